Source: an optimization exercise on an open RTL-to-GDS flow (aim: small area and a short achievable clock period). Production flows keep margins and buffers that such runs may drop. Only simulation tests tie the RTL to the original design; equivalence was not proved. The runs stand in the order in which they began. Some may have run side by side, so a run need not build on the results above it, and the first need not be the original design. The series may have gaps, and a smaller design here may also do less where the tests do not look. In runs 3 to 14 the design's own scripts or RTL, not TritonCTS, make the clock network. The clock port is modelled as an ideal driver, which makes a skipped or thinned clock tree look cheaper than it is; a real chip needs a root buffer or a tree. No activity file was given, so power comes from the tool's default toggle rates.

==> design/flow/design.v <==
package usb_host_pkg;
	typedef logic [15:0] usb_word_t;
	typedef struct packed {
		logic ctl0;
		logic ctl1;
		logic ctl2;
	} usb_ctl_t;
	typedef enum logic [1:0] {
		CMD_NONE,
		CMD_REG_DATA,
		CMD_REG_ADDR,
		CMD_PATTERN_WORD
	} cmd_kind_t;
	typedef struct packed {
		cmd_kind_t kind;
		usb_word_t word;
	} usb_cmd_t;
	localparam usb_ctl_t CTL_REG_DATA = 3'b010;
	localparam usb_ctl_t CTL_REG_ADDR = 3'b110;
	localparam usb_ctl_t CTL_PATTERN  = 3'b011;
	localparam usb_word_t REG_LAST_PATTERN = 16'd30;
	localparam usb_word_t REG_LOAD_RESET   = 16'd31;
	localparam usb_word_t REG_LOAD_ENABLE  = 16'd32;
endpackage
package dmd_pattern_pkg;
	localparam int PATTERN_WORDS = 16;
	localparam int MAX_PATTERNS  = 4;
	typedef logic [$clog2(PATTERN_WORDS)-1:0] row_index_t;
	typedef logic [$clog2(MAX_PATTERNS)-1:0]  pattern_index_t;
	typedef struct packed {
		pattern_index_t pattern;
		row_index_t     row;
	} pat_addr_t;
	typedef struct packed {
		logic           load_reset;
		logic           load_enable;
		pattern_index_t last_pattern;
	} pattern_cfg_t;
	typedef struct packed {
		logic                    we;
		pat_addr_t               addr;
		logic [15:0]              data;
	} pat_write_t;
endpackage
module usb_port_decoder (
	input  logic                    clk_usb,
	input  logic                    reset_i,
	input  usb_host_pkg::usb_ctl_t  ctl_i,
	input  usb_host_pkg::usb_word_t usb_data_i,
	output usb_host_pkg::usb_cmd_t  cmd_o
);
	usb_host_pkg::cmd_kind_t kind_q;
	usb_host_pkg::usb_word_t word_q;
	always_ff @(posedge clk_usb) begin
		if (reset_i) begin
			kind_q <= usb_host_pkg::CMD_NONE;
		end else begin
			case (ctl_i)
				usb_host_pkg::CTL_REG_DATA: kind_q <= usb_host_pkg::CMD_REG_DATA;
				usb_host_pkg::CTL_REG_ADDR: kind_q <= usb_host_pkg::CMD_REG_ADDR;
				usb_host_pkg::CTL_PATTERN:  kind_q <= usb_host_pkg::CMD_PATTERN_WORD;
				default:      kind_q <= usb_host_pkg::CMD_NONE;
			endcase
		end
	end
	always_ff @(posedge clk_usb) begin
		word_q <= usb_data_i;
	end
	assign cmd_o.kind = kind_q;
	assign cmd_o.word = word_q;
endmodule
module control_regs (
	input  logic                          clk_usb,
	input  logic                          reset_i,
	input  usb_host_pkg::usb_cmd_t        cmd_i,
	output dmd_pattern_pkg::pattern_cfg_t cfg_o
);
	usb_host_pkg::usb_word_t      pending_q;
	logic           load_reset_q;
	logic           load_enable_q;
	dmd_pattern_pkg::pattern_index_t last_pattern_q;
	always_ff @(posedge clk_usb) begin
		if (reset_i) begin
			pending_q <= '0;
		end else if (cmd_i.kind == usb_host_pkg::CMD_REG_DATA) begin
			pending_q <= cmd_i.word;
		end
	end
	always_ff @(posedge clk_usb) begin
		if (reset_i) begin
			load_reset_q   <= 1'b0;
			load_enable_q  <= 1'b0;
			last_pattern_q <= '0;
		end else if (cmd_i.kind == usb_host_pkg::CMD_REG_ADDR) begin
			case (cmd_i.word)
				usb_host_pkg::REG_LOAD_RESET: load_reset_q <= (pending_q != '0);
				usb_host_pkg::REG_LAST_PATTERN: begin
					last_pattern_q <= dmd_pattern_pkg::pattern_index_t'(pending_q);
				end
				usb_host_pkg::REG_LOAD_ENABLE: load_enable_q <= pending_q[0];
				default: begin
				end
			endcase
		end
	end
	assign cfg_o.load_reset   = load_reset_q;
	assign cfg_o.load_enable  = load_enable_q;
	assign cfg_o.last_pattern = last_pattern_q;
endmodule
module pattern_loader (
	input  logic                          clk_usb,
	input  logic                          reset_i,
	input  usb_host_pkg::usb_cmd_t        cmd_i,
	input  dmd_pattern_pkg::pattern_cfg_t cfg_i,
	output dmd_pattern_pkg::pat_write_t   wr_o,
	output logic                          load_done_o
);
	dmd_pattern_pkg::pat_addr_t pos_q;
	logic      load_done_q;
	logic      we_q;
	dmd_pattern_pkg::pat_addr_t wr_addr_q;
	usb_host_pkg::usb_word_t wr_data_q;
	logic      accept;
	logic      last_row;
	assign accept = (cmd_i.kind == usb_host_pkg::CMD_PATTERN_WORD) && cfg_i.load_enable &&
		!cfg_i.load_reset && !load_done_q;
	assign last_row = (pos_q.row == dmd_pattern_pkg::row_index_t'(dmd_pattern_pkg::PATTERN_WORDS - 1));
	always_ff @(posedge clk_usb) begin
		if (reset_i || cfg_i.load_reset) begin
			pos_q       <= '0;
			load_done_q <= 1'b0;
			we_q        <= 1'b0;
		end else begin
			we_q <= accept;
			if (accept) begin
				if (last_row) begin
					pos_q.row     <= '0;
					pos_q.pattern <= pos_q.pattern + 1'b1;
					load_done_q   <= (pos_q.pattern == cfg_i.last_pattern);
				end else begin
					pos_q.row <= pos_q.row + 1'b1;
				end
			end
		end
	end
	always_ff @(posedge clk_usb) begin
		if (accept) begin
			wr_addr_q <= pos_q;
			wr_data_q <= cmd_i.word;
		end
	end
	assign wr_o.we      = we_q;
	assign wr_o.addr    = wr_addr_q;
	assign wr_o.data    = wr_data_q;
	assign load_done_o  = load_done_q;
endmodule
module pattern_store (
	input  logic                        clk_usb,
	input  dmd_pattern_pkg::pat_write_t wr_i,
	input  dmd_pattern_pkg::pat_addr_t  rd_addr_i,
	output usb_host_pkg::usb_word_t     rd_data_o
);
	usb_host_pkg::usb_word_t mem [dmd_pattern_pkg::MAX_PATTERNS*dmd_pattern_pkg::PATTERN_WORDS];
	usb_host_pkg::usb_word_t rd_data_q;
	always_ff @(posedge clk_usb) begin
		if (wr_i.we) begin
			mem[wr_i.addr] <= wr_i.data;
		end
	end
	always_ff @(posedge clk_usb) begin
		rd_data_q <= mem[rd_addr_i];
	end
	assign rd_data_o = rd_data_q;
endmodule
module pattern_sequencer (
	input  logic                          clk_usb,
	input  logic                          reset_i,
	input  logic                          trigger_i,
	input  dmd_pattern_pkg::pattern_cfg_t cfg_i,
	input  logic                          load_done_i,
	output dmd_pattern_pkg::pat_addr_t    rd_addr_o,
	input  usb_host_pkg::usb_word_t       rd_data_i,
	output usb_host_pkg::usb_word_t       dout_o,
	output logic                          dvalid_o
);
	logic           trig_s_q;
	logic           trig_d_q;
	logic           active_q;
	dmd_pattern_pkg::row_index_t     row_q;
	dmd_pattern_pkg::pattern_index_t disp_pat_q;
	logic           rd_valid_q;
	logic           dvalid_q;
	usb_host_pkg::usb_word_t      dout_q;
	logic           busy;
	logic           start;
	always_ff @(posedge clk_usb) begin
		if (reset_i) begin
			trig_s_q <= 1'b0;
			trig_d_q <= 1'b0;
		end else begin
			trig_s_q <= trigger_i;
			trig_d_q <= trig_s_q;
		end
	end
	assign busy  = active_q || rd_valid_q || dvalid_q;
	assign start = trig_s_q && !trig_d_q && !busy && !cfg_i.load_enable && load_done_i;
	always_ff @(posedge clk_usb) begin
		if (reset_i) begin
			active_q   <= 1'b0;
			row_q      <= '0;
			disp_pat_q <= '0;
		end else begin
			if (start) begin
				active_q <= 1'b1;
				row_q    <= '0;
			end else if (active_q) begin
				row_q <= row_q + 1'b1;
				if (row_q == dmd_pattern_pkg::row_index_t'(dmd_pattern_pkg::PATTERN_WORDS - 1)) begin
					active_q <= 1'b0;
					if (disp_pat_q == cfg_i.last_pattern) begin
						disp_pat_q <= '0;
					end else begin
						disp_pat_q <= disp_pat_q + 1'b1;
					end
				end
			end
			if (cfg_i.load_reset) begin
				disp_pat_q <= '0;
			end
		end
	end
	assign rd_addr_o.pattern = disp_pat_q;
	assign rd_addr_o.row     = row_q;
	always_ff @(posedge clk_usb) begin
		if (reset_i) begin
			rd_valid_q <= 1'b0;
			dvalid_q   <= 1'b0;
		end else begin
			rd_valid_q <= active_q;
			dvalid_q   <= rd_valid_q;
		end
	end
	always_ff @(posedge clk_usb) begin
		dout_q <= rd_data_i;
	end
	assign dout_o   = dout_q;
	assign dvalid_o = dvalid_q;
endmodule
module pattern_top (
	input  logic                    clk_usb,
	input  logic                    reset_i,
	input  usb_host_pkg::usb_ctl_t  ctl_i,
	input  usb_host_pkg::usb_word_t usb_data_i,
	input  logic                    trigger_i,
	output usb_host_pkg::usb_word_t dout_o,
	output logic                    dvalid_o,
	output logic                    load_done_o
);
	usb_host_pkg::usb_cmd_t     cmd;
	dmd_pattern_pkg::pattern_cfg_t cfg;
	dmd_pattern_pkg::pat_write_t   wr;
	dmd_pattern_pkg::pat_addr_t    rd_addr;
	usb_host_pkg::usb_word_t    rd_data;
	usb_port_decoder u_decoder (
		.clk_usb    (clk_usb),
		.reset_i    (reset_i),
		.ctl_i      (ctl_i),
		.usb_data_i (usb_data_i),
		.cmd_o      (cmd)
	);
	control_regs u_regs (
		.clk_usb (clk_usb),
		.reset_i (reset_i),
		.cmd_i   (cmd),
		.cfg_o   (cfg)
	);
	pattern_loader u_loader (
		.clk_usb     (clk_usb),
		.reset_i     (reset_i),
		.cmd_i       (cmd),
		.cfg_i       (cfg),
		.wr_o        (wr),
		.load_done_o (load_done_o)
	);
	pattern_store u_store (
		.clk_usb   (clk_usb),
		.wr_i      (wr),
		.rd_addr_i (rd_addr),
		.rd_data_o (rd_data)
	);
	pattern_sequencer u_sequencer (
		.clk_usb     (clk_usb),
		.reset_i     (reset_i),
		.trigger_i   (trigger_i),
		.cfg_i       (cfg),
		.load_done_i (load_done_o),
		.rd_addr_o   (rd_addr),
		.rd_data_i   (rd_data),
		.dout_o      (dout_o),
		.dvalid_o    (dvalid_o)
	);
endmodule
==> design/flow/run.sh <==
#!/bin/bash
# synth_recipe.tcl (not shown) runs the flow's synth.tcl, then flattens the netlist and writes it again
# the make line also repeats each setting of config.mk as NAME=value (left out here)
make -C /OpenROAD-flow-scripts/flow DESIGN_CONFIG=/design/flow/config.mk WORK_HOME=/design/flow/orfs CLKGATE_MAP_FILE= SYNTH_SCRIPT=/design/flow/synth_recipe.tcl finish
==> design/flow/config.mk <==
export PLATFORM = sky130hd
export DESIGN_NAME = pattern_top
export DESIGN_NICKNAME = pattern_top
export VERILOG_FILES = /design/flow/design.v
export SDC_FILE = /design/flow/constraint.sdc
export NUM_CORES = 4
export LEC_CHECK = 0
export CAP_MARGIN = 20
export CORE_MARGIN = 2
export CORE_UTILIZATION = 40
export SLEW_MARGIN = 20
==> design/flow/constraint.sdc <==
create_clock -name core_clock -period 4.0 [get_ports {clk_usb}]
set_input_delay 0.8000 -clock core_clock [delete_from_list [all_inputs] [get_ports {clk_usb}]]
set_output_delay 0.8000 -clock core_clock [all_outputs]
set_load 0.01 [all_outputs]
==> results.cfg, run 1 <==
[outcome]
status = complete, no violations

[layout]
final.fill_count = 8922
fin_nets = 2292
area_growth_pct = 14.31
fin_cells = 3766
final_layout_size_suffix_gt1_share_pct = 21.00

[clocking]
clkTransAtPathRegs_ns = 0.06
cts_sinks = 1135
ctsResizeCount = 0
numCtsBuffers = 114
cts_tree = built
holdBufCountCts = 0
root_buffer = clkbuf_16
cts_max_level = 3
worst_skew_pair.late_latency_ns = 0.70
post_cts_buffers = 0
cts_buffer_depth = 3

[global_route]
antenna_found_initial = 1
track_usage_pct = 18.68
grt_max_degree = 84
gr-total-overflow = 0
grt_pass1_wl_mm = 150.6
grt_pass1_vias = 21320

[detailed_routing]
drt_first_pass_iters = 5
drt_wl_total_mm = 104.2
viasPerCell = 5.633
vias = 21210
wire_per_inst_um = 27.67
ant_nets = 0
drt_iter0_markers = 2343
drc = 0

[place]
dp_hpwl_mm = 63.27
place_congestion = 0.8298
port_buffers = 39
dp_cells = 3554

[critical_path]
worst-path-stages = 6
worstPathArrival_ns = 3.75
cp_top_family = compound AO/OA/AOI/OAI gates
cp_max_fo = 44
crit_slowest_cell = dfxtp_4
start_kind = flip-flop
slowest_delay_ns = 0.71
rrSetupSlack_ns = 0.77
r2r_cells = 6
cp_cell_sequence = buf_12, mux4_2, o22ai_1, nor3_1, a21oi_1, o31ai_1
path_class = reg2reg
cp.required_ns = 4.52
path_buf_inv = 1
worstSetupEndpointType = flip-flop

[synthesis]
syn_nets = 2133
ys_seq_area_share_pct = 77.20
synth-seq-cells = 1135
synth_warnings = 5
ys_top_cells_by_area = edfxtp_1 73%, mux4_2 9.7%, dfxtp_1 4.1%
ys.flop_type = edfxtp_1
synth_cell_types = 51
syn_area_mm2 = 0.04300
avgSynthCellArea_um2 = 20.39
synth_top_cell_area_share_pct = 73.05
synthArstFlopShare_pct = 0
synthCells = 2109
synth_edf_count = 1046
synth_top_cell_by_area = edfxtp_1

[sta]
rsz0062_at_grt = no
final.setup.tns_ns = 0
slew_headroom_pct = 23.53
drv_slew = 0
min_period_ns = 3.232
max_freq_mhz = 309.4
clock_skew_ns = 0.03115
hold_viol_final = 0
fin_crit_sh_pct = 80.81
worst_pin_slew_ns = 1.143
setup_viol = 0

[die]
die-area_mm2 = 0.1101
row_count = 120
start_util_pct = 40.22
io_pins = 40
coreArea_mm2 = 0.1069
die_x_um = 331.9
die_h_um = 331.9

[job]
cap_violations = 0

[min_path]
min_path_type = reg2reg
holdPathStages = 0
state kept, by name, summed over array words and instances, names as in the netlist, 2 cells and up:
register,count
u_loader.wr_data_q,16
u_decoder.kind_q,2
u_store.mem,1024
u_sequencer.dout_q,16
u_sequencer.disp_pat_q,2
u_store.rd_data_q,16
u_regs.pending_q,16
u_sequencer.row_q,4
u_regs.last_pattern_q,2
u_loader.wr_addr_q,6
u_decoder.word_q,16
u_loader.pos_q,6
synthesized netlist by cell type (8+ instances only):
cell type / n
a211oi_1: 14
nor2b_1: 37
a31oi_1: 9
buf_4: 15
mux2i_1: 150
o221ai_1: 21
buf_6: 20
dfxtp_1: 89
nand3_1: 13
nor2_1: 99
a22oi_1: 13
nor4_1: 8
nand2_1: 62
o31ai_1: 9
a2111oi_0: 9
buf_2: 37
mux4_2: 186
edfxtp_1: 1046
xnor2_1: 8
a21oi_1: 57
a211o_1: 11
clkbuf_1: 33
o22ai_1: 40
mux4_1: 16
nor3_1: 16
nand2b_1: 8
final timing paths:
check,startpoint,endpoint
setup / recovery,u_sequencer.row_q[1],u_store.rd_data_q[14]
hold / removal,u_store.rd_data_q[14],u_sequencer.dout_q[14]
setup reg to reg,u_sequencer.row_q[1],u_store.rd_data_q[14]
hold reg to reg,u_store.rd_data_q[14],u_sequencer.dout_q[14]
worst register-to-register path: cells and delay by family, from the launching register on:
kind,cells,cell delay (ns)
AOI/OAI and AO/OA,3,1.14
DFF,1,0.71
buffers and inverters,1,0.40
and+or+nand+nor,1,0.22
muxes,1,0.60
stage by stage:
| stage | util, % | cell area, um2 | setup slack [ns] | hold WS (ns) |
|---|---|---|---|---|
| floorplan | - | 43000 | 1.587 | 0.3096 |
| global placement | 42.41 | 45340 | 0.9392 | 0.3360 |
| detailed placement | 42.44 | 45370 | 0.8652 | 0.3147 |
| CTS | 45.96 | 49130 | 0.8487 | 0.3286 |
| global route | 45.97 | 49150 | 0.7220 | 0.3338 |
| finish | 45.98 | 49150 | 0.7678 | 0.3276 |
layout make-up:
cell class	count	area [um2]	share of cell area (%)
antenna	1	2.502	0.005092
tap	1403	1755	3.572
multi-input combinational	850	8986	18.28
timing repair buffer	159	1414	2.877
clock buffer	149	3163	6.436
sequential	1135	33200	67.56
clock inverter	61	593.1	1.207
inverter	8	30.03	0.06110
cells by family (layout without fill, tap and decap cells):
family                   after synthesis  in the layout  synth area share (%)
other                                  0              1                     0
XOR/XNOR                              11             11                0.2241
buffers and inverters                124            377                 1.953
multiplexers                         354            354                 14.26
AO/OA/AOI/OAI                        213            213                 3.338
adder cells (fa/ha/maj)                2              2               0.05819
AND/OR/NAND/NOR                      270            270                 2.965
flip-flops                          1135           1135                 77.20
placed cells by master, fill, tap and decap left out, types with 8 or more instances in the layout:
master / instances
a2111oi_0: 9
nor3_1: 14
clkdlybuf4s50_1: 39
bufinv_16: 10
dfxtp_1: 85
buf_12: 8
clkbuf_16: 116
a211o_1: 11
buf_4: 109
a22oi_1: 13
a211oi_1: 14
clkinv_2: 26
nand3_1: 13
o221ai_1: 21
edfxtp_1: 1046
o22ai_1: 40
mux2i_1: 150
mux4_1: 16
nand2_1: 62
mux4_2: 186
nor2b_1: 36
nand2b_1: 8
o31ai_1: 9
clkinv_1: 18
clkbuf_1: 17
xnor2_1: 8
nor4_1: 8
clkbuf_8: 13
a21oi_1: 57
a31oi_1: 9
nor2_1: 98
layer usage:
metal / vias up / track usage, % / part of all wire (%)
li1: 8988 / - / -
met1: 11230 / 25.74 / 42
met2: 848 / 30.24 / 48
met3: 150 / 3.118 / 6.9
met4: 0 / 6.489 / 3.2
met5: - / 0 / 0
Power of run 1 is not shown: the default activity estimate is doubtful for this run.
==> run 2, diff against run 1 <==
==> design/flow/design.v (replaced) <==
module pattern_top (
	input  logic        clk_usb,
	input  logic        reset_i,
	input  logic [2:0]  ctl_i,
	input  logic [15:0] usb_data_i,
	input  logic        trigger_i,
	output logic [15:0] dout_o,
	output logic        dvalid_o,
	output logic        load_done_o
);
	logic        c_data_q, c_addr_q, c_pat_q;
	logic [15:0] word_q;
	always_ff @(posedge clk_usb) begin
		if (reset_i) begin
			c_data_q <= 1'b0;
			c_addr_q <= 1'b0;
			c_pat_q  <= 1'b0;
		end else begin
			c_data_q <= (ctl_i == 3'b010);
			c_addr_q <= (ctl_i == 3'b110);
			c_pat_q  <= (ctl_i == 3'b011);
		end
	end
	always_ff @(posedge clk_usb) word_q <= usb_data_i;
	logic [1:0] pend_lo_q;
	logic       pend_nz_q;
	logic       load_reset_q, load_enable_q;
	logic [1:0] last_q;
	always_ff @(posedge clk_usb) begin
		if (reset_i) begin
			pend_lo_q <= 2'd0;
			pend_nz_q <= 1'b0;
		end else if (c_data_q) begin
			pend_lo_q <= word_q[1:0];
			pend_nz_q <= |word_q;
		end
	end
	always_ff @(posedge clk_usb) begin
		if (reset_i) begin
			load_reset_q  <= 1'b0;
			load_enable_q <= 1'b0;
			last_q        <= 2'd0;
		end else if (c_addr_q) begin
			if (word_q == 16'd30) last_q        <= pend_lo_q;
			if (word_q == 16'd31) load_reset_q  <= pend_nz_q;
			if (word_q == 16'd32) load_enable_q <= pend_lo_q[0];
		end
	end
	logic [5:0]  pos_q;
	logic        done_q;
	logic [15:0] wr_row_q;
	logic [3:0]  wr_pat_q;
	logic [15:0] wr_data_q;
	logic        accept;
	assign accept = c_pat_q && load_enable_q && !load_reset_q && !done_q;
	always_ff @(posedge clk_usb) begin
		if (reset_i || load_reset_q) begin
			pos_q    <= 6'd0;
			done_q   <= 1'b0;
			wr_row_q <= 16'd0;
		end else begin
			wr_row_q <= accept ? (16'd1 << pos_q[3:0]) : 16'd0;
			if (accept) begin
				pos_q <= pos_q + 6'd1;
				if (pos_q[3:0] == 4'd15) done_q <= (pos_q[5:4] == last_q);
			end
		end
	end
	always_ff @(posedge clk_usb) begin
		wr_pat_q  <= 4'd1 << pos_q[5:4];
		wr_data_q <= word_q;
	end
	logic [15:0] mem [64];
	always_ff @(posedge clk_usb) begin
		for (int k = 0; k < 64; k++)
			if (wr_pat_q[k / 16] && wr_row_q[k % 16]) mem[k] <= wr_data_q;
	end
	logic       trig_s_q, trig_d_q;
	logic       active_q, rd_valid_q, dvalid_q;
	logic       start;
	logic [15:0] rd_data_q, dout_q;
	assign start = trig_s_q && !trig_d_q && !(active_q || rd_valid_q || dvalid_q) &&
		!load_enable_q && done_q;
	always_ff @(posedge clk_usb) begin
		if (reset_i) begin
			trig_s_q   <= 1'b0;
			trig_d_q   <= 1'b0;
			rd_valid_q <= 1'b0;
			dvalid_q   <= 1'b0;
		end else begin
			trig_s_q   <= trigger_i;
			trig_d_q   <= trig_s_q;
			rd_valid_q <= active_q;
			dvalid_q   <= rd_valid_q;
		end
	end
	logic [15:0] row_oh_q;
	logic [3:0]  disp_oh_q;
	logic [3:0]  last_oh;
	logic        disp_is_last;
	assign last_oh      = 4'b0001 << last_q;
	assign disp_is_last = |(disp_oh_q & last_oh);
	always_ff @(posedge clk_usb) begin
		if (reset_i) begin
			active_q  <= 1'b0;
			row_oh_q  <= 16'h0001;
			disp_oh_q <= 4'b0001;
		end else begin
			if (start) begin
				active_q <= 1'b1;
			end else if (active_q) begin
				row_oh_q <= {row_oh_q[14:0], row_oh_q[15]};
				if (row_oh_q[15]) begin
					active_q  <= 1'b0;
					disp_oh_q <= disp_is_last ? 4'b0001 : {disp_oh_q[2:0], disp_oh_q[3]};
				end
			end
			if (load_reset_q) disp_oh_q <= 4'b0001;
		end
	end
	logic [63:0] rd_sel;
	logic [15:0] rd_mux;
	always_comb begin
		for (int k = 0; k < 64; k++) rd_sel[k] = disp_oh_q[k / 16] & row_oh_q[k % 16];
		rd_mux = 16'd0;
		for (int k = 0; k < 64; k++) rd_mux = rd_mux | (mem[k] & {16{rd_sel[k]}});
	end
	always_ff @(posedge clk_usb) begin
		rd_data_q <= rd_mux;
		dout_q    <= rd_data_q;
	end
	assign dout_o      = dout_q;
	assign dvalid_o    = dvalid_q;
	assign load_done_o = done_q;
endmodule
--- a/design/flow/config.mk
+++ b/design/flow/config.mk
@@ -5,7 +5,11 @@
 export SDC_FILE = /design/flow/constraint.sdc
 export NUM_CORES = 4
 export LEC_CHECK = 0
+export ABC_CLOCK_PERIOD_IN_PS = 1700
 export CAP_MARGIN = 20
 export CORE_MARGIN = 2
 export CORE_UTILIZATION = 40
+export CTS_CLUSTER_DIAMETER = 100
+export CTS_CLUSTER_SIZE = 25
+export SETUP_SLACK_MARGIN = 2.3
 export SLEW_MARGIN = 20
==> run 2 against run 1 <==
  * Global-route usage rose by 3.3 points
  * Utilization rose by 0.23 points
  * Worst setup slack improved by 1.2 ns
  * Critical path depth rose by 1
  * Critical endpoint is now rd_data_q[13]
  * First-iteration DRC count rose by 33%
  * Clock-buffer cell count fell by 56
  * Via count rose by 7.7%
  * Cell count fell by 0.90%
==> results.cfg, run 2 <==
[outcome]
status = complete, no violations

[detailed_routing]
drt_wl_total_mm = 117.0
drc = 0
ant_nets = 0
vias = 22840
viasPerCell = 6.120
drt_iter0_markers = 3105
wire_per_inst_um = 31.35
drt_first_pass_iters = 6

[synthesis]
synth_edf_count = 1024
synth_top_cell_area_share_pct = 75.64
synth_warnings = 2
synth_common_cells = 1024 x edfxtp_1, 395 x a22oi_1, 126 x dfxtp_1
ys_seq_area_share_pct = 81.84
yosysMostFrequentCell = edfxtp_1
ys.flop_type = edfxtp_1
synth_cell_types = 46
synth_top_cell_by_area = edfxtp_1
syn_area_mm2 = 0.04065
syn_nets = 2270
synthArstFlopShare_pct = 0
synth-seq-cells = 1150
avgSynthCellArea_um2 = 18.13
synthCells = 2242
ys_top_cells_by_area = edfxtp_1 76%, a22oi_1 7.3%, dfxtp_1 6.2%

[critical_path]
worstSetupEndpointType = flip-flop
path_class = reg2reg
cp.required_ns = 4.52
start_kind = flip-flop
cp_max_fo = 7
worstPathArrival_ns = 2.53

[clocking]
cts_buffer_depth = 3
cts_max_level = 2
cts_sinks = 1150
cts_tree = built
numCtsBuffers = 51
worst_skew_pair.late_latency_ns = 0.65
root_buffer = clkbuf_16
holdBufCountCts = 0
clkTransAtPathRegs_ns = 0.10

[die]
row_count = 116
die_h_um = 322.8
io_pins = 40
start_util_pct = 40.48
die_x_um = 322.8
coreArea_mm2 = 0.1004
die-area_mm2 = 0.1042

[sta]
drv_slew = 0
max_freq_mhz = 498.4
min_period_ns = 2.007
worst_pin_slew_ns = 0.8249
setup_viol = 0
final.setup.tns_ns = 0
hold_viol_final = 0
slew_headroom_pct = 45.01
rsz0062_at_grt = yes
clock_skew_ns = 0.03129
fin_crit_sh_pct = 50.17

[place]
dp_cells = 3545
dp_hpwl_mm = 62.89
port_buffers = 39
place_congestion = 0.8282
dpl-instance-area_mm2 = 0.04263

[global_route]
gr-total-overflow = 0
grt_pass1_vias = 21990
track_usage_pct = 21.94
grt_max_degree = 65
antenna_found_initial = 4
grt_pass1_wl_mm = 162.4

[layout]
fin_cells = 3732
final.fill_count = 8490
largest_register_ffs = 1024
regMostFlops = mem
design_area_mm2 = 0.04641
final_layout_size_suffix_gt1_share_pct = 18.49
layout_commonest_cell = edfxtp_1
area_growth_pct = 14.15
fin_nets = 2361
final_cell_mix = 1024 x edfxtp_1, 362 x a22oi_1, 85 x buf_4, 83 x dfxtp_1, 61 x a31oi_1

[job]
cap_violations = 0

[power_and_ir_drop]
p_leak_nw = 13.61
p_per_area_mw_per_mm2 = 416.2
peakVddDrop_v = 0.0003172
power_mw = 19.31

[min_path]
min_path_type = reg2reg
-- run 2: where the power goes --
part	leakage (nW)	total, mW	internal, mW	switching, mW
Sequential	10.3	13.1	13.0	0.0859
Clock	0.683	6.03	2.45	3.58
Combinational	2.67	0.157	0.0310	0.126
-- run 2: cells by family (layout without fill, tap and decap cells) --
family                     after synthesis  after routing  synth area share, %
DFF                                   1150           1150                81.84
xor gates and xnor gates                 6              6               0.1293
and+or+nand+nor                        232            233                3.213
AOI/OAI and AO/OA                      670            670                12.50
buffers and inverters                  160            291                1.659
muxes                                   18             18               0.4740
other                                    0              1                    0
adders and majority gates                6              6               0.1847
-- run 2: worst max-delay path, cell delays in order, from the launching register on --
cell	delay, ns
dfxtp_4	0.39
buf_12	0.14
buf_16	0.14
buf_12	0.15
a222oi_1	0.32
a31oi_1	0.21
nor3_2	0.39
nand4_1	0.14
-- run 2: per-stage QoR --
step | hold WS (ns) | util (%) | setup WS (ns)
after floorplan | 0.3096 | - | 2.460
after global placement | 0.3326 | 42.42 | 1.405
after detailed placement | 0.3355 | 42.44 | 1.397
after CTS | 0.3500 | 45.69 | 2.042
after global routing | 0.3564 | 46.21 | 1.946
final | 0.3519 | 46.21 | 1.993
-- run 2: what timing repair did --
action	CTS	global route
setup endpoints to repair	902	242
pin swaps	60	51
setup buffers	67	19
cloned	3	3
gates resized for setup	294	61
-- run 2: worst paths after layout --
path | slack, ns | depth (start not counted) | from | to
setup / recovery | 1.99 | 7 | row_oh_q[4] | rd_data_q[13]
setup reg to reg | 1.99 | 7 | row_oh_q[4] | rd_data_q[13]
hold reg to reg | 0.35 | 0 | rd_data_q[2] | dout_q[2]
hold / removal | 0.35 | 0 | rd_data_q[2] | dout_q[2]
-- run 2: area by class of cell --
class	count	area, um2	share of cell area [%]
Sequential cell	1150	33390	71.94
Multi-Input combinational cell	933	7647	16.48
Timing Repair Buffer	186	2175	4.686
Tap cell	1357	1698	3.659
Clock buffer	93	1434	3.090
Inverter	11	57.56	0.1240
Clock inverter	1	8.758	0.01887
Antenna cell	1	2.502	0.005392
-- run 2: layer usage --
layer  track usage [%]  share of wire [%]  up-vias
met3             3.974                9.7      187
met1             30.57                 40    11970
met4             7.421                3.4        0
li1                  -                  -     9508
met2             34.84                 47     1170
met5                 0                  0        -
==> run 3, diff against run 2 <==
==> design/flow/flow/run.sh (new file) <==
#!/bin/bash
# The standard layout, except that the clock tree is built by
# flow/cts_hook.tcl: clock port -> 4 root buffers -> leaf buffers -> flops.
set -o pipefail
export PRE_CTS_TCL=$PWD/flow/cts_hook.tcl
export MYCTS_LEAVES=${MYCTS_LEAVES:-46}
export MYCTS_ROOTS=${MYCTS_ROOTS:-4}
bash standard.sh > standard_flow.log 2>&1
st=$?
cp orfs/logs/sky130hd/pattern_top/base/4_1_cts.log cts_step.log 2>/dev/null
exit $st
==> design/flow/flow/cts_hook.tcl (new file) <==
# Sourced by ORFS's cts.tcl (PRE_CTS_TCL) before it builds the clock tree:
# replace TritonCTS with a two-level tree built by build_tree (mytree.tcl).
# The rest of cts.tcl (legalisation, timing repair) runs unchanged.
source [file join [file dirname [info script]] mytree.tcl]
rename clock_tree_synthesis __tritoncts
proc clock_tree_synthesis {args} {
  build_tree clk_usb $::env(MYCTS_LEAVES) $::env(MYCTS_ROOTS) \
    sky130_fd_sc_hd__clkbuf_16 sky130_fd_sc_hd__clkbuf_16
  set_propagated_clock [all_clocks]
}
==> design/flow/flow/mytree.tcl (new file) <==
# Build a two-level clock tree: clock port -> NR root buffers -> K leaf buffers -> flops.
proc kmeans {pts k iters} {
  # pts: list of {x y}; returns list of assignments and centroids
  set n [llength $pts]
  # init: sort by x then pick evenly spaced
  set cents {}
  set sorted [lsort -real -index 0 $pts]
  set side [expr {int(ceil(sqrt($k)))}]
  # grid init over bounding box
  set xs [lmap p $pts {lindex $p 0}]; set ys [lmap p $pts {lindex $p 1}]
  set x0 [tcl::mathfunc::min {*}$xs]; set x1 [tcl::mathfunc::max {*}$xs]
  set y0 [tcl::mathfunc::min {*}$ys]; set y1 [tcl::mathfunc::max {*}$ys]
  for {set i 0} {$i < $k} {incr i} {
    set p [lindex $pts [expr {int(($i + 0.5) * $n / $k)}]]
    lappend cents $p
  }
  # better init: grid
  set cents {}
  set rows [expr {int(ceil(double($k) / $side))}]
  for {set r 0} {$r < $rows} {incr r} {
    for {set c 0} {$c < $side} {incr c} {
      if {[llength $cents] >= $k} break
      lappend cents [list [expr {$x0 + ($c + 0.5) * ($x1 - $x0) / $side}] [expr {$y0 + ($r + 0.5) * ($y1 - $y0) / $rows}]]
    }
  }
  set cap [expr {int(ceil(1.15 * $n / $k))}]
  for {set it 0} {$it < $iters} {incr it} {
    # capacitated assignment: greedy by distance
    set cand {}
    set i 0
    foreach p $pts {
      set j 0
      foreach c $cents {
        set d [expr {abs([lindex $p 0] - [lindex $c 0]) + abs([lindex $p 1] - [lindex $c 1])}]
        lappend cand [list $d $i $j]
        incr j
      }
      incr i
    }
    set cand [lsort -real -index 0 $cand]
    set asg [lrepeat $n -1]
    set cnt [lrepeat $k 0]
    foreach e $cand {
      lassign $e d i j
      if {[lindex $asg $i] >= 0} continue
      if {[lindex $cnt $j] >= $cap} continue
      lset asg $i $j
      lset cnt $j [expr {[lindex $cnt $j] + 1}]
    }
    set sx [lrepeat $k 0.0]; set sy [lrepeat $k 0.0]
    set i 0
    foreach p $pts {
      set j [lindex $asg $i]
      lset sx $j [expr {[lindex $sx $j] + [lindex $p 0]}]
      lset sy $j [expr {[lindex $sy $j] + [lindex $p 1]}]
      incr i
    }
    set nc {}
    for {set j 0} {$j < $k} {incr j} {
      set m [lindex $cnt $j]
      if {$m > 0} { lappend nc [list [expr {[lindex $sx $j] / $m}] [expr {[lindex $sy $j] / $m}]] } else { lappend nc [lindex $cents $j] }
    }
    set cents $nc
  }
  return [list $asg $cents $cnt]
}

proc build_tree {clknet_name K NR leaf_master root_master} {
  set block [ord::get_db_block]
  set db [ord::get_db]
  set clknet [$block findNet $clknet_name]
  set lm [$db findMaster $leaf_master]
  set rm [$db findMaster $root_master]
  set sinks {}
  set pts {}
  foreach it [$clknet getITerms] {
    set inst [$it getInst]
    set b [$inst getBBox]
    lappend sinks $it
    lappend pts [list [expr {([$b xMin] + [$b xMax]) / 2.0}] [expr {([$b yMin] + [$b yMax]) / 2.0}]]
  }
  puts "sinks [llength $sinks]"
  lassign [kmeans $pts $K 8] asg cents cnt
  puts "cluster sizes $cnt"
  # leaf buffers
  set leaves {}
  for {set j 0} {$j < $K} {incr j} {
    set inst [odb::dbInst_create $block $lm "ctsleaf_$j"]
    set net [odb::dbNet_create $block "clk_leaf_$j"]
    $net setSigType CLOCK
    lassign [lindex $cents $j] cx cy
    $inst setLocation [expr {int($cx) - [$lm getWidth] / 2}] [expr {int($cy)}]
    $inst setPlacementStatus PLACED
    [$inst findITerm X] connect $net
    lappend leaves [list $inst $net $cx $cy]
  }
  set i 0
  foreach it $sinks {
    set j [lindex $asg $i]
    $it disconnect
    $it connect [lindex [lindex $leaves $j] 1]
    incr i
  }
  # roots: split leaves by angle/quadrant around the centroid
  set mx 0.0; set my 0.0
  foreach l $leaves { set mx [expr {$mx + [lindex $l 2]}]; set my [expr {$my + [lindex $l 3]}] }
  set mx [expr {$mx / $K}]; set my [expr {$my / $K}]
  set rpts [lmap l $leaves {list [lindex $l 2] [lindex $l 3]}]
  if {$NR > 1} {
    lassign [kmeans $rpts $NR 8] rasg rcents rcnt
  } else {
    set rasg [lrepeat $K 0]; set rcents [list [list $mx $my]]; set rcnt [list $K]
  }
  puts "root sizes $rcnt"
  for {set r 0} {$r < $NR} {incr r} {
    set inst [odb::dbInst_create $block $rm "ctsroot_$r"]
    set net [odb::dbNet_create $block "clk_root_$r"]
    $net setSigType CLOCK
    lassign [lindex $rcents $r] cx cy
    $inst setLocation [expr {int($cx) - [$rm getWidth] / 2}] [expr {int($cy)}]
    $inst setPlacementStatus PLACED
    [$inst findITerm X] connect $net
    [$inst findITerm A] connect $clknet
    set roots($r) $net
  }
  set j 0
  foreach l $leaves {
    [[lindex $l 0] findITerm A] connect $roots([lindex $rasg $j])
    incr j
  }
}
==> design/flow/standard.sh (new file) <==
#!/bin/bash
# synth_recipe.tcl (not shown) runs the flow's synth.tcl, then flattens the netlist and writes it again
# the make line also repeats each setting of config.mk as NAME=value (left out here)
make -C /OpenROAD-flow-scripts/flow DESIGN_CONFIG=/design/flow/config.mk WORK_HOME=/design/flow/orfs CLKGATE_MAP_FILE= SYNTH_SCRIPT=/design/flow/synth_recipe.tcl "${@:-finish}"
--- a/design/flow/config.mk
+++ b/design/flow/config.mk
@@ -11,5 +11,5 @@
 export CORE_UTILIZATION = 40
 export CTS_CLUSTER_DIAMETER = 100
 export CTS_CLUSTER_SIZE = 25
-export SETUP_SLACK_MARGIN = 2.3
+export SETUP_SLACK_MARGIN = 2.25
 export SLEW_MARGIN = 20
removed: design/flow/run.sh
==> run 3 against run 2 <==
  * Sequential share of layout area is 1.0 points higher
  * Worst hold slack worse by 0.093 ns
  * Still clean
  * Critical path depth is 1 lower
  * Maximum frequency is 4.5% higher
  * Clock skew is 0.083 ns higher
  * Area after synthesis stayed put
  * Largest power group unchanged
  * Global-route usage is 0.52 points lower
==> results.cfg, run 3 <==
[power_and_ir_drop]
p_per_area_mw_per_mm2 = 411.9
switchingPower_mw = 3.532
p_int_mw = 15.31
p_comb_share_pct = 0.8
p_sw_share_pct = 18.74
peakVddDrop_v = 0.0003958
clkPwrFrac_pct = 29.5
seqPwrFrac_pct = 69.7
p_leak_nw = 13.38

[job]
cap_violations = 0

[sta]
final.setup.tns_ns = 0
rsz0062_at_grt = yes
setup_ws_ns = 2.080
whs_ns = 0.2589
fin_crit_sh_pct = 48.00
drv_slew = 0
clock_skew_ns = 0.1143
hold_viol_final = 0
max_freq_mhz = 520.8
slew_headroom_pct = 39.51
setup_viol = 0
min_period_ns = 1.920
worst_pin_slew_ns = 0.9073

[place]
port_buffers = 39
dp_cells = 3545
place_ws_ns = 1.397
dp_hpwl_mm = 62.89
place_congestion = 0.8282

[detailed_routing]
vias = 22620
drt_first_pass_iters = 5
drt_iter0_markers = 3028
viasPerCell = 6.170
drt_wl_total_mm = 114.2
wire_per_inst_um = 31.14
ant_nets = 0
drc = 0

[layout]
final.fill_count = 8541
layout_commonest_cell = edfxtp_1
largest_register_ffs = 1024
area_growth_pct = 12.53
regMostFlops = mem
fin_cells = 3666
final_core_util_pct = 45.55
final_layout_size_suffix_gt1_share_pct = 16.51
final_cell_mix = 1024 x edfxtp_1, 381 x a22oi_1, 87 x dfxtp_1, 67 x buf_4, 66 x a31oi_1
fin_nets = 2337

[die]
die_x_um = 322.8
die-area_mm2 = 0.1042
row_count = 116
die_h_um = 322.8
start_util_pct = 40.48
io_pins = 40
coreArea_mm2 = 0.1004

[critical_path]
cp_max_fo = 8
worstSetupEndpointType = flip-flop
r2r_cells = 6
rr_endpoint = rd_data_q[14]
path_class = reg2reg
rrSetupSlack_ns = 2.08
worstPathArrival_ns = 2.25
start_kind = flip-flop
r2r-start = row_oh_q[4]
cp.required_ns = 4.33

[synthesis]
synth_top_cell_by_area = edfxtp_1
synth_common_cells = 1024 x edfxtp_1, 395 x a22oi_1, 126 x dfxtp_1
ys.flop_type = edfxtp_1
ys_top_cells_by_area = edfxtp_1 76%, a22oi_1 7.3%, dfxtp_1 6.2%
synthArstFlopShare_pct = 0
synth_top_cell_area_share_pct = 75.64
synth_edf_count = 1024
synth_warnings = 2
synthCells = 2242
syn_area_mm2 = 0.04065
syn_nets = 2270
synth-seq-cells = 1150
ys_seq_area_share_pct = 81.84
avgSynthCellArea_um2 = 18.13
yosysMostFrequentCell = edfxtp_1
synth_cell_types = 46

[clocking]
holdBufCountCts = 0
clkTransAtPathRegs_ns = 0.10
worst_skew_pair.late_latency_ns = 0.48

[min_path]
min_path_type = reg2reg
holdCritStartpoint = word_q[13]
holdPathStages = 0
min_to = wr_data_q[13]

[global_route]
track_usage_pct = 21.41
grt_max_degree = 65
grt_pass1_wl_mm = 160.5
antenna_found_initial = 0
grt_pass1_vias = 21840
gr-total-overflow = 0

[outcome]
status = complete, no violations
-- run 3: repair_timing --
action / CTS / global route
setup buffers: 59 / 5
pin swaps: 57 / 31
endpoints found under the setup margin: 905 / 125
gates resized for setup: 271 / 41
cloned: 5 / 0
-- run 3: cell families after synthesis --
kind of cell,Yosys count,share of synthesized area [%]
XOR/XNOR,6,0.1293
multiplexers,18,0.4740
AND/OR/NAND/NOR,232,3.213
adder cells (fa/ha/maj),6,0.1847
AO/OA/AOI/OAI,670,12.50
buffers and inverters,160,1.659
flip-flops,1150,81.84
-- run 3: worst max-delay path by stage --
stage,startpoint,end,cells past startpoint
after floorplan,reset_i,pend_lo_q[0],3
after global placement,row_oh_q[12],rd_data_q[10],5
after detailed placement,row_oh_q[2],rd_data_q[10],5
after CTS,row_oh_q[1],rd_data_q[14],6
after global routing,row_oh_q[4],rd_data_q[14],6
final,row_oh_q[4],rd_data_q[14],6
-- run 3: layout make-up --
| type | count | area, um2 | area share [%] |
|---|---|---|---|
| Inverter | 11 | 57.56 | 0.1258 |
| Antenna cell | 2 | 5.005 | 0.01094 |
| Tap cell | 1357 | 1698 | 3.712 |
| Buffer | 50 | 1251 | 2.735 |
| Sequential cell | 1150 | 33380 | 72.96 |
| Timing Repair Buffer | 164 | 1903 | 4.160 |
| Multi-Input combinational cell | 932 | 7456 | 16.30 |
-- run 3: layer usage --
| layer | share of wire, % | global-route usage [%] | up-vias | wire length, um |
|---|---|---|---|---|
| met5 | 0 | 0 | - | 0 |
| met4 | 3.4 | 6.160 | 0 | 3869 |
| met3 | 9.4 | 3.466 | 169 | 10780 |
| met2 | 47 | 34.60 | 1160 | 53530 |
| met1 | 40 | 30.03 | 11870 | 45990 |
| li1 | - | - | 9417 | - |
-- run 3: worst max-delay path: stages (launching register included) --
cell and delay (ns):
dfxtp_4 0.40, buf_8 0.14, buf_16 0.14, a222oi_1 0.44, a31oi_2 0.21, nor3_4 0.39
nand4_1 0.14
-- run 3: stage by stage --
step	cell area, um2	power [mW]
floorplan	40650	13.43
global placement	42610	13.56
detailed placement	42630	13.57
CTS	45510	18.87
global route	45740	19.28
finish	45750	18.84
-- run 3: power by group through the flow --
stage                     clock (mW)  combinational [mW]  sequential, mW
final                           5.56               0.157            13.1
after global placement             0               0.149            13.4
after CTS                       5.58               0.156            13.1
after global routing            5.98               0.168            13.1
after detailed placement           0               0.156            13.4
after floorplan                    0              0.0113            13.4
==> run 4, diff against run 3 <==
--- a/design/flow/design.v
+++ b/design/flow/design.v
@@ -78,7 +78,7 @@
 	logic       trig_s_q, trig_d_q;
 	logic       active_q, rd_valid_q, dvalid_q;
 	logic       start;
-	logic [15:0] rd_data_q, dout_q;
+	logic [15:0] dout_q;
 	assign start = trig_s_q && !trig_d_q && !(active_q || rd_valid_q || dvalid_q) &&
 		!load_enable_q && done_q;
 	always_ff @(posedge clk_usb) begin
@@ -118,16 +118,29 @@
 			if (load_reset_q) disp_oh_q <= 4'b0001;
 		end
 	end
-	logic [63:0] rd_sel;
-	logic [15:0] rd_mux;
+	logic [15:0] rd_part_q [4];
+	logic [3:0]  rd_pat_q;
+	logic [15:0] rd_t1 [4][8];
+	logic [15:0] rd_t2 [4][4];
+	logic [15:0] rd_t3 [4][2];
+	logic [15:0] rd_row [4];
 	always_comb begin
-		for (int k = 0; k < 64; k++) rd_sel[k] = disp_oh_q[k / 16] & row_oh_q[k % 16];
-		rd_mux = 16'd0;
-		for (int k = 0; k < 64; k++) rd_mux = rd_mux | (mem[k] & {16{rd_sel[k]}});
+		for (int p = 0; p < 4; p++) begin
+			for (int i = 0; i < 8; i++)
+				rd_t1[p][i] = (mem[p * 16 + 2 * i] & {16{row_oh_q[2 * i]}}) |
+					(mem[p * 16 + 2 * i + 1] & {16{row_oh_q[2 * i + 1]}});
+			for (int i = 0; i < 4; i++) rd_t2[p][i] = rd_t1[p][2 * i] | rd_t1[p][2 * i + 1];
+			for (int i = 0; i < 2; i++) rd_t3[p][i] = rd_t2[p][2 * i] | rd_t2[p][2 * i + 1];
+			rd_row[p] = rd_t3[p][0] | rd_t3[p][1];
+		end
 	end
 	always_ff @(posedge clk_usb) begin
-		rd_data_q <= rd_mux;
-		dout_q    <= rd_data_q;
+		for (int p = 0; p < 4; p++) rd_part_q[p] <= rd_row[p];
+		rd_pat_q <= disp_oh_q;
+	end
+	always_ff @(posedge clk_usb) begin
+		dout_q <= (rd_part_q[0] & {16{rd_pat_q[0]}}) | (rd_part_q[1] & {16{rd_pat_q[1]}}) |
+			(rd_part_q[2] & {16{rd_pat_q[2]}}) | (rd_part_q[3] & {16{rd_pat_q[3]}});
 	end
 	assign dout_o      = dout_q;
 	assign dvalid_o    = dvalid_q;
==> run 4 against run 3 <==
  * Synthesized cell count fell by 3.1%
  * Cell count down 1.4%
  * Sequential share of layout area is 2.4 points higher
  * Maximum frequency up 8.7%
  * Highest routed layer is now met5
  * Global-route usage grew 1.5 points
  * Clock power increased by 3%
  * Area after synthesis rose by 1.9%
  * Routed wire length grew 12%
==> results.cfg, run 4 <==
[place]
dp_hpwl_mm = 59.78
place_congestion = 0.8210
dpl-instance-area_mm2 = 0.04373
port_buffers = 39
dp_cells = 3535

[synthesis]
synth_top_cell_by_area = edfxtp_1
synth_xor_area_share_pct = 0.1057
synthMuxAreaShare_pct = 0.5378
synth_comb_area_leader = compound AO/OA/AOI/OAI gates
syn_nets = 2201
avgSynthCellArea_um2 = 19.06
synth_top_cell_area_share_pct = 74.25
synth-seq-cells = 1202
ys_seq_area_share_pct = 82.85
synth_compound_area_share_pct = 11.61
synth_warnings = 7
synthArstFlopShare_pct = 0
yosys.area_share.simple_pct = 3.372
ys.flop_type = edfxtp_1
synthCells = 2173
synth_common_cells = 1024 x edfxtp_1, 256 x a221oi_1, 256 x a22o_1
yosys.area_share.adder_pct = 0.1813
syn_area_mm2 = 0.04141
ys_top_cells_by_area = edfxtp_1 74%, dfxtp_1 8.6%, a221oi_1 5.4%
yosysMostFrequentCell = edfxtp_1
synth_cell_types = 40
synth_edf_count = 1024

[outcome]
status = complete, no violations

[critical_path]
r2r_cells = 4
crit_end = load_done_o
rr_endpoint = rd_part_q[1][15]
crit_slowest_cell = dfxtp_4
worstPathArrival_ns = 0.97
cp.required_ns = 3.20
r2r-start = row_oh_q[0]
cp_top_family = flip-flops
slowest_delay_ns = 0.38
worst-path-stages = 1
critPathLaunch = done_q
worstSetupEndpointType = output port
path_buf_inv = 1
cp_cell_sequence = clkbuf_2
start_kind = flip-flop
cp_max_fo = 4
rrSetupSlack_ns = 2.25
path_class = reg2out

[sta]
min_period_ns = 1.766
drv_slew = 0
clock_skew_ns = 0.06226
whs_ns = 0.3355
slew_headroom_pct = 31.37
fin_crit_sh_pct = 44.15
setup_viol = 0
max_freq_mhz = 566.3
hold_viol_final = 0
rsz0062_at_grt = yes
final.setup.tns_ns = 0
worst_pin_slew_ns = 1.028

[global_route]
grt_max_degree = 65
track_usage_pct = 22.95
grt_pass1_wl_mm = 171.6
gr-total-overflow = 0
grt_pass1_vias = 21660
antenna_found_initial = 7

[layout]
largest_registers = mem: 1024 flops, rd_part_q: 64 flops
final_layout_size_suffix_gt1_share_pct = 12.39
area_growth_pct = 10.37
layout_commonest_cell = edfxtp_1
fin_cells = 3616
regMostFlops = mem
final_core_util_pct = 44.35
final_cell_mix = 1024 x edfxtp_1, 256 x a22o_1, 256 x a221oi_1, 137 x dfxtp_1, 72 x buf_4
largest_register_ffs = 1024
final.fill_count = 8774
design_area_mm2 = 0.04571
fin_nets = 2265

[clocking]
worst_skew_pair.late_latency_ns = 0.47
clkTransAtPathRegs_ns = 0.09
holdBufCountCts = 0

[min_path]
min_path_type = reg2reg
holdPathStages = 0

[die]
die_h_um = 325.8
die-area_mm2 = 0.1061
row_count = 118
start_util_pct = 40.19
coreArea_mm2 = 0.1031
die_x_um = 325.8
io_pins = 40

[detailed_routing]
drt_wl_total_mm = 128.1
vias = 23060
wire_per_inst_um = 35.43
drt_iter0_markers = 3662
drc = 0
viasPerCell = 6.378
drt_first_pass_iters = 5
ant_nets = 0

[power_and_ir_drop]
peakVddDrop_v = 0.0002868
p_per_area_mw_per_mm2 = 426.5
p_leak_nw = 14.15

[job]
cap_violations = 0
-- run 4: cell types whose count changed after synthesis, moves of 25 or more --
cell      delta
a22oi_1    -363
a222oi_1    -48
a41oi_1     -30
a31oi_1     -77
a22o_1     +223
o22ai_1     -32
a221oi_1   +238
nand2_1     +25
dfxtp_1     +52
nand4_1     +39
-- run 4: area by class of cell --
cell class | instances | area, um2 | share of cell area, %
Sequential cell | 1202 | 34430 | 75.34
Antenna cell | 1 | 2.502 | 0.005475
Multi-Input combinational cell | 831 | 6630 | 14.51
Tap cell | 1380 | 1727 | 3.778
Inverter | 7 | 26.28 | 0.05749
Timing Repair Buffer | 145 | 1637 | 3.581
Buffer | 50 | 1251 | 2.737
-- run 4: worst min path at each step --
stage                    end       start  slack (ns)
2_1_floorplan  wr_data_q[13]  word_q[13]        0.33
3_3_place_gp    wr_data_q[6]   word_q[6]        0.34
3_5_place_dp   wr_data_q[11]  word_q[11]        0.34
4_1_cts         wr_data_q[6]   word_q[6]        0.34
5_1_grt         wr_data_q[6]   word_q[6]        0.34
6_report        wr_data_q[6]   word_q[6]        0.34
-- run 4: cells by family after synthesis --
logic type	count (synthesis)
DFF	1202
adders and majority gates	6
AOI/OAI and AO/OA	558
buffers and inverters	140
and+or+nand+nor	241
xor gates and xnor gates	5
muxes	21
-- run 4: metal layers --
metal	part of all wire [%]	global-route usage, %	vias up	wire (um)
met1	39	33.35	12120	50480
met3	12	3.970	223	15030
met4	3.1	5.750	8	3971
met5	0.039	0	-	50
li1	-	-	9162	-
met2	46	36.04	1552	58590
-- run 4: repair_timing --
item / in CTS / in global routing
setup buffers: 21 / 9
resized for setup: 118 / 15
pin swaps: 1 / 4
endpoints found under the setup margin: 644 / 37
-- run 4: power by group --
part	switching [mW]	leakage, nW	internal (mW)	total, mW
Clock	3.47	0.616	2.24	5.71
Sequential	0.139	10.7	13.6	13.7
Combinational	0.0583	2.84	0.0269	0.0852
Total	3.67	14.2	15.8	19.5
-- run 4: through the flow --
step / worst slack, ns / power (mW)
6_report: 2.234 / 19.50
5_1_grt: 2.216 / 19.89
4_1_cts: 2.079 / 19.49
3_5_place_dp: 1.463 / 14.07
3_3_place_gp: 1.535 / 14.06
2_1_floorplan: 2.302 / 13.96
-- run 4: worst register-to-register path: cells and delay by family, from the launching register on --
family	cells	cell delay [ns]
AO/OA/AOI/OAI	2	0.44
buffers and inverters	1	0.24
flip-flops	1	0.47
AND/OR/NAND/NOR	1	0.37
==> run 5, diff against run 4 <==
--- a/design/flow/design.v
+++ b/design/flow/design.v
@@ -47,22 +47,27 @@
 		end
 	end
 	logic [5:0]  pos_q;
-	logic        done_q;
+	logic        done_q;        
+	logic        done_n_q;      
 	logic [15:0] wr_row_q;
 	logic [3:0]  wr_pat_q;
 	logic [15:0] wr_data_q;
 	logic        accept;
-	assign accept = c_pat_q && load_enable_q && !load_reset_q && !done_q;
+	assign accept = c_pat_q && load_enable_q && !load_reset_q && done_n_q;
 	always_ff @(posedge clk_usb) begin
 		if (reset_i || load_reset_q) begin
 			pos_q    <= 6'd0;
 			done_q   <= 1'b0;
+			done_n_q <= 1'b1;
 			wr_row_q <= 16'd0;
 		end else begin
 			wr_row_q <= accept ? (16'd1 << pos_q[3:0]) : 16'd0;
 			if (accept) begin
 				pos_q <= pos_q + 6'd1;
-				if (pos_q[3:0] == 4'd15) done_q <= (pos_q[5:4] == last_q);
+				if (pos_q[3:0] == 4'd15) begin
+					done_q   <= (pos_q[5:4] == last_q);
+					done_n_q <= (pos_q[5:4] != last_q);
+				end
 			end
 		end
 	end
@@ -76,22 +81,25 @@
 			if (wr_pat_q[k / 16] && wr_row_q[k % 16]) mem[k] <= wr_data_q;
 	end
 	logic       trig_s_q, trig_d_q;
-	logic       active_q, rd_valid_q, dvalid_q;
+	logic       active_q, rd_valid_q, dvalid_q;    
+	logic       dvalid_n_q;                        
 	logic       start;
 	logic [15:0] dout_q;
-	assign start = trig_s_q && !trig_d_q && !(active_q || rd_valid_q || dvalid_q) &&
-		!load_enable_q && done_q;
+	assign start = trig_s_q && !trig_d_q && !(active_q || rd_valid_q || !dvalid_n_q) &&
+		!load_enable_q && !done_n_q;
 	always_ff @(posedge clk_usb) begin
 		if (reset_i) begin
 			trig_s_q   <= 1'b0;
 			trig_d_q   <= 1'b0;
 			rd_valid_q <= 1'b0;
 			dvalid_q   <= 1'b0;
+			dvalid_n_q <= 1'b1;
 		end else begin
 			trig_s_q   <= trigger_i;
 			trig_d_q   <= trig_s_q;
 			rd_valid_q <= active_q;
 			dvalid_q   <= rd_valid_q;
+			dvalid_n_q <= !rd_valid_q;
 		end
 	end
 	logic [15:0] row_oh_q;
--- a/design/flow/config.mk
+++ b/design/flow/config.mk
@@ -11,5 +11,5 @@
 export CORE_UTILIZATION = 40
 export CTS_CLUSTER_DIAMETER = 100
 export CTS_CLUSTER_SIZE = 25
-export SETUP_SLACK_MARGIN = 2.25
+export SETUP_SLACK_MARGIN = 2.45
 export SLEW_MARGIN = 20
==> run 5 against run 4 <==
  * Die area barely moved
  * Register-to-register slack improved by 0.11 ns
  * Maximum frequency up 3.2%
  * Critical path depth stayed put
  * Largest power group unchanged
  * Utilization up 1.8 points
  * Design area is 4.3% higher
  * Total power up 0.37%
  * Area after synthesis is essentially flat
  * Sequential power hardly changed
  * Sequential share of layout area down 3.0 points
  * Sequential cell count rose by 2
==> results.cfg, run 5 <==
[layout]
multi_input_area_mm2 = 0.007453
fin_cells = 3680
fin_nets = 2329
final.fill_count = 8475
area_growth_pct = 15.00
final_cell_mix = 1024 x edfxtp_1, 256 x a22o_1, 150 x a221oi_1, 127 x dfxtp_1, 105 x a221oi_2
layout_commonest_cell = edfxtp_1
regMostFlops = mem
largest_register_ffs = 1024
regArea_mm2 = 0.03449
largest_registers = mem: 1024 flops, rd_part_q: 64 flops
design_area_mm2 = 0.04765
final_layout_size_suffix_gt1_share_pct = 20.53

[die]
start_util_pct = 40.15
io_pins = 40
row_count = 118
die-area_mm2 = 0.1062
coreArea_mm2 = 0.1032
die_x_um = 325.9
die_h_um = 325.9

[critical_path]
cp_max_fo = 1
crit_slowest_cell = dfxtp_2
cp_top_family = flip-flops
worstSetupEndpointType = output port
path_buf_inv = 1
slowest_delay_ns = 0.34
path_class = reg2out
worstPathArrival_ns = 0.91
cp.required_ns = 3.20
start_kind = flip-flop
cp_cell_sequence = buf_6

[global_route]
grt_max_degree = 65
antenna_found_initial = 5
grt_pass1_vias = 22240
gr-total-overflow = 0
track_usage_pct = 23.81
grt_pass1_wl_mm = 177.9

[sta]
min_period_ns = 1.711
drv_slew = 0
worst_pin_slew_ns = 0.9234
hold_viol_final = 0
clock_skew_ns = 0.1001
rsz0062_at_grt = yes
setup_viol = 0
final.setup.tns_ns = 0
setup_ws_ns = 2.289
fin_crit_sh_pct = 42.77
slew_headroom_pct = 38.36
max_freq_mhz = 584.5

[place]
dpl-instance-area_mm2 = 0.04354
port_buffers = 39
place_congestion = 0.8028
dp_hpwl_mm = 59.87
place_ws_ns = 1.295
dp_cells = 3507

[clocking]
clkTransAtPathRegs_ns = 0.11
holdBufCountCts = 0
worst_skew_pair.late_latency_ns = 0.49

[synthesis]
yosysMostFrequentCell = edfxtp_1
synth_top_cell_by_area = edfxtp_1
ys_top_cells_by_area = edfxtp_1 74%, dfxtp_1 8.7%, a221oi_1 5.4%
syn_nets = 2203
synth_cell_types = 41
synth_top_cell_area_share_pct = 74.21
synth_warnings = 7
synth_common_cells = 1024 x edfxtp_1, 256 x a221oi_1, 256 x a22o_1
synth_edf_count = 1024
ys_seq_area_share_pct = 82.91
avgSynthCellArea_um2 = 19.05
synthCells = 2175
synthArstFlopShare_pct = 0
syn_area_mm2 = 0.04143
ys.flop_type = edfxtp_1
synth-seq-cells = 1204

[detailed_routing]
wire_per_inst_um = 36.27
wl_met1_mm = 51.91
drt_iter0_markers = 3762
drt_wl_total_mm = 133.5
drc = 0
vias = 23490
viasPerCell = 6.383
wl_met2_mm = 61.44
ant_nets = 0
wl_met3_mm = 15.09
drt_first_pass_iters = 5
highest_layer = met5

[power_and_ir_drop]
peakVddDrop_v = 0.0003431
p_per_area_mw_per_mm2 = 410.6
power_mw = 19.57
p_leak_nw = 15.05

[min_path]
min_path_type = reg2reg

[outcome]
status = complete, no violations

[job]
cap_violations = 0
-- run 5: changes by cell type in the layout (fill, tap and decap cells not counted), moves of 12 or more --
cell,change
a221oi_1,-106
a221oi_2,+105
and2_2,-48
and2_4,+51
buf_12,+31
buf_6,+12
-- run 5: metrics by stage --
| stage | hold slack, ns | utilization (%) |
|---|---|---|
| 5_1_grt | 0.3701 | 46.17 |
| 4_1_cts | 0.3558 | 45.16 |
| 3_5_place_dp | 0.3402 | 42.19 |
| 2_1_floorplan | 0.3311 | - |
| 6_report | 0.3638 | 46.17 |
| 3_3_place_gp | 0.3359 | 42.12 |
-- run 5: worst paths after layout --
path,slack (ns),cells past startpoint,to,from
max,2.29,1,dout_o[4],dout_q[4]
min,0.36,0,wr_data_q[9],word_q[9]
max reg2reg,2.36,4,rd_part_q[1][1],row_oh_q[12]
min reg2reg,0.36,0,wr_data_q[9],word_q[9]
-- run 5: where the power goes --
group / switching [mW] / internal (mW) / leakage (nW)
clock network: 3.51 / 2.24 / 0.616
logic: 0.0752 / 0.0270 / 3.72
registers: 0.126 / 13.6 / 10.7
-- run 5: cells by family after synthesis --
| kind of cell | synth area share, % |
|---|---|
| flops | 82.91 |
| xor+xnor | 0.1057 |
| buf+inv | 1.286 |
| mux | 0.5375 |
| simple gates | 3.358 |
| compound gates | 11.62 |
| fa+ha+maj | 0.1812 |
-- run 5: what timing repair did --
action	in CTS	in global routing
setup buffers	82	31
pin swaps	23	43
endpoints found under the setup margin	1461	501
resized for setup	250	128
gates cloned	2	7
-- run 5: cell type report --
class | instances | area share [%]
Sequential cell | 1204 | 72.38
Antenna cell | 1 | 0.005251
Buffer | 50 | 2.626
Timing Repair Buffer | 207 | 5.666
Inverter | 7 | 0.05514
Multi-Input combinational cell | 831 | 15.64
Tap cell | 1380 | 3.623
-- run 5: routing by layer --
metal  GRT usage, %  vias to the layer above
met2          37.57                     1574
li1               -                     9314
met5              0                        -
met3          4.488                      261
met4          7.173                        2
met1          33.67                    12340
==> run 6, diff against run 5 <==
==> design/flow/flow/run.sh (replaced) <==
#!/bin/bash
# The standard layout, except that the clock tree is built by
# flow/cts_hook.tcl: clock port -> 4 root inverters -> leaf inverters -> flops
# (two inversions, so every flop sees the clock's rising edge).
set -o pipefail
export PRE_CTS_TCL=$PWD/flow/cts_hook.tcl
export MYCTS_LEAVES=${MYCTS_LEAVES:-60}
export MYCTS_ROOTS=${MYCTS_ROOTS:-4}
export MYCTS_LEAF_CELL=${MYCTS_LEAF_CELL:-sky130_fd_sc_hd__clkinv_8}
export MYCTS_ROOT_CELL=${MYCTS_ROOT_CELL:-sky130_fd_sc_hd__clkinv_16}
bash standard.sh > standard_flow.log 2>&1
st=$?
cp orfs/logs/sky130hd/pattern_top/base/4_1_cts.log cts_step.log 2>/dev/null
exit $st
--- a/design/flow/flow/cts_hook.tcl
+++ b/design/flow/flow/cts_hook.tcl
@@ -5,6 +5,6 @@
 rename clock_tree_synthesis __tritoncts
 proc clock_tree_synthesis {args} {
   build_tree clk_usb $::env(MYCTS_LEAVES) $::env(MYCTS_ROOTS) \
-    sky130_fd_sc_hd__clkbuf_16 sky130_fd_sc_hd__clkbuf_16
+    $::env(MYCTS_LEAF_CELL) $::env(MYCTS_ROOT_CELL)
   set_propagated_clock [all_clocks]
 }
--- a/design/flow/flow/mytree.tcl
+++ b/design/flow/flow/mytree.tcl
@@ -1,5 +1,5 @@
 # Build a two-level clock tree: clock port -> NR root buffers -> K leaf buffers -> flops.
-proc kmeans {pts k iters} {
+proc kmeans {pts k iters {capf 1.15}} {
   # pts: list of {x y}; returns list of assignments and centroids
   set n [llength $pts]
   # init: sort by x then pick evenly spaced
@@ -23,7 +23,7 @@
       lappend cents [list [expr {$x0 + ($c + 0.5) * ($x1 - $x0) / $side}] [expr {$y0 + ($r + 0.5) * ($y1 - $y0) / $rows}]]
     }
   }
-  set cap [expr {int(ceil(1.15 * $n / $k))}]
+  set cap [expr {int(ceil($capf * $n / $k))}]
   for {set it 0} {$it < $iters} {incr it} {
     # capacitated assignment: greedy by distance
     set cand {}
@@ -65,6 +65,12 @@
   return [list $asg $cents $cnt]
 }
 
+proc outpin {inst} {
+  set it [$inst findITerm X]
+  if {$it == "NULL" || $it == ""} { set it [$inst findITerm Y] }
+  return $it
+}
+
 proc build_tree {clknet_name K NR leaf_master root_master} {
   set block [ord::get_db_block]
   set db [ord::get_db]
@@ -80,7 +86,7 @@
     lappend pts [list [expr {([$b xMin] + [$b xMax]) / 2.0}] [expr {([$b yMin] + [$b yMax]) / 2.0}]]
   }
   puts "sinks [llength $sinks]"
-  lassign [kmeans $pts $K 8] asg cents cnt
+  lassign [kmeans $pts $K 8 1.06] asg cents cnt
   puts "cluster sizes $cnt"
   # leaf buffers
   set leaves {}
@@ -91,7 +97,7 @@
     lassign [lindex $cents $j] cx cy
     $inst setLocation [expr {int($cx) - [$lm getWidth] / 2}] [expr {int($cy)}]
     $inst setPlacementStatus PLACED
-    [$inst findITerm X] connect $net
+    [outpin $inst] connect $net
     lappend leaves [list $inst $net $cx $cy]
   }
   set i 0
@@ -107,7 +113,7 @@
   set mx [expr {$mx / $K}]; set my [expr {$my / $K}]
   set rpts [lmap l $leaves {list [lindex $l 2] [lindex $l 3]}]
   if {$NR > 1} {
-    lassign [kmeans $rpts $NR 8] rasg rcents rcnt
+    lassign [kmeans $rpts $NR 8 1.0] rasg rcents rcnt
   } else {
     set rasg [lrepeat $K 0]; set rcents [list [list $mx $my]]; set rcnt [list $K]
   }
@@ -119,7 +125,7 @@
     lassign [lindex $rcents $r] cx cy
     $inst setLocation [expr {int($cx) - [$rm getWidth] / 2}] [expr {int($cy)}]
     $inst setPlacementStatus PLACED
-    [$inst findITerm X] connect $net
+    [outpin $inst] connect $net
     [$inst findITerm A] connect $clknet
     set roots($r) $net
   }
--- a/design/flow/config.mk
+++ b/design/flow/config.mk
@@ -8,8 +8,8 @@
 export ABC_CLOCK_PERIOD_IN_PS = 1700
 export CAP_MARGIN = 20
 export CORE_MARGIN = 2
-export CORE_UTILIZATION = 40
+export CORE_UTILIZATION = 55
 export CTS_CLUSTER_DIAMETER = 100
 export CTS_CLUSTER_SIZE = 25
-export SETUP_SLACK_MARGIN = 2.45
+export SETUP_SLACK_MARGIN = 2.42
 export SLEW_MARGIN = 20
==> run 6 against run 5 <==
  * Largest power group unchanged
  * Via count decreased by 1.0%
  * Global-route usage increased by 8.5 points
  * Still clean on timing, DRC and antenna
  * Clock power decreased by 15%
  * Clock skew decreased by 0.037 ns
  * First-iteration DRC count decreased by 14%
  * Total power decreased by 4.3%
==> results.cfg, run 6 <==
[min_path]
holdPathStages = 0
min_path_type = reg2reg

[synthesis]
syn_nets = 2203
synth_common_cells = 1024 x edfxtp_1, 256 x a221oi_1, 256 x a22o_1
ys_seq_area_share_pct = 82.91
synth_cell_types = 41
synthArstFlopShare_pct = 0
synth_top_cell_by_area = edfxtp_1
yosysMostFrequentCell = edfxtp_1
synthCells = 2175
synth-seq-cells = 1204
synth_warnings = 7
avgSynthCellArea_um2 = 19.05
ys_top_cells_by_area = edfxtp_1 74%, dfxtp_1 8.7%, a221oi_1 5.4%
syn_area_mm2 = 0.04143
synth_top_cell_area_share_pct = 74.21
ys.flop_type = edfxtp_1
synth_edf_count = 1024

[power_and_ir_drop]
p_sw_share_pct = 23.85
seqPwrFrac_pct = 73.0
peakVddDrop_v = 0.0005643
clkPwrFrac_pct = 26.2
power_mw = 18.73
p_int_mw = 14.26
switchingPower_mw = 4.468
p_leak_nw = 14.22
p_per_area_mw_per_mm2 = 410.9
p_comb_share_pct = 0.8

[critical_path]
cp.required_ns = 3.20
worst-path-stages = 1
crit_slowest_cell = dfxtp_2
cp_cell_sequence = clkbuf_2
worstSetupEndpointType = output port
cp_max_fo = 2
path_buf_inv = 1
r2r_cells = 1
worstPathArrival_ns = 0.88
path_class = reg2out
slowest_delay_ns = 0.38
start_kind = flip-flop
cp_top_family = flip-flops

[detailed_routing]
ant_nets = 0
drc = 0
drt_wl_total_mm = 127.1
wire_per_inst_um = 39.25
vias = 23260
viasPerCell = 7.182
drt_first_pass_iters = 5
drt_iter0_markers = 3233

[sta]
drv_slew = 0
final.setup.tns_ns = 0
min_period_ns = 1.684
setup_viol = 0
worst_pin_slew_ns = 0.7980
clock_skew_ns = 0.06287
rsz0062_at_grt = yes
fin_crit_sh_pct = 42.10
hold_viol_final = 0
slew_headroom_pct = 46.80
max_freq_mhz = 593.9

[global_route]
gr-total-overflow = 0
track_usage_pct = 32.32
grt_pass1_wl_mm = 173.2
antenna_found_initial = 7
grt_pass1_vias = 21910
grt_max_degree = 65

[layout]
fin_cells = 3238
regArea_mm2 = 0.03447
regMostFlops = mem
largest_register_ffs = 1024
layout_commonest_cell = edfxtp_1
area_growth_pct = 10.03
final_cell_mix = 1024 x edfxtp_1, 256 x a22o_1, 239 x a221oi_1, 136 x dfxtp_1, 71 x buf_4
multi_input_area_mm2 = 0.006902
largest_registers = mem: 1024 flops, rd_part_q: 64 flops
final.fill_count = 5298
final_layout_size_suffix_gt1_share_pct = 15.21
fin_nets = 2298

[job]
cap_violations = 0

[place]
dp_hpwl_mm = 58.69
port_buffers = 39
dp_cells = 3105
place_congestion = 0.7885

[die]
die-area_mm2 = 0.07755
coreArea_mm2 = 0.07457
die_x_um = 278.5
start_util_pct = 55.56
row_count = 100
die_h_um = 278.5
io_pins = 40

[clocking]
worst_skew_pair.late_latency_ns = 0.40
clkTransAtPathRegs_ns = 0.10
holdBufCountCts = 0

[outcome]
status = complete, no violations
## run 6: cell counts after synthesis
No cell type changed its count.
## run 6: final cells by class
| cell class | count | share of cell area (%) |
|---|---|---|
| antenna | 1 | 0.005489 |
| inverter | 71 | 2.462 |
| multi-input combinational | 831 | 15.14 |
| sequential | 1204 | 75.60 |
| tap | 969 | 2.659 |
| timing repair buffer | 162 | 4.136 |
## run 6: power groups by stage
stage / Combinational (mW) / Clock [mW] / Sequential (mW)
after detailed placement: 0.142 / 0 / 14.0
after floorplan: 0.0141 / 0 / 14.0
after global routing: 0.155 / 5.39 / 13.7
after global placement: 0.127 / 0 / 14.0
final: 0.147 / 4.91 / 13.7
after CTS: 0.143 / 4.94 / 13.7
## run 6: cells by family after synthesis
family,after synthesis,synth area share [%]
and+or+nand+nor,240,3.358
DFF,1204,82.91
xor gates and xnor gates,5,0.1057
adders and majority gates,6,0.1812
muxes,21,0.5375
buffers and inverters,140,1.286
AOI/OAI and AO/OA,559,11.62
## run 6: metrics by stage
| step | utilization (%) | hold WS, ns | setup slack [ns] | area, um2 |
|---|---|---|---|---|
| finish | 61.14 | 0.3630 | 2.316 | 45590 |
| global placement | 57.66 | 0.3328 | 1.727 | 43000 |
| CTS | 60.51 | 0.3615 | 2.148 | 45120 |
| global route | 61.13 | 0.3683 | 2.296 | 45590 |
| detailed placement | 57.83 | 0.3338 | 1.683 | 43130 |
| floorplan | - | 0.3311 | 2.398 | 41450 |
## run 6: metal layers
| metal | global-route usage [%] | share of wire, % | vias to the layer above |
|---|---|---|---|
| met2 | 50.02 | 46 | 1520 |
| met5 | 0 | 0.026 | - |
| li1 | - | - | 9247 |
| met4 | 9.553 | 3.7 | 4 |
| met1 | 48.13 | 39 | 12240 |
| met3 | 5.012 | 12 | 248 |
## run 6: repair_timing
action | CTS | global route
gates resized for setup | 141 | 83
setup buffers | 49 | 19
pin swaps | 3 | 4
setup endpoints to repair | 738 | 635
## run 6: worst paths after layout
| path | startpoint | endpoint | slack, ns |
|---|---|---|---|
| hold / removal | word_q[7] | wr_data_q[7] | 0.36 |
| setup / recovery | done_q | load_done_o | 2.32 |
| hold reg to reg | word_q[7] | wr_data_q[7] | 0.36 |
| setup reg to reg | wr_pat_q[0] | mem[15][4] | 2.39 |
==> run 7, diff against run 6 <==
--- a/design/flow/config.mk
+++ b/design/flow/config.mk
@@ -8,7 +8,7 @@
 export ABC_CLOCK_PERIOD_IN_PS = 1700
 export CAP_MARGIN = 20
 export CORE_MARGIN = 2
-export CORE_UTILIZATION = 55
+export CORE_UTILIZATION = 65
 export CTS_CLUSTER_DIAMETER = 100
 export CTS_CLUSTER_SIZE = 25
 export SETUP_SLACK_MARGIN = 2.42
==> run 7 against run 6 <==
  * Sequential power is essentially flat
  * Design area grew 0.92%
  * Via count grew 2.0%
  * Clock power is essentially flat
  * Worst setup slack gained 0.0034 ns
  * Critical endpoint is now mem[15][0]
  * Still clean
  * Maximum frequency grew 0.20%
==> results.cfg, run 7 <==
[die]
die_x_um = 256.5
io_pins = 40
die-area_mm2 = 0.06578
coreArea_mm2 = 0.06308
die_h_um = 256.5
start_util_pct = 65.69
row_count = 92

[critical_path]
critPathLaunch = wr_pat_q[0]
r2r-start = wr_pat_q[0]
path_buf_inv = 0
crit_end = mem[15][0]
slowest_delay_ns = 0.68
rr_endpoint = mem[15][0]
worst-path-stages = 1
cp_cell_sequence = and2_2
cp.required_ns = 3.99
worstPathArrival_ns = 1.67
cp_top_family = simple AND/OR/NAND/NOR gates
rrSetupSlack_ns = 2.32
crit_slowest_cell = and2_2
start_kind = flip-flop
r2r_cells = 1
cp_max_fo = 16
path_class = reg2reg
worstSetupEndpointType = flip-flop

[layout]
regArea_mm2 = 0.03448
regMostFlops = mem
final_core_util_pct = 72.94
final_layout_size_suffix_gt1_share_pct = 17.82
multi_input_area_mm2 = 0.007028
fin_nets = 2337
final.fill_count = 3883
area_growth_pct = 11.04
fin_cells = 3163
design_area_mm2 = 0.04601
largest_register_ffs = 1024
final_cell_mix = 1024 x edfxtp_1, 256 x a22o_1, 213 x a221oi_1, 130 x dfxtp_1, 106 x buf_4
layout_commonest_cell = edfxtp_1
largest_registers = mem: 1024 flops, rd_part_q: 64 flops

[sta]
setup_viol = 0
worst_pin_slew_ns = 0.7952
setup_ws_ns = 2.320
drv_slew = 0
whs_ns = 0.3265
min_period_ns = 1.680
max_freq_mhz = 595.1
fin_crit_sh_pct = 42.01
clock_skew_ns = 0.04841
rsz0062_at_grt = yes
final.setup.tns_ns = 0
slew_headroom_pct = 46.99
hold_viol_final = 0

[global_route]
grt_pass1_vias = 22220
antenna_found_initial = 10
grt_max_degree = 65
track_usage_pct = 39.00
gr-total-overflow = 0
grt_pass1_wl_mm = 175.7

[synthesis]
syn_area_mm2 = 0.04143
synth_edf_count = 1024
synth_common_cells = 1024 x edfxtp_1, 256 x a221oi_1, 256 x a22o_1
avgSynthCellArea_um2 = 19.05
syn_nets = 2203
synth_top_cell_by_area = edfxtp_1
ys_seq_area_share_pct = 82.91
yosysMostFrequentCell = edfxtp_1
synth-seq-cells = 1204
ys.flop_type = edfxtp_1
synthArstFlopShare_pct = 0
ys_top_cells_by_area = edfxtp_1 74%, dfxtp_1 8.7%, a221oi_1 5.4%
synth_top_cell_area_share_pct = 74.21
synth_warnings = 7
synthCells = 2175
synth_cell_types = 41

[place]
dpl-instance-area_mm2 = 0.04299
dp_cells = 2991
place_congestion = 0.8272
dp_hpwl_mm = 57.77
port_buffers = 39
place_ws_ns = 1.660

[detailed_routing]
ant_nets = 0
drc = 0
vias = 23710
drt_wl_total_mm = 130.1
wire_per_inst_um = 41.13
viasPerCell = 7.497
drt_iter0_markers = 4619
drt_first_pass_iters = 7

[power_and_ir_drop]
p_per_area_mw_per_mm2 = 406.6
p_leak_nw = 14.56
power_mw = 18.71
peakVddDrop_v = 0.0006083

[job]
cap_violations = 0

[outcome]
status = complete, no violations

[clocking]
clkTransAtPathRegs_ns = 0.10
worst_skew_pair.late_latency_ns = 0.40

[min_path]
min_path_type = reg2reg
==> run 7: layout make-up <==
class	instances	share of cell area (%)
multi-input cells	831	15.28
inverters	71	2.439
flip-flops and latches	1204	74.94
well taps	846	2.301
repair buffers	201	4.990
diodes	10	0.05439
==> run 7: cells by family after synthesis <==
family | synth area share (%)
adder cells (fa/ha/maj) | 0.1812
buffers and inverters | 1.286
AO/OA/AOI/OAI | 11.62
AND/OR/NAND/NOR | 3.358
flip-flops | 82.91
XOR/XNOR | 0.1057
multiplexers | 0.5375
==> run 7: metal layers <==
metal  routed length [um]  GRT usage, %
met1                46120         55.65
met2                59750         60.17
met3                18420         9.747
met4                 5748         12.71
met5                   63             0
==> run 7: timing repair <==
action,CTS,global route
gates resized for setup,167,76
setup buffers,75,22
hold buffers,0,0
endpoints found under the setup margin,842,636
gates cloned,1,0
pin swaps,7,15
==> run 7: worst min path at each step <==
stage | start | end | slack, ns | cells past startpoint
2_1_floorplan | word_q[13] | wr_data_q[13] | 0.33 | 0
3_3_place_gp | word_q[8] | wr_data_q[8] | 0.33 | 0
3_5_place_dp | word_q[9] | wr_data_q[9] | 0.34 | 0
4_1_cts | word_q[6] | wr_data_q[6] | 0.33 | 0
5_1_grt | word_q[6] | wr_data_q[6] | 0.34 | 0
6_report | word_q[6] | wr_data_q[6] | 0.33 | 0
==> run 7: power breakdown <==
group | switching [mW] | internal (mW) | leakage, nW
logic | 0.104 | 0.0342 | 3.39
registers | 0.0992 | 13.6 | 10.7
clock network | 4.24 | 0.642 | 0.459
total | 4.44 | 14.3 | 14.6
==> run 8, diff against run 7 <==
--- a/design/flow/design.v
+++ b/design/flow/design.v
@@ -62,6 +62,7 @@
 			wr_row_q <= 16'd0;
 		end else begin
 			wr_row_q <= accept ? (16'd1 << pos_q[3:0]) : 16'd0;
+			done_q <= !done_n_q;
 			if (accept) begin
 				pos_q <= pos_q + 6'd1;
 				if (pos_q[3:0] == 4'd15) begin
--- a/design/flow/config.mk
+++ b/design/flow/config.mk
@@ -8,7 +8,7 @@
 export ABC_CLOCK_PERIOD_IN_PS = 1700
 export CAP_MARGIN = 20
 export CORE_MARGIN = 2
-export CORE_UTILIZATION = 65
+export CORE_UTILIZATION = 55
 export CTS_CLUSTER_DIAMETER = 100
 export CTS_CLUSTER_SIZE = 25
 export SETUP_SLACK_MARGIN = 2.42
==> run 8 against run 7 <==
  * Critical path depth is 3 higher
  * First-iteration DRC count down 21%
  * Sequential cell count stayed put
  * Still clean
  * Sequential power hardly changed
  * Design area grew 2.4%
  * Sequential share of layout area down 1.8 points
  * Largest cell class unchanged
  * Total power increased by 0.22%
  * Area after synthesis barely moved
  * Critical path type unchanged
  * Global-route usage down 5.6 points
  * Clock skew fell by 0.011 ns
==> results.cfg, run 8 <==
[die]
die_h_um = 278.6
coreArea_mm2 = 0.07457
io_pins = 40
die_x_um = 278.6
start_util_pct = 55.60
row_count = 100
die-area_mm2 = 0.07760

[critical_path]
crit_slowest_cell = dfxtp_4
cp_max_fo = 7
cp_cell_sequence = buf_12, a22o_1, a221oi_2, nand4_1
cp.required_ns = 4.11
cp_top_family = flip-flops
slowest_delay_ns = 0.45
start_kind = flip-flop
path_class = reg2reg
path_buf_inv = 1
worstSetupEndpointType = flip-flop
worstPathArrival_ns = 1.80

[place]
dpl-instance-area_mm2 = 0.04312
place_ws_ns = 1.443
place_congestion = 0.7965
dp_hpwl_mm = 60.08
port_buffers = 39
dp_cells = 3108

[detailed_routing]
drt_first_pass_iters = 6
vias = 23640
drt_wl_total_mm = 133.7
viasPerCell = 7.184
ant_nets = 0
drt_iter0_markers = 3638
wire_per_inst_um = 40.64
drc = 0

[synthesis]
synth_edf_count = 1024
synth_top_cell_by_area = edfxtp_1
ys.flop_type = edfxtp_1
syn_area_mm2 = 0.04146
synth_top_cell_area_share_pct = 74.16
synth_warnings = 7
synth_common_cells = 1024 x edfxtp_1, 256 x a221oi_1, 256 x a22o_1
synthCells = 2175
synth_cell_types = 41
yosysMostFrequentCell = edfxtp_1
avgSynthCellArea_um2 = 19.06
synthArstFlopShare_pct = 0
ys_top_cells_by_area = edfxtp_1 74%, dfxtp_1 8.7%, a221oi_1 5.4%
ys_seq_area_share_pct = 82.85
syn_nets = 2203
synth-seq-cells = 1204

[layout]
regMostFlops = mem
fin_cells = 3290
area_growth_pct = 13.67
fin_nets = 2348
largest_registers = mem: 1024 flops, rd_part_q: 64 flops
layout_commonest_cell = edfxtp_1
final_layout_size_suffix_gt1_share_pct = 22.17
design_area_mm2 = 0.04713
largest_register_ffs = 1024
final_cell_mix = 1024 x edfxtp_1, 256 x a22o_1, 141 x a221oi_2, 136 x dfxtp_1, 114 x a221oi_1

[job]
cap_violations = 0

[sta]
rsz0062_at_grt = yes
min_period_ns = 1.689
setup_viol = 0
max_freq_mhz = 592.2
hold_viol_final = 0
worst_pin_slew_ns = 1.100
setup_ws_ns = 2.312
fin_crit_sh_pct = 42.21
drv_slew = 0
final.setup.tns_ns = 0
slew_headroom_pct = 26.57
clock_skew_ns = 0.03785

[clocking]
worst_skew_pair.late_latency_ns = 0.38
holdBufCountCts = 0
clkTransAtPathRegs_ns = 0.10

[global_route]
grt_max_degree = 65
grt_pass1_vias = 22230
antenna_found_initial = 4
grt_pass1_wl_mm = 177.7
track_usage_pct = 33.43
gr-total-overflow = 0

[power_and_ir_drop]
p_per_area_mw_per_mm2 = 397.8
peakVddDrop_v = 0.0006059
p_leak_nw = 15.00

[min_path]
min_path_type = reg2reg

[outcome]
status = complete, no violations
-- run 8: cell families after synthesis --
family,synth area share [%]
fa+ha+maj,0.1810
xor+xnor,0.1056
flops,82.85
mux,0.5371
buf+inv,1.325
simple gates,3.407
compound gates,11.60
-- run 8: timing repair --
action,in CTS,in global routing
setup endpoints to repair,1027,521
setup buffers,89,20
gates resized for setup,246,132
gates cloned,1,5
pin swaps,25,35
-- run 8: metal layers --
| layer | routed length [um] | track usage, % |
|---|---|---|
| met1 | 51680 | 47.35 |
| met4 | 5809 | 11.79 |
| met5 | 13 | 0 |
| met2 | 61460 | 52.05 |
| met3 | 14760 | 7.077 |
-- run 8: worst reg2reg max path, stage by stage, from the launching register on --
cell and delay (ns):
dfxtp_4 0.45, buf_12 0.19, a22o_1 0.23, a221oi_2 0.21
nand4_1 0.36
-- run 8: report_power, final --
group / switching (mW) / internal [mW]
logic: 0.0935 / 0.0303
registers: 0.109 / 13.6
clock network: 4.29 / 0.643
total: 4.49 / 14.3
-- run 8: layout make-up --
class / count / area (um2)
Sequential cell: 1204 / 34470
Fill cell: 5109 / 27440
Multi-Input combinational cell: 831 / 7642
Timing Repair Buffer: 212 / 2678
Tap cell: 969 / 1212
Inverter: 71 / 1122
Antenna cell: 3 / 7.507
-- run 8: path summary, 6_finish.rpt --
path,startpoint,end,slack (ns),cells past startpoint
min reg2reg,word_q[12],wr_data_q[12],0.36,0
min,word_q[12],wr_data_q[12],0.36,0
max reg2reg,row_oh_q[4],rd_part_q[3][3],2.31,4
max,row_oh_q[4],rd_part_q[3][3],2.31,4
-- run 8: per-stage QoR --
stage	power [mW]	hold WS (ns)	util [%]
after floorplan	13.98	0.3311	-
after global placement	14.08	0.3327	57.69
after detailed placement	14.10	0.3400	57.82
after CTS	18.75	0.3614	61.91
after global routing	19.18	0.3665	63.19
final	18.75	0.3625	63.20
==> run 9, diff against run 8 <==
--- a/design/flow/config.mk
+++ b/design/flow/config.mk
@@ -11,5 +11,5 @@
 export CORE_UTILIZATION = 55
 export CTS_CLUSTER_DIAMETER = 100
 export CTS_CLUSTER_SIZE = 25
-export SETUP_SLACK_MARGIN = 2.42
+export SETUP_SLACK_MARGIN = 2.36
 export SLEW_MARGIN = 20
==> run 9 against run 8 <==
  * Clock skew is 0.0022 ns lower
  * Worst setup slack worse by 0.057 ns
  * Global-route usage is 0.42 points lower
  * Sequential share of layout area is 1.9 points higher
  * Die area stayed put
  * Routed wire length is 2.9% lower
  * Largest power group unchanged
  * Clock power hardly changed
  * Worst hold slack worse by 0.00089 ns
  * Via count is 1.4% lower
  * Still clean
  * Critical path type unchanged
  * Area after synthesis stayed put
==> results.cfg, run 9 <==
[place]
dpl-instance-area_mm2 = 0.04302
port_buffers = 39
place_congestion = 0.7841
dp_hpwl_mm = 59.17

[synthesis]
ys.flop_type = edfxtp_1
ys_top_cells_by_area = edfxtp_1 74%, dfxtp_1 8.7%, a221oi_1 5.4%
synthArstFlopShare_pct = 0
synth_cell_types = 41
synth_top_cell_by_area = edfxtp_1
synth_common_cells = 1024 x edfxtp_1, 256 x a221oi_1, 256 x a22o_1
avgSynthCellArea_um2 = 19.06
synth_warnings = 7
yosysMostFrequentCell = edfxtp_1
synth_edf_count = 1024
syn_nets = 2203
syn_area_mm2 = 0.04146
synth-seq-cells = 1204
synth_top_cell_area_share_pct = 74.16
ys_seq_area_share_pct = 82.85
synthCells = 2175

[die]
coreArea_mm2 = 0.07457
io_pins = 40
die-area_mm2 = 0.07760
die_h_um = 278.6
start_util_pct = 55.60
die_x_um = 278.6
row_count = 100

[layout]
design_area_mm2 = 0.04593
fin_nets = 2303
regMostFlops = mem
final_layout_size_suffix_gt1_share_pct = 16.59
area_growth_pct = 10.77
largest_registers = mem: 1024 flops, rd_part_q: 64 flops
final_core_util_pct = 61.59
final_cell_mix = 1024 x edfxtp_1, 256 x a22o_1, 204 x a221oi_1, 140 x dfxtp_1, 65 x nand4_1
final.fill_count = 5241
largest_register_ffs = 1024
layout_commonest_cell = edfxtp_1
diodes = 0

[min_path]
min_path_type = reg2reg

[sta]
clock_skew_ns = 0.03568
hold_viol_final = 0
setup_viol = 0
slew_headroom_pct = 14.54
final.setup.tns_ns = 0
drv_slew = 0
min_period_ns = 1.745
whs_ns = 0.3616
max_freq_mhz = 572.9
rsz0062_at_grt = yes
fin_crit_sh_pct = 43.63
worst_pin_slew_ns = 1.280

[power_and_ir_drop]
peakVddDrop_v = 0.0005498
p_int_mw = 14.26
p_leak_nw = 14.40
p_comb_share_pct = 0.7
power_mw = 18.72
p_sw_share_pct = 23.81
seqPwrFrac_pct = 73.1
p_per_area_mw_per_mm2 = 407.5
switchingPower_mw = 4.456
clkPwrFrac_pct = 26.2

[critical_path]
cp_max_fo = 6
worstPathArrival_ns = 1.78
worstSetupEndpointType = flip-flop
cp.required_ns = 4.03
path_class = reg2reg
start_kind = flip-flop

[job]
cap_violations = 0

[detailed_routing]
wire_per_inst_um = 40.07
vias = 23310
viasPerCell = 7.188
drt_first_pass_iters = 5
drt_iter0_markers = 3390
drc = 0
ant_nets = 0
drt_wl_total_mm = 129.9

[clocking]
worst_skew_pair.late_latency_ns = 0.38
clkTransAtPathRegs_ns = 0.10

[global_route]
antenna_found_initial = 4
gr-total-overflow = 0
grt_pass1_vias = 21590
grt_pass1_wl_mm = 175.0
track_usage_pct = 33.02
grt_max_degree = 65

[outcome]
status = complete, no violations
[run 9: changes by cell type in the layout (fill, tap and decap cells not counted), moves of 3 or more]
cell       previous run  this run
a221oi_2            141        50
a221oi_1            114       204
buf_4                86        55
and2_2               24        50
and2_4               34        10
buf_16               13         8
buf_8                11         6
clkbuf_16             5         1
dfxtp_1             136       140
buf_12               44        41
diode_2               3         0
[run 9: metal layers]
metal  share of wire (%)  track usage [%]  vias to the layer above  routed length [um]
li1                    -                -                     9271                   -
met2                  46            51.49                     1483               59850
met3                  11            5.557                      287               13940
met1                  39            47.33                    12260               50280
met5               0.022                0                        -                  28
met4                 4.5            12.46                        4                5797
[run 9: through the flow]
step                      cells  worst slack, ns
after floorplan            2175            2.392
after global placement     3094            1.488
after detailed placement   3096            1.450
after CTS                  3237            2.313
after global routing       3242            2.270
final                      3242            2.255
[run 9: layout make-up]
type	instances	area, um2	area share, %
Sequential cell	1204	34460	75.03
Multi-Input combinational cell	831	7043	15.33
Timing Repair Buffer	167	2093	4.557
Tap cell	969	1212	2.640
Inverter	71	1122	2.443
[run 9: final timing paths]
| path | startpoint | endpoint | slack, ns | depth (start not counted) |
|---|---|---|---|---|
| setup reg to reg | row_oh_q[2] | rd_part_q[3][10] | 2.25 | 3 |
| setup / recovery | row_oh_q[2] | rd_part_q[3][10] | 2.25 | 3 |
| hold reg to reg | word_q[13] | wr_data_q[13] | 0.36 | 0 |
| hold / removal | word_q[13] | wr_data_q[13] | 0.36 | 0 |
[run 9: worst max-delay path, stage by stage (launching register included)]
cell      delay, ns
dfxtp_4        0.47
buf_6          0.18
a221oi_4       0.27
nand4_1        0.49
[run 9: what timing repair did]
item                       CTS  global route
resized for setup          162            72
cloned                       0             1
setup buffers               77             4
hold buffers                 0             0
setup endpoints to repair  768           152
pin swaps                   13            16
[run 9: logic make-up (layout without fill, tap and decap cells)]
family	Yosys count	in the layout	share of synthesized area, %
AOI/OAI and AO/OA	558	558	11.60
buffers and inverters	140	238	1.325
muxes	21	21	0.5371
adders and majority gates	6	6	0.1810
and+or+nand+nor	241	241	3.407
xor gates and xnor gates	5	5	0.1056
DFF	1204	1204	82.85
[run 9: power by group through the flow]
| stage | Combinational (mW) | Sequential, mW | Clock [mW] |
|---|---|---|---|
| 2_1_floorplan | 0.0133 | 14.0 | 0 |
| 3_3_place_gp | 0.116 | 14.0 | 0 |
| 3_5_place_dp | 0.123 | 14.0 | 0 |
| 4_1_cts | 0.123 | 13.7 | 4.91 |
| 5_1_grt | 0.134 | 13.7 | 5.35 |
| 6_report | 0.127 | 13.7 | 4.90 |
==> run 10, diff against run 9 <==
--- a/design/flow/design.v
+++ b/design/flow/design.v
@@ -103,7 +103,8 @@
 			dvalid_n_q <= !rd_valid_q;
 		end
 	end
-	logic [15:0] row_oh_q;
+	logic [15:0] row_oh_q;      
+	logic [15:0] row_ohn_q;     
 	logic [3:0]  disp_oh_q;
 	logic [3:0]  last_oh;
 	logic        disp_is_last;
@@ -113,12 +114,14 @@
 		if (reset_i) begin
 			active_q  <= 1'b0;
 			row_oh_q  <= 16'h0001;
+			row_ohn_q <= 16'hfffe;
 			disp_oh_q <= 4'b0001;
 		end else begin
 			if (start) begin
 				active_q <= 1'b1;
 			end else if (active_q) begin
-				row_oh_q <= {row_oh_q[14:0], row_oh_q[15]};
+				row_oh_q  <= {row_oh_q[14:0], row_oh_q[15]};
+				row_ohn_q <= {row_ohn_q[14:0], row_ohn_q[15]};
 				if (row_oh_q[15]) begin
 					active_q  <= 1'b0;
 					disp_oh_q <= disp_is_last ? 4'b0001 : {disp_oh_q[2:0], disp_oh_q[3]};
@@ -133,11 +136,16 @@
 	logic [15:0] rd_t2 [4][4];
 	logic [15:0] rd_t3 [4][2];
 	logic [15:0] rd_row [4];
+	logic [15:0] rd_rsel [4];
+	assign rd_rsel[0] = row_oh_q;
+	assign rd_rsel[1] = row_oh_q;
+	assign rd_rsel[2] = ~row_ohn_q;
+	assign rd_rsel[3] = ~row_ohn_q;
 	always_comb begin
 		for (int p = 0; p < 4; p++) begin
 			for (int i = 0; i < 8; i++)
-				rd_t1[p][i] = (mem[p * 16 + 2 * i] & {16{row_oh_q[2 * i]}}) |
-					(mem[p * 16 + 2 * i + 1] & {16{row_oh_q[2 * i + 1]}});
+				rd_t1[p][i] = (mem[p * 16 + 2 * i] & {16{rd_rsel[p][2 * i]}}) |
+					(mem[p * 16 + 2 * i + 1] & {16{rd_rsel[p][2 * i + 1]}});
 			for (int i = 0; i < 4; i++) rd_t2[p][i] = rd_t1[p][2 * i] | rd_t1[p][2 * i + 1];
 			for (int i = 0; i < 2; i++) rd_t3[p][i] = rd_t2[p][2 * i] | rd_t2[p][2 * i + 1];
 			rd_row[p] = rd_t3[p][0] | rd_t3[p][1];
--- a/design/flow/config.mk
+++ b/design/flow/config.mk
@@ -11,5 +11,5 @@
 export CORE_UTILIZATION = 55
 export CTS_CLUSTER_DIAMETER = 100
 export CTS_CLUSTER_SIZE = 25
-export SETUP_SLACK_MARGIN = 2.36
+export SETUP_SLACK_MARGIN = 2.4
 export SLEW_MARGIN = 20
==> run 10 against run 9 <==
  * Area after synthesis rose by 1.4%
  * Largest cell class unchanged
  * Sequential power barely moved
  * Routed wire length decreased by 8.4%
  * Design area rose by 1.4%
  * Critical path type unchanged
  * Global-route usage fell by 3.5 points
==> results.cfg, run 10 <==
[outcome]
status = complete, no violations

[detailed_routing]
ant_nets = 0
drt_iter0_markers = 3378
drt_first_pass_iters = 7
vias = 22840
wire_per_inst_um = 35.73
drt_wl_total_mm = 118.9
drc = 0
viasPerCell = 6.860

[critical_path]
rrSetupSlack_ns = 2.26
critPathLaunch = wr_pat_q[1]
worstPathArrival_ns = 1.83
start_kind = flip-flop
rr_endpoint = mem[17][12]
r2r_cells = 2
cp.required_ns = 4.09
path_class = reg2reg
cp_max_fo = 16
worstSetupEndpointType = flip-flop
r2r-start = wr_pat_q[1]

[die]
die_x_um = 280.4
io_pins = 40
die-area_mm2 = 0.07865
start_util_pct = 55.44
row_count = 101
coreArea_mm2 = 0.07582
die_h_um = 280.4

[power_and_ir_drop]
p_leak_nw = 14.67
peakVddDrop_v = 0.0005718
seqPwrFrac_pct = 73.3
p_sw_share_pct = 23.77
p_int_mw = 14.42
p_per_area_mw_per_mm2 = 406.2
p_comb_share_pct = 0.5
switchingPower_mw = 4.496
clkPwrFrac_pct = 26.1

[layout]
largest_registers = mem: 1024 flops, rd_part_q: 64 flops
layout_commonest_cell = edfxtp_1
final_layout_size_suffix_gt1_share_pct = 18.33
multi_input_area_mm2 = 0.007315
final.fill_count = 5357
diodes = 0
final_cell_mix = 1024 x edfxtp_1, 255 x a22o_1, 189 x a221oi_1, 134 x dfxtp_1, 89 x buf_4
regMostFlops = mem
fin_nets = 2381
design_area_mm2 = 0.04656
area_growth_pct = 10.78
largest_register_ffs = 1024
regArea_mm2 = 0.03482

[sta]
max_freq_mhz = 576.0
hold_viol_final = 0
drv_slew = 0
final.setup.tns_ns = 0
rsz0062_at_grt = yes
worst_pin_slew_ns = 0.7700
setup_viol = 0
fin_crit_sh_pct = 43.40
clock_skew_ns = 0.05006
slew_headroom_pct = 48.67
min_period_ns = 1.736

[synthesis]
synth_edf_count = 1024
synth_top_cell_by_area = edfxtp_1
ys_top_cells_by_area = edfxtp_1 73%, dfxtp_1 9.3%, a221oi_1 5.3%
ys_seq_area_share_pct = 82.49
synth_cell_types = 43
synth_warnings = 8
synth-seq-cells = 1220
syn_area_mm2 = 0.04203
syn_nets = 2272
ys.flop_type = edfxtp_1
synth_common_cells = 1024 x edfxtp_1, 256 x a221oi_1, 256 x a22o_1
yosysMostFrequentCell = edfxtp_1
synthCells = 2244
synth_top_cell_area_share_pct = 73.16
synthArstFlopShare_pct = 0
avgSynthCellArea_um2 = 18.73

[global_route]
antenna_found_initial = 2
track_usage_pct = 29.56
grt_max_degree = 65
grt_pass1_wl_mm = 162.5
grt_pass1_vias = 21670
gr-total-overflow = 0

[place]
dp_hpwl_mm = 58.07
place_congestion = 0.8031
port_buffers = 39
dpl-instance-area_mm2 = 0.04372

[clocking]
worst_skew_pair.late_latency_ns = 0.39
clkTransAtPathRegs_ns = 0.10

[min_path]
holdCritStartpoint = word_q[6]
holdPathStages = 0
min_to = wr_data_q[6]
min_path_type = reg2reg

[job]
cap_violations = 0
[run 10: final cells by class]
type,count,area share [%]
sequential,1220,74.77
timing repair inverter,1,0.01612
multi-input combinational,862,15.71
inverter,88,2.636
timing repair buffer,180,4.243
tap,978,2.628
[run 10: critical path: stages (launching register included)]
cell and delay, ns:
dfxtp_1 0.56, and2_2 0.66, buf_4 0.22
[run 10: layer usage]
metal	GRT usage, %	wire length [um]	vias to the layer above
met3	5.521	12690	163
met5	0	0	-
li1	-	-	9502
met1	44.30	49130	11950
met4	6.595	3077	0
met2	45.60	54040	1227
[run 10: cells by family after synthesis]
family	count (synthesis)	share of synthesized area, %
AO/OA/AOI/OAI	572	11.71
XOR/XNOR	5	0.1042
adder cells (fa/ha/maj)	6	0.1786
buffers and inverters	162	1.482
flip-flops	1220	82.49
multiplexers	22	0.5537
AND/OR/NAND/NOR	257	3.483
[run 10: repair_timing]
action	in CTS	in global routing
gates cloned	4	3
pin swaps	8	15
resized for setup	226	120
hold buffers	0	0
setup buffers	27	38
endpoints found under the setup margin	705	580
[run 10: worst max-delay path by stage]
| stage | to | slack, ns |
|---|---|---|
| 6_report | mem[17][12] | 2.26 |
| 5_1_grt | rd_part_q[3][9] | 2.22 |
| 4_1_cts | mem[51][14] | 2.30 |
| 3_5_place_dp | wr_row_q[6] | 1.57 |
| 3_3_place_gp | wr_row_q[1] | 1.66 |
| 2_1_floorplan | c_data_q | 2.42 |
[run 10: per-stage QoR]
stage          worst slack [ns]  total power, mW  std cells  hold slack [ns]  util, %
3_5_place_dp              1.570            14.27       3193           0.3401    57.66
5_1_grt                   2.219            19.38       3329           0.3551    61.41
4_1_cts                   2.303            18.96       3288           0.3537    60.14
2_1_floorplan             2.422            14.15       2244           0.3314        -
3_3_place_gp              1.655            14.26       3193           0.3394    57.61
6_report                  2.264            18.91       3329           0.3518    61.41
[run 10: power by group through the flow]
| stage | registers, mW | logic (mW) | clock network [mW] |
|---|---|---|---|
| after floorplan | 14.1 | 0.0146 | 0 |
| after global placement | 14.2 | 0.0977 | 0 |
| after detailed placement | 14.2 | 0.103 | 0 |
| after CTS | 13.9 | 0.103 | 4.99 |
| after global routing | 13.9 | 0.111 | 5.39 |
| final | 13.9 | 0.103 | 4.94 |
==> run 11, diff against run 10 <==
--- a/design/flow/design.v
+++ b/design/flow/design.v
@@ -103,8 +103,7 @@
 			dvalid_n_q <= !rd_valid_q;
 		end
 	end
-	logic [15:0] row_oh_q;      
-	logic [15:0] row_ohn_q;     
+	logic [15:0] row_oh_q;
 	logic [3:0]  disp_oh_q;
 	logic [3:0]  last_oh;
 	logic        disp_is_last;
@@ -114,14 +113,12 @@
 		if (reset_i) begin
 			active_q  <= 1'b0;
 			row_oh_q  <= 16'h0001;
-			row_ohn_q <= 16'hfffe;
 			disp_oh_q <= 4'b0001;
 		end else begin
 			if (start) begin
 				active_q <= 1'b1;
 			end else if (active_q) begin
-				row_oh_q  <= {row_oh_q[14:0], row_oh_q[15]};
-				row_ohn_q <= {row_ohn_q[14:0], row_ohn_q[15]};
+				row_oh_q <= {row_oh_q[14:0], row_oh_q[15]};
 				if (row_oh_q[15]) begin
 					active_q  <= 1'b0;
 					disp_oh_q <= disp_is_last ? 4'b0001 : {disp_oh_q[2:0], disp_oh_q[3]};
@@ -136,16 +133,11 @@
 	logic [15:0] rd_t2 [4][4];
 	logic [15:0] rd_t3 [4][2];
 	logic [15:0] rd_row [4];
-	logic [15:0] rd_rsel [4];
-	assign rd_rsel[0] = row_oh_q;
-	assign rd_rsel[1] = row_oh_q;
-	assign rd_rsel[2] = ~row_ohn_q;
-	assign rd_rsel[3] = ~row_ohn_q;
 	always_comb begin
 		for (int p = 0; p < 4; p++) begin
 			for (int i = 0; i < 8; i++)
-				rd_t1[p][i] = (mem[p * 16 + 2 * i] & {16{rd_rsel[p][2 * i]}}) |
-					(mem[p * 16 + 2 * i + 1] & {16{rd_rsel[p][2 * i + 1]}});
+				rd_t1[p][i] = (mem[p * 16 + 2 * i] & {16{row_oh_q[2 * i]}}) |
+					(mem[p * 16 + 2 * i + 1] & {16{row_oh_q[2 * i + 1]}});
 			for (int i = 0; i < 4; i++) rd_t2[p][i] = rd_t1[p][2 * i] | rd_t1[p][2 * i + 1];
 			for (int i = 0; i < 2; i++) rd_t3[p][i] = rd_t2[p][2 * i] | rd_t2[p][2 * i + 1];
 			rd_row[p] = rd_t3[p][0] | rd_t3[p][1];
==> run 11 against run 10 <==
  * Sequential share of layout area is 1.3 points lower
  * Sequential power hardly changed
  * Synthesized cell count is 3.1% lower
  * Worst hold slack better by 0.011 ns
  * Critical path depth is 2 higher
  * Design area is 0.81% higher
  * Critical path type unchanged
==> results.cfg, run 11 <==
[sta]
clock_skew_ns = 0.03826
rsz0062_at_grt = yes
fin_crit_sh_pct = 42.02
max_freq_mhz = 595.0
setup_ws_ns = 2.319
whs_ns = 0.3626
final.setup.tns_ns = 0
min_period_ns = 1.681
worst_pin_slew_ns = 1.144
slew_headroom_pct = 23.62
drv_slew = 0
hold_viol_final = 0
setup_viol = 0

[layout]
final_cell_mix = 1024 x edfxtp_1, 256 x a22o_1, 139 x a221oi_1, 138 x dfxtp_1, 116 x a221oi_2
design_area_mm2 = 0.04694
final_core_util_pct = 62.95
largest_registers = mem: 1024 flops, rd_part_q: 64 flops
layout_commonest_cell = edfxtp_1
final_layout_size_suffix_gt1_share_pct = 20.98
area_growth_pct = 13.21
fin_cells = 3290
final.fill_count = 5139
largest_register_ffs = 1024
fin_nets = 2347
regMostFlops = mem

[synthesis]
synth_cell_types = 41
ys_top_cells_by_area = edfxtp_1 74%, dfxtp_1 8.7%, a221oi_1 5.4%
syn_area_mm2 = 0.04146
synthArstFlopShare_pct = 0
synth_common_cells = 1024 x edfxtp_1, 256 x a221oi_1, 256 x a22o_1
synthCells = 2175
synth_top_cell_by_area = edfxtp_1
synth_warnings = 7
ys_seq_area_share_pct = 82.85
synth_edf_count = 1024
syn_nets = 2203
avgSynthCellArea_um2 = 19.06
synth-seq-cells = 1204
ys.flop_type = edfxtp_1
yosysMostFrequentCell = edfxtp_1
synth_top_cell_area_share_pct = 74.16

[critical_path]
worstSetupEndpointType = flip-flop
path_class = reg2reg
slowest_delay_ns = 0.44
rrSetupSlack_ns = 2.32
path_buf_inv = 2
cp_top_family = flip-flops
critPathLaunch = row_oh_q[4]
cp.required_ns = 4.12
r2r-start = row_oh_q[4]
start_kind = flip-flop
worstPathArrival_ns = 1.80
crit_slowest_cell = dfxtp_4
cp_max_fo = 7
cp_cell_sequence = buf_12, buf_6, a221oi_2, nand4_1

[min_path]
holdCritStartpoint = word_q[12]
min_path_type = reg2reg

[detailed_routing]
drt_first_pass_iters = 6
wire_per_inst_um = 40.27
viasPerCell = 7.147
drc = 0
drt_wl_total_mm = 132.5
vias = 23520
ant_nets = 0
drt_iter0_markers = 3733

[power_and_ir_drop]
p_leak_nw = 14.92
peakVddDrop_v = 0.0006066
power_mw = 18.73
p_per_area_mw_per_mm2 = 398.9

[place]
dp_hpwl_mm = 60.08
place_ws_ns = 1.443
place_congestion = 0.7965
dpl-instance-area_mm2 = 0.04312
port_buffers = 39
dp_cells = 3108

[outcome]
status = complete, no violations

[die]
coreArea_mm2 = 0.07457
die_h_um = 278.6
die-area_mm2 = 0.07760
io_pins = 40
die_x_um = 278.6
start_util_pct = 55.60
row_count = 100

[global_route]
grt_pass1_wl_mm = 177.5
track_usage_pct = 33.41
grt_max_degree = 65
gr-total-overflow = 0
grt_pass1_vias = 22250
antenna_found_initial = 7

[job]
cap_violations = 0

[clocking]
clkTransAtPathRegs_ns = 0.10
holdBufCountCts = 0
worst_skew_pair.late_latency_ns = 0.39
==> run 11: cell count changes after synthesis, sizes merged, moves of 5 or more <==
| cell | change |
|---|---|
| buf | +15 |
| nand2b | +5 |
| clkbuf | -20 |
| dfxtp | -16 |
| nand2 | -20 |
| inv | -17 |
| o211ai | -16 |
==> run 11: kinds of logic after synthesis <==
family | after synthesis | synth area share [%]
flops | 1204 | 82.85
compound gates | 558 | 11.60
simple gates | 241 | 3.407
buf+inv | 140 | 1.325
mux | 21 | 0.5371
fa+ha+maj | 6 | 0.1810
xor+xnor | 5 | 0.1056
==> run 11: report_power, final <==
group          switching [mW]  internal, mW
clock                    4.27         0.642
combinational          0.0928        0.0302
sequential              0.109          13.6
total                    4.47          14.3
==> run 11: worst reg2reg max path: stages, from the launching register on <==
cell,delay (ns)
dfxtp_4,0.44
buf_12,0.18
buf_6,0.13
a221oi_2,0.29
nand4_1,0.38
==> run 11: cell type report <==
class	instances	area, um2	share of cell area [%]
inverters	71	1122	2.391
well taps	969	1212	2.583
diodes	4	10.01	0.02132
repair buffers	211	2670	5.688
multi-input cells	831	7461	15.89
flip-flops and latches	1204	34470	73.42
==> run 11: repair_timing <==
| item | CTS | global route |
|---|---|---|
| endpoints found under the hold margin | 0 | 0 |
| pin swaps | 21 | 30 |
| gates cloned | 1 | 5 |
| setup buffers | 88 | 20 |
| resized for setup | 210 | 122 |
| setup endpoints to repair | 901 | 320 |
==> run 11: metal layers <==
layer	share of wire (%)	up-vias	track usage [%]
li1	-	9373	-
met1	39	12270	47.75
met2	46	1601	51.47
met3	11	266	6.741
met4	4.4	6	12.50
met5	0.026	-	0
==> run 11: worst paths after layout <==
kind,depth (start not counted),endpoint
min,0,wr_data_q[12]
max,4,rd_part_q[3][8]
max reg2reg,4,rd_part_q[3][8]
min reg2reg,0,wr_data_q[12]
==> run 12, diff against run 11 <==
--- a/design/flow/design.v
+++ b/design/flow/design.v
@@ -49,8 +49,7 @@
 	logic [5:0]  pos_q;
 	logic        done_q;        
 	logic        done_n_q;      
-	logic [15:0] wr_row_q;
-	logic [3:0]  wr_pat_q;
+	logic [63:0] wr_en_q;
 	logic [15:0] wr_data_q;
 	logic        accept;
 	assign accept = c_pat_q && load_enable_q && !load_reset_q && done_n_q;
@@ -59,9 +58,9 @@
 			pos_q    <= 6'd0;
 			done_q   <= 1'b0;
 			done_n_q <= 1'b1;
-			wr_row_q <= 16'd0;
+			wr_en_q  <= 64'd0;
 		end else begin
-			wr_row_q <= accept ? (16'd1 << pos_q[3:0]) : 16'd0;
+			wr_en_q  <= accept ? (64'd1 << pos_q) : 64'd0;
 			done_q <= !done_n_q;
 			if (accept) begin
 				pos_q <= pos_q + 6'd1;
@@ -73,13 +72,12 @@
 		end
 	end
 	always_ff @(posedge clk_usb) begin
-		wr_pat_q  <= 4'd1 << pos_q[5:4];
 		wr_data_q <= word_q;
 	end
 	logic [15:0] mem [64];
 	always_ff @(posedge clk_usb) begin
 		for (int k = 0; k < 64; k++)
-			if (wr_pat_q[k / 16] && wr_row_q[k % 16]) mem[k] <= wr_data_q;
+			if (wr_en_q[k]) mem[k] <= wr_data_q;
 	end
 	logic       trig_s_q, trig_d_q;
 	logic       active_q, rd_valid_q, dvalid_q;    
--- a/design/flow/flow/run.sh
+++ b/design/flow/flow/run.sh
@@ -4,6 +4,8 @@
 # (two inversions, so every flop sees the clock's rising edge).
 set -o pipefail
 export PRE_CTS_TCL=$PWD/flow/cts_hook.tcl
+# plain buffers (not delay cells) on the ports
+export BUFFER_PORTS_ARGS="-buffer_cell sky130_fd_sc_hd__buf_2"
 export MYCTS_LEAVES=${MYCTS_LEAVES:-60}
 export MYCTS_ROOTS=${MYCTS_ROOTS:-4}
 export MYCTS_LEAF_CELL=${MYCTS_LEAF_CELL:-sky130_fd_sc_hd__clkinv_8}
==> run 12 against run 11 <==
  * Clock power rose by 2%
  * Worst setup slack improved by 0.046 ns
  * Sequential power rose by 4%
  * Still clean
  * Via count rose by 0.26%
  * Synthesized cell count rose by 1.8%
  * Critical path type is now reg2out
  * Utilization fell by 2.1 points
  * Cell count rose by 1.6%
  * Worst hold slack got worse by 0.0093 ns
  * Clock skew rose by 0.0039 ns
  * Largest power group unchanged
==> results.cfg, run 12 <==
[outcome]
status = complete, no violations

[synthesis]
ys.flop_type = edfxtp_1
synthArstFlopShare_pct = 0
ys_top_cells_by_area = edfxtp_1 73%, dfxtp_1 11%, a221oi_1 5.3%
avgSynthCellArea_um2 = 19.02
synth_cell_types = 39
synth_common_cells = 1024 x edfxtp_1, 256 x a221oi_1, 256 x a22o_1
synth_top_cell_by_area = edfxtp_1
ys_seq_area_share_pct = 83.63
synthCells = 2215
syn_nets = 2243
synth_edf_count = 1024
synth-seq-cells = 1248
syn_area_mm2 = 0.04213
synth_top_cell_area_share_pct = 72.99
synth_warnings = 7
yosysMostFrequentCell = edfxtp_1

[global_route]
grt_max_degree = 65
antenna_found_initial = 7
grt_pass1_vias = 21660
track_usage_pct = 32.33
gr-total-overflow = 0
grt_pass1_wl_mm = 174.0

[place]
dpl-instance-area_mm2 = 0.04368
port_buffers = 39
dp_hpwl_mm = 56.66
place_congestion = 0.7763

[critical_path]
start_kind = flip-flop
path_class = reg2out
slowest_delay_ns = 0.31
crit_slowest_cell = dfxtp_1
worstSetupEndpointType = output port
cp.required_ns = 3.20
worstPathArrival_ns = 0.83
cp_max_fo = 1
cp_cell_sequence = buf_2
cp_top_family = flip-flops
path_buf_inv = 1

[detailed_routing]
drc = 0
viasPerCell = 7.051
wire_per_inst_um = 38.44
drt_wl_total_mm = 128.5
ant_nets = 0
vias = 23580
drt_first_pass_iters = 5
drt_iter0_markers = 3870

[sta]
clock_skew_ns = 0.04218
rsz0062_at_grt = yes
final.setup.tns_ns = 0
fin_crit_sh_pct = 40.86
whs_ns = 0.3533
worst_pin_slew_ns = 1.216
min_period_ns = 1.634
max_freq_mhz = 611.9
drv_slew = 0
hold_viol_final = 0
setup_viol = 0
slew_headroom_pct = 18.83

[die]
die_x_um = 280.8
coreArea_mm2 = 0.07595
row_count = 101
die-area_mm2 = 0.07883
io_pins = 40
start_util_pct = 55.47
die_h_um = 280.8

[power_and_ir_drop]
peakVddDrop_v = 0.0005454
p_comb_share_pct = 0.5
p_per_area_mw_per_mm2 = 416.9
clkPwrFrac_pct = 26.0
switchingPower_mw = 4.564
p_leak_nw = 14.36
p_int_mw = 14.69
seqPwrFrac_pct = 73.5
p_sw_share_pct = 23.70

[clocking]
clkTransAtPathRegs_ns = 0.12
worst_skew_pair.late_latency_ns = 0.39

[layout]
largest_registers = mem: 1024 flops, rd_part_q: 64 flops, wr_en_q: 64 flops
final_core_util_pct = 60.81
design_area_mm2 = 0.04618
final_cell_mix = 1024 x edfxtp_1, 256 x a22o_1, 240 x a221oi_1, 159 x dfxtp_1, 93 x nor2_1
final.fill_count = 5421
largest_register_ffs = 1024
final_layout_size_suffix_gt1_share_pct = 13.96
regMostFlops = mem
fin_nets = 2343
area_growth_pct = 9.622
layout_commonest_cell = edfxtp_1

[job]
cap_violations = 0

[min_path]
min_path_type = reg2reg
run 12: kinds of logic after synthesis:
| logic type | after synthesis | share of synthesized area, % |
|---|---|---|
| adders and majority gates | 6 | 0.1782 |
| AOI/OAI and AO/OA | 561 | 11.45 |
| xor gates and xnor gates | 4 | 0.08315 |
| and+or+nand+nor | 236 | 2.827 |
| muxes | 21 | 0.5286 |
| buffers and inverters | 139 | 1.295 |
| DFF | 1248 | 83.63 |
run 12: path summary, 6_finish.rpt:
path / start / end / slack, ns / cells past startpoint
hold / removal: word_q[6] / wr_data_q[6] / 0.35 / 0
setup / recovery: dout_q[4] / dout_o[4] / 2.37 / 1
setup reg to reg: row_oh_q[5] / rd_part_q[0][2] / 2.39 / 4
hold reg to reg: word_q[6] / wr_data_q[6] / 0.35 / 0
run 12: layout make-up:
class | instances | area, um2 | area share [%]
sequential | 1248 | 35380 | 76.61
antenna | 1 | 2.502 | 0.005418
timing repair buffer | 164 | 1872 | 4.053
multi-input combinational | 828 | 6510 | 14.10
inverter | 73 | 1130 | 2.446
tap | 1030 | 1289 | 2.791
run 12: metrics by stage:
stage / std cells / setup WS (ns) / total power, mW
detailed placement: 3210 / 1.993 / 14.54
global route: 3343 / 2.318 / 19.73
floorplan: 2215 / 2.419 / 14.43
finish: 3344 / 2.366 / 19.25
CTS: 3318 / 2.297 / 19.29
global placement: 3206 / 2.061 / 14.52
run 12: routing by layer:
metal	share of wire [%]	wire (um)	GRT usage (%)
met5	0.012	15	0
met4	2.7	3505	7.459
met2	46	58680	49.45
met1	39	49760	48.76
met3	13	16590	6.052
run 12: repair_timing:
action / in CTS / in global routing
pin swaps: 4 / 4
hold buffers: 0 / 0
gates resized for setup: 21 / 31
gates cloned: 0 / 0
setup buffers: 44 / 24
setup endpoints to repair: 115 / 113
run 12: power groups by stage:
| stage | registers [mW] | clock network, mW | logic, mW |
|---|---|---|---|
| floorplan | 14.4 | 0 | 0.0148 |
| global placement | 14.5 | 0 | 0.0607 |
| detailed placement | 14.4 | 0 | 0.0893 |
| CTS | 14.2 | 5.05 | 0.0897 |
| global route | 14.2 | 5.47 | 0.0987 |
| finish | 14.2 | 5.01 | 0.0919 |
==> run 13, diff against run 12 <==
--- a/design/flow/config.mk
+++ b/design/flow/config.mk
@@ -11,5 +11,5 @@
 export CORE_UTILIZATION = 55
 export CTS_CLUSTER_DIAMETER = 100
 export CTS_CLUSTER_SIZE = 25
-export SETUP_SLACK_MARGIN = 2.4
+export SETUP_SLACK_MARGIN = 2.34
 export SLEW_MARGIN = 20
==> run 13 against run 12 <==
  * Total power fell by 0.15%
  * Clock skew rose by 0.0048 ns
  * Worst setup slack got worse by 0.0015 ns
  * Largest power group unchanged
  * Critical path depth did not move
  * Via count fell by 1.6%
  * Still clean
  * Sequential share of layout area rose by 0.75 points
  * Cell count fell by 0.18%
  * Critical endpoint is now load_done_o
  * Maximum frequency barely moved
  * Routed wire length fell by 2.0%
  * First-iteration DRC count rose by 0.98%
==> results.cfg, run 13 <==
[detailed_routing]
wire_per_inst_um = 37.73
vias = 23200
drt_iter0_markers = 3908
viasPerCell = 6.950
drt_wl_total_mm = 125.9
drt_first_pass_iters = 7
drc = 0
ant_nets = 0

[critical_path]
worstSetupEndpointType = output port
r2r-start = row_oh_q[15]
rrSetupSlack_ns = 2.38
critPathLaunch = done_q
crit_slowest_cell = dfxtp_2
cp.required_ns = 3.20
start_kind = flip-flop
rr_endpoint = rd_part_q[3][11]
cp_max_fo = 1
worstPathArrival_ns = 0.84
path_buf_inv = 1
r2r_cells = 4
cp_top_family = flip-flops
path_class = reg2out
slowest_delay_ns = 0.37
cp_cell_sequence = buf_6

[job]
cap_violations = 0

[layout]
regMostFlops = mem
largest_register_ffs = 1024
layout_commonest_cell = edfxtp_1
multi_input_area_mm2 = 0.006382
fin_nets = 2333
final_core_util_pct = 60.21
regArea_mm2 = 0.03538
final.fill_count = 5375
area_growth_pct = 8.541
final_cell_mix = 1024 x edfxtp_1, 256 x a22o_1, 256 x a221oi_1, 161 x dfxtp_1, 93 x nor2_1
final_layout_size_suffix_gt1_share_pct = 12.55
design_area_mm2 = 0.04573
largest_registers = mem: 1024 flops, rd_part_q: 64 flops, wr_en_q: 64 flops

[power_and_ir_drop]
p_comb_share_pct = 0.5
seqPwrFrac_pct = 73.6
p_int_mw = 14.69
switchingPower_mw = 4.538
peakVddDrop_v = 0.0005252
clkPwrFrac_pct = 25.9
p_leak_nw = 14.18
p_sw_share_pct = 23.60
p_per_area_mw_per_mm2 = 420.4
power_mw = 19.22

[synthesis]
yosys.area_share.adder_pct = 0.1782
synth_xor_area_share_pct = 0.08316
synthArstFlopShare_pct = 0
synth_common_cells = 1024 x edfxtp_1, 256 x a221oi_1, 256 x a22o_1
synth_top_cell_area_share_pct = 72.99
yosysMostFrequentCell = edfxtp_1
synth_warnings = 7
syn_nets = 2243
ys_top_cells_by_area = edfxtp_1 73%, dfxtp_1 11%, a221oi_1 5.3%
syn_area_mm2 = 0.04213
synth_compound_area_share_pct = 11.45
ys.flop_type = edfxtp_1
yosys.area_share.simple_pct = 2.827
synth_cell_types = 39
synth_top_cell_by_area = edfxtp_1
synth_edf_count = 1024
synth_comb_area_leader = compound AO/OA/AOI/OAI gates
ys_seq_area_share_pct = 83.63
synth-seq-cells = 1248
synthMuxAreaShare_pct = 0.5286
synthCells = 2215
avgSynthCellArea_um2 = 19.02

[sta]
final.setup.tns_ns = 0
max_freq_mhz = 611.3
clock_skew_ns = 0.04693
worst_pin_slew_ns = 1.250
slew_headroom_pct = 16.52
setup_viol = 0
fin_crit_sh_pct = 40.90
drv_slew = 0
rsz0062_at_grt = yes
hold_viol_final = 0
min_period_ns = 1.636

[place]
place_congestion = 0.7795
port_buffers = 39
dpl-instance-area_mm2 = 0.04366
dp_hpwl_mm = 57.37

[clocking]
worst_skew_pair.late_latency_ns = 0.39
clkTransAtPathRegs_ns = 0.10

[outcome]
status = complete, no violations

[global_route]
antenna_found_initial = 10
grt_pass1_vias = 21670
grt_pass1_wl_mm = 170.6
gr-total-overflow = 0
track_usage_pct = 31.45
grt_max_degree = 65

[die]
die-area_mm2 = 0.07883
die_x_um = 280.8
coreArea_mm2 = 0.07595
io_pins = 40
start_util_pct = 55.47
die_h_um = 280.8
row_count = 101

[min_path]
holdPathStages = 0
min_path_type = reg2reg
min_to = wr_data_q[6]
holdCritStartpoint = word_q[6]
run 13: what timing repair did:
item	4_1_cts	5_1_grt
pin swaps	1	2
resized for setup	9	15
setup buffers	26	31
setup endpoints to repair	75	86
hold buffers	0	0
run 13: cell type report:
class,count,area share (%)
Timing Repair Buffer,154,3.366
Antenna cell,5,0.02736
Inverter,73,2.471
Tap cell,1030,2.818
Sequential cell,1248,77.36
Multi-Input combinational cell,828,13.96
run 13: how the worst max path moves through the flow:
stage	endpoint	cells after the start	slack (ns)
finish	load_done_o	1	2.36
global route	load_done_o	1	2.33
detailed placement	wr_en_q[58]	4	1.97
global placement	wr_en_q[60]	4	2.04
CTS	rd_part_q[0][2]	4	2.34
floorplan	pos_q[2]	4	2.36
run 13: logic make-up after synthesis:
| family | after synthesis |
|---|---|
| flops | 1248 |
| compound gates | 561 |
| simple gates | 236 |
| buf+inv | 139 |
| mux | 21 |
| fa+ha+maj | 6 |
| xor+xnor | 4 |
run 13: power by group through the flow:
stage          clock (mW)  combinational (mW)  sequential (mW)
6_report             4.98               0.100             14.1
5_1_grt              5.49               0.107             14.1
4_1_cts              5.04              0.0978             14.1
3_5_place_dp            0              0.0981             14.4
3_3_place_gp            0              0.0913             14.4
2_1_floorplan           0              0.0138             14.4
run 13: through the flow:
stage | std cells | setup WS, ns | hold WS (ns)
5_1_grt | 3333 | 2.329 | 0.3636
3_3_place_gp | 3211 | 2.038 | 0.3326
4_1_cts | 3302 | 2.344 | 0.3500
3_5_place_dp | 3212 | 1.968 | 0.3351
6_report | 3338 | 2.364 | 0.3483
2_1_floorplan | 2215 | 2.364 | 0.3311
run 13: per-layer routing:
layer | global-route usage (%) | vias to the layer above | routed length (um)
met5 | 0 | - | 0
met4 | 7.075 | 0 | 3114
met3 | 4.256 | 163 | 15040
met2 | 48.72 | 1519 | 57960
met1 | 48.09 | 12160 | 49830
li1 | - | 9355 | -
==> run 14, diff against run 13 <==
--- a/design/flow/config.mk
+++ b/design/flow/config.mk
@@ -11,5 +11,5 @@
 export CORE_UTILIZATION = 55
 export CTS_CLUSTER_DIAMETER = 100
 export CTS_CLUSTER_SIZE = 25
-export SETUP_SLACK_MARGIN = 2.34
+export SETUP_SLACK_MARGIN = 2.28
 export SLEW_MARGIN = 20
==> run 14 against run 13 <==
  * Still clean
  * Worst hold slack improved by 0.0048 ns
  * Critical path depth rose by 2
  * Global-route usage fell by 0.85 points
  * Via count fell by 0.78%
  * Sequential share of layout area rose by 0.30 points
  * Design area fell by 0.46%
  * Synthesized cell count did not move
  * Largest cell class unchanged
==> results.cfg, run 14 <==
[outcome]
status = complete, no violations

[synthesis]
synth_edf_count = 1024
synth_cell_types = 39
ys_top_cells_by_area = edfxtp_1 73%, dfxtp_1 11%, a221oi_1 5.3%
ys.flop_type = edfxtp_1
synth_xor_area_share_pct = 0.08316
syn_nets = 2243
yosys.area_share.adder_pct = 0.1782
synth_top_cell_area_share_pct = 72.99
synth_common_cells = 1024 x edfxtp_1, 256 x a221oi_1, 256 x a22o_1
yosys.area_share.simple_pct = 2.827
synthMuxAreaShare_pct = 0.5286
synth_compound_area_share_pct = 11.45
synth_comb_area_leader = compound AO/OA/AOI/OAI gates
synth_top_cell_by_area = edfxtp_1
synthCells = 2215
synth_warnings = 7
ys_seq_area_share_pct = 83.63
avgSynthCellArea_um2 = 19.02
synthArstFlopShare_pct = 0
yosysMostFrequentCell = edfxtp_1
synth-seq-cells = 1248
syn_area_mm2 = 0.04213

[layout]
area_growth_pct = 8.043
final.fill_count = 5520
final_cell_mix = 1024 x edfxtp_1, 256 x a22o_1, 255 x a221oi_1, 173 x dfxtp_1, 93 x nor2_1
regMostFlops = mem
largest_registers = mem: 1024 flops, rd_part_q: 64 flops, wr_en_q: 64 flops
layout_commonest_cell = edfxtp_1
final_layout_size_suffix_gt1_share_pct = 11.21
largest_register_ffs = 1024
fin_nets = 2313

[die]
die_x_um = 280.8
io_pins = 40
row_count = 101
die_h_um = 280.8
coreArea_mm2 = 0.07595
die-area_mm2 = 0.07883
start_util_pct = 55.47

[critical_path]
start_kind = flip-flop
cp_max_fo = 28
r2r_cells = 3
rrSetupSlack_ns = 2.28
path_class = reg2reg
worstSetupEndpointType = flip-flop
r2r-start = row_oh_q[9]
worstPathArrival_ns = 2.00
cp.required_ns = 4.28
rr_endpoint = rd_part_q[3][3]

[detailed_routing]
drt_iter0_markers = 3422
viasPerCell = 6.943
ant_nets = 0
drt_first_pass_iters = 6
wire_per_inst_um = 37.58
drc = 0
vias = 23020
drt_wl_total_mm = 124.6

[place]
port_buffers = 39
dp_hpwl_mm = 56.71
place_congestion = 0.8046

[power_and_ir_drop]
p_leak_nw = 14.08
p_per_area_mw_per_mm2 = 422.5
peakVddDrop_v = 0.0005761

[global_route]
track_usage_pct = 30.60
grt_pass1_wl_mm = 166.4
grt_pass1_vias = 21700
antenna_found_initial = 3
grt_max_degree = 65
gr-total-overflow = 0

[sta]
max_freq_mhz = 580.5
drv_slew = 0
final.setup.tns_ns = 0
min_period_ns = 1.723
worst_pin_slew_ns = 1.232
rsz0062_at_grt = yes
whs_ns = 0.3531
setup_viol = 0
hold_viol_final = 0
clock_skew_ns = 0.03797
slew_headroom_pct = 17.72
fin_crit_sh_pct = 43.06

[clocking]
clkTransAtPathRegs_ns = 0.10
worst_skew_pair.late_latency_ns = 0.39
holdBufCountCts = 0

[job]
cap_violations = 0

[min_path]
min_to = wr_data_q[6]
holdPathStages = 0
holdCritStartpoint = word_q[6]
min_path_type = reg2reg
==> run 14: cell counts after synthesis <==
No cell type changed its count.
==> run 14: critical path, cell delays in order, from the launching register on <==
cell and delay, ns:
dfxtp_4 0.80, buf_4 0.50, a221oi_1 0.17, nand4_1 0.17
==> run 14: worst max path at each step <==
| stage | start | endpoint | slack, ns | cells after the start |
|---|---|---|---|---|
| 2_1_floorplan | reset_i | row_oh_q[0] | 2.28 | 5 |
| 3_3_place_gp | reset_i | wr_en_q[57] | 2.03 | 4 |
| 3_5_place_dp | reset_i | wr_en_q[56] | 1.98 | 4 |
| 4_1_cts | row_oh_q[4] | rd_part_q[3][9] | 2.24 | 4 |
| 5_1_grt | row_oh_q[11] | rd_part_q[3][9] | 2.25 | 4 |
| 6_report | row_oh_q[9] | rd_part_q[3][3] | 2.28 | 3 |
==> run 14: layout make-up <==
| type | instances | area [um2] | area share (%) |
|---|---|---|---|
| Sequential cell | 1248 | 35350 | 77.66 |
| Multi-Input combinational cell | 828 | 6377 | 14.01 |
| Timing Repair Buffer | 134 | 1369 | 3.007 |
| Tap cell | 1030 | 1289 | 2.831 |
| Inverter | 73 | 1130 | 2.482 |
| Antenna cell | 2 | 5.005 | 0.01100 |
==> run 14: timing repair <==
item                                    CTS  global route
pin swaps                                 1             1
setup buffers                            17            15
gates resized for setup                   3             4
endpoints found under the setup margin   65            63
==> run 14: stage by stage <==
stage | total power, mW | worst slack (ns) | cells | cell area [um2] | util, %
finish | 19.23 | 2.277 | 3315 | 45520 | 59.93
global placement | 14.52 | 2.033 | 3214 | 43640 | 57.47
global route | 19.74 | 2.253 | 3313 | 45510 | 59.92
CTS | 19.30 | 2.242 | 3298 | 45240 | 59.56
detailed placement | 14.54 | 1.977 | 3217 | 43720 | 57.57
floorplan | 14.43 | 2.284 | 2215 | 42130 | -
==> run 14: where the power goes <==
part	total, mW	internal [mW]	switching, mW
Clock	4.98	0.643	4.34
Sequential	14.1	14.0	0.0754
Combinational	0.147	0.0236	0.124
Total	19.2	14.7	4.54
==> run 14: cells by family (layout without fill, tap and decap cells) <==
| group | Yosys count | after routing |
|---|---|---|
| buffers and inverters | 139 | 207 |
| multiplexers | 21 | 21 |
| flip-flops | 1248 | 1248 |
| AO/OA/AOI/OAI | 561 | 561 |
| other | 0 | 2 |
| XOR/XNOR | 4 | 4 |
| adder cells (fa/ha/maj) | 6 | 6 |
| AND/OR/NAND/NOR | 236 | 236 |
==> run 14: routing by layer <==
metal / global-route usage [%] / wire [um] / vias to the layer above
li1: - / - / 9300
met1: 44.64 / 49010 / 12130
met2: 48.32 / 57630 / 1397
met3: 5.869 / 14010 / 193
met4: 6.979 / 3930 / 0
met5: 0 / 0 / -

[afterwards: timing with drivers on the ports]
The results above use ideal ports. As a check the final layouts listed here were re-extracted and re-timed, cells and wires unchanged. Step 1 sets driving cells, clkbuf_16 on the clock port and buf_2 on the other inputs (assumed; they add their load-dependent delay and slew). Step 2 times the ports against the registers' clock, not the clock port: input delays grow and output delays shrink by t, the midpoint of the rising clock arrivals with the driver on. a / b / c = no drivers / after step 1 / after step 2; a / b = the first two.
run	shift t [ns]	slack for setup (ns)	worst data-port slew with drivers (ns)
run 1	0.748	0.768 / 0.768 / 0.768	0.04
run 2	0.710	1.993 / 1.990 / 1.735	0.03
run 3	0.571	2.080 / 2.080 / 2.025	0.03
run 4	0.595	2.234 / 2.079 / 2.124	0.03
run 5	0.596	2.289 / 2.136 / 2.226	0.03
run 6	0.645	2.316 / 2.035 / 2.229	0.04
run 7	0.641	2.320 / 2.073 / 2.095	0.07
run 8	0.641	2.312 / 2.075 / 2.060	0.04
run 9	0.641	2.255 / 2.088 / 2.067	0.03
run 10	0.635	2.264 / 2.091 / 2.112	0.04
run 11	0.644	2.319 / 2.079 / 2.101	0.04
run 12	0.647	2.366 / 2.089 / 2.140	0.03
run 13	0.643	2.364 / 2.085 / 2.046	0.03
run 14	0.641	2.277 / 2.026 / 1.967	0.03
After both steps setup and hold are still met in every run listed. For run 13, which loses most, drivers alone change the setup slack by -0.279 ns; drivers and shift together by -0.318 ns.
